This is an optimization exercise on Yosys and OpenROAD, whose aim is small area, not a production implementation. At most, simulation tests tie the RTL to the original design; equivalence was not proved. Runs are listed by start time; runs that overlapped did not see each other's results, and the first one shown may already differ from the original design. Not every run is shown, and edits may drop behaviour that the tests do not exercise. For runs 1 and 2, only the layout was checked, not whether the RTL still works. Power is estimated from default activity; no workload was simulated.

**design/flow/design.v**
```verilog
module prf_upd #(
    parameter int W = 32
) (
    input  logic [W-1:0] wd,
    input  logic         ld,
    input  logic         hold,
    input  logic [W-1:0] q,
    output logic [W-1:0] d
);
    assign d = (wd & {W{ld}}) | (q & {W{hold}});
endmodule
module prf_rdbit #(
    parameter int N = 31
) (
    input  logic [N-1:0] sel,
    input  logic [N-1:0] q,
    output logic         y
);
    assign y = |(sel & q);
endmodule
module para_regfile #(
    parameter int DATA_WIDTH = 32,
    parameter int ADDR_WIDTH = 5,
    parameter int BYPASS     = 0
) (
    input  logic                  clk,
    input  logic                  rst,
    input  logic                  write_enable,
    input  logic [ADDR_WIDTH-1:0] write_addr,
    input  logic [DATA_WIDTH-1:0] write_data,
    input  logic [ADDR_WIDTH-1:0] read_addr1,
    input  logic [ADDR_WIDTH-1:0] read_addr2,
    output logic [DATA_WIDTH-1:0] read_data1,
    output logic [DATA_WIDTH-1:0] read_data2
);
    localparam int NREGS = 2 ** ADDR_WIDTH;
    logic [NREGS-1:1]      ld;
    logic [NREGS-1:1]      hold;
    logic [NREGS-1:1]      sel1;
    logic [NREGS-1:1]      sel2;
    logic [DATA_WIDTH-1:0] wdat;
    logic [DATA_WIDTH-1:0] regs [NREGS-1:1];
    logic [DATA_WIDTH-1:0] nxt  [NREGS-1:1];
    always_comb begin
        wdat = write_data & {DATA_WIDTH{~rst}};
        for (int k = 1; k < NREGS; k++) begin
            ld[k]   = write_enable & (write_addr == ADDR_WIDTH'(k));
            hold[k] = ~ld[k] & ~rst;
            sel1[k] = (read_addr1 == ADDR_WIDTH'(k));
            sel2[k] = (read_addr2 == ADDR_WIDTH'(k));
        end
    end
    for (genvar k = 1; k < NREGS; k++) begin : g_row
        prf_upd #(.W(DATA_WIDTH)) u_upd (
            .wd(wdat), .ld(ld[k]), .hold(hold[k]), .q(regs[k]), .d(nxt[k])
        );
    end
    always_ff @(posedge clk) begin
        for (int k = 1; k < NREGS; k++)
            regs[k] <= nxt[k];
    end
    logic [DATA_WIDTH-1:0] rd1, rd2;
    for (genvar b = 0; b < DATA_WIDTH; b++) begin : g_col
        logic [NREGS-2:0] col;
        for (genvar k = 1; k < NREGS; k++) begin : g_bit
            assign col[k-1] = regs[k][b];
        end
        prf_rdbit #(.N(NREGS-1)) u_rd1 (.sel(sel1), .q(col), .y(rd1[b]));
        prf_rdbit #(.N(NREGS-1)) u_rd2 (.sel(sel2), .q(col), .y(rd2[b]));
    end
    if (BYPASS != 0) begin : g_bypass
        logic byp1, byp2;
        assign byp1 = (read_addr1 != '0) & write_enable & ~rst & (write_addr == read_addr1);
        assign byp2 = (read_addr2 != '0) & write_enable & ~rst & (write_addr == read_addr2);
        assign read_data1 = byp1 ? write_data : rd1;
        assign read_data2 = byp2 ? write_data : rd2;
    end else begin : g_nobypass
        assign read_data1 = rd1;
        assign read_data2 = rd2;
    end
endmodule
```
**design/flow/run.sh**
```bash
#!/bin/bash
# synth_recipe.tcl (not shown) runs the flow's synth.tcl, then flattens the netlist and writes it again
# the make line also repeats each setting of config.mk as NAME=value (left out here)
make -C /OpenROAD-flow-scripts/flow DESIGN_CONFIG=/design/flow/config.mk WORK_HOME=/design/flow/orfs CLKGATE_MAP_FILE= SYNTH_SCRIPT=/design/flow/synth_recipe.tcl finish
```
**design/flow/config.mk**
```make
export PLATFORM = sky130hd
export DESIGN_NAME = para_regfile
export DESIGN_NICKNAME = para_regfile
export VERILOG_FILES = /design/flow/design.v
export SDC_FILE = /design/flow/constraint.sdc
export NUM_CORES = 4
export LEC_CHECK = 0
export CAP_MARGIN = 20
export CORE_MARGIN = 2
export CORE_UTILIZATION = 25
export PLACE_DENSITY = 0.45
export SLEW_MARGIN = 20
export SYNTH_HIERARCHICAL = 1
export SYNTH_MINIMUM_KEEP_SIZE = 0
```
**design/flow/constraint.sdc**
```tcl
create_clock -name core_clock -period 7.0 [get_ports {clk}]
set_input_delay 1.4000 -clock core_clock [delete_from_list [all_inputs] [get_ports {clk}]]
set_output_delay 1.4000 -clock core_clock [all_outputs]
set_load 0.01 [all_outputs]
```
==> impl_metrics.env, run 1 <==
export IMPL_cp_cell_sequence="clkdlybuf4s50_1 > buf_4 > nand3b_1 > nor2_4 > buf_4 > a221oi_2 > nand3_1 > or4_1 > clkdlybuf4s50_1"
export IMPL_skew_ns=0
export IMPL_cp_start_kind="input port"
export IMPL_cts_sinks=992
export IMPL_slowest_delay_ns=0.83
export IMPL_tns_ns=0
export IMPL_overflow=0
export IMPL_worstMarginPinSlew_ns=1.25
export IMPL_cp_max_fo=17
export IMPL_reg_largest_list="regs x992"
export IMPL_hold_viol=0
export IMPL_min_delay_start="regs[24][20]$_DFF_P_"
export IMPL_largest_reg_flops=992
export IMPL_initial_core_util=0.251
export IMPL_place_gp_congestion=0.900
export IMPL_avgSynthCellArea_sq_um=11.4
export IMPL_hpwl_microns=130000
export IMPL_cellPowerDensity_mw_per_mm2=254
export IMPL_criticalPathCategory="in2out"
export IMPL_rsz0062_at_grt="no"
export IMPL_drt_initial_drc_count=5651
export IMPL_crit_start="read_addr2[0]"
export IMPL_synth_top_area_frac=0.475
export IMPL_nets=3920
export IMPL_nFillCells=16883
export IMPL_coreArea_sq_mm=0.166
export IMPL_placementRows=150
export IMPL_die_w_microns=413
export IMPL_ys_types=30
export IMPL_cts_clk_slew_worst_paths_ns=0.06
export IMPL_netlist_area_sq_mm=0.0418
export IMPL_synth_edff_count=0
export IMPL_fmax_ghz=0.152
export IMPL_status="complete, no violations"
export IMPL_min_path_type="reg2reg"
export IMPL_ant_nets=0
export IMPL_setup_viol_count_final=0
export IMPL_syn_num_nets=3729
export IMPL_via_per_inst=6.37
export IMPL_routedWlPerCell_microns=35.0
export IMPL_io_pins=114
export IMPL_rrSetupSlack_ns=6.28
export IMPL_firstDrtPassIters=10
export IMPL_cts_root_buf="clkbuf_16"
export IMPL_drive_gt1_frac=0.162
export IMPL_synth_area_leaders="dfxtp_1 (48%), a22o_1 (21%), a22oi_1 (14%), buf_6 (5.0%), a221oi_2 (2.3%)"
export IMPL_multi_input_area_sq_mm=0.0208
export IMPL_grt_pass1_wl_microns=297000
export IMPL_totalWireLength_microns=216000
export IMPL_required_ns=5.60
export IMPL_crit_path_end_kind="output pin"
export IMPL_timing_rr_start="regs[23][13]$_DFF_P_"
export IMPL_ys_flop_type="dfxtp_1"
export IMPL_netlist_instances=3679
export IMPL_htreeDepth=3
export IMPL_synth_top_cells_by_count="a22o_1 (994), dfxtp_1 (992), a22oi_1 (768)"
export IMPL_die_area_sq_mm=0.170
export IMPL_maxSlewViolCount=0
export IMPL_async_reset_ff_frac=0
export IMPL_tritoncts="built"
export IMPL_place_inst=5963
export IMPL_num_vias=39315
export IMPL_hold_ws_ns=0.495
export IMPL_arrival_ns=5.17
export IMPL_top_register="regs"
export IMPL_clock_latency_ns=0.74
export IMPL_ys_seq_elements=992
export IMPL_antenna_found_initial=11
export IMPL_crit_slowest_cell="nor2_4"
export IMPL_yosys_area_top_type="dfxtp_1"
export IMPL_first_global_vias=36438
export IMPL_grt_max_degree=40
export IMPL_portBuffers=113
export IMPL_ys_warn_count=10
export IMPL_power_leakage_nw=17.6
export IMPL_drcViolationCount=0
export IMPL_cts_made_buffers=109
export IMPL_max_slew_margin=0.165
export IMPL_regArea_sq_mm=0.0199
export IMPL_fin_crit_ns=6.57
export IMPL_die_y_microns=413
export IMPL_grt_use_total=0.243
export IMPL_seq_area_frac_synth=0.475
export IMPL_cts_setup_buffers=0
export IMPL_synth_most_common_cell="a22o_1"
export IMPL_clockBufferDepth=3
export IMPL_drv_cap=0
export IMPL_fin_crit_sh=0.939
export IMPL_hold_buffers=0
export IMPL_cts_resized=0
export IMPL_area_growth_pct=19.6
export IMPL_peakVddDrop_mv=0.172
export IMPL_stdcell_count=6174
## layout by cell type (no fill, tap or decap), drive strengths merged, types with 74 or more instances in the layout
cell and count:
a22o 1056, dfxtp 992, a22oi 768, buf 177, clkbuf 158, nand3 130
nand4 129, clkdlybuf4s50 112, nor2 74
## metrics by stage
stage	instance area, sq um	util	setup slack (ns)	total power, W
6_report	49900	0.300	0.429	0.0127
5_1_grt	49900	0.300	0.368	0.0130
4_1_cts	49900	0.300	0.533	0.0127
3_5_place_dp	46100	0.277	0.540	0.00654
3_3_place_gp	46000	0.277	0.561	0.00654
2_1_floorplan	41800	-	1.41	0.00617
## worst max-delay path, delay by kind of cell
family	cells	cell delay [ns]
AND/OR/NAND/NOR	4	1.83
buffers and inverters	4	1.79
AO/OA/AOI/OAI	1	0.10
## power by group
part,total (W),internal [W],leakage (nW),switching [W]
registers,0.00572,0.00569,8.00,0.0000349
logic,0.000721,0.000138,7.78,0.000583
clock network,0.00624,0.00367,1.87,0.00257
total,0.0127,0.00949,17.6,0.00319
## per-layer routing
| layer | wire length (microns) | vias to the layer above | GRT usage |
|---|---|---|---|
| met5 | 66 | - | 0.00226 |
| met4 | 11300 | 10 | 0.121 |
| met3 | 22700 | 577 | 0.0625 |
| met2 | 92300 | 2663 | 0.360 |
| met1 | 89900 | 19906 | 0.324 |
| li1 | - | 16159 | - |
## final cells by class
class	count	share of cell area
clock inverters	47	0.0127
repair buffers	289	0.0534
clock buffers	158	0.0637
diodes	6	0.000301
multi-input cells	2478	0.417
well taps	2204	0.0552
flip-flops and latches	992	0.398
## worst paths after layout
kind                          endpoint  cells after the start
setup / recovery        read_data2[11]                      9
hold / removal    regs[24][20]$_DFF_P_                      1
setup reg to reg  regs[23][13]$_DFF_P_                      1
hold reg to reg   regs[24][20]$_DFF_P_                      1
## kinds of logic after synthesis
family	after synthesis	synth area share
buffers and inverters	209	0.0524
AO/OA/AOI/OAI	1983	0.403
flip-flops	992	0.475
AND/OR/NAND/NOR	495	0.0688
==> inputs of run 2 (changes only) <==
--- a/design/flow/design.v
+++ b/design/flow/design.v
@@ -11,2 +11,9 @@
 endmodule
+module prf_aoi3 (
+    input  logic [2:0] sel,
+    input  logic [2:0] q,
+    output logic       yn
+);
+    assign yn = ~|(sel & q);
+endmodule
 module prf_rdbit #(
@@ -18,3 +25,8 @@
 );
-    assign y = |(sel & q);
+    localparam int G = N / 3;
+    logic [G-1:0] grp_n;
+    for (genvar g = 0; g < G; g++) begin : g_grp
+        prf_aoi3 u_aoi (.sel(sel[3*g +: 3]), .q(q[3*g +: 3]), .yn(grp_n[g]));
+    end
+    assign y = ~&grp_n | (|(sel[N-1:3*G] & q[N-1:3*G]));
 endmodule
==> design/flow/flow/run.sh (new file) <==
#!/bin/bash
# The standard layout (standard.sh, unchanged synthesis, floorplan, power grid and
# tap cells), with two changes: the port buffers use a plain small buffer cell
# instead of the one buffer_ports picks by default, and clock tree synthesis
# does not add dummy loads.
set -euo pipefail
export BUFFER_PORTS_ARGS="-buffer_cell sky130_fd_sc_hd__buf_2"
export CTS_ARGS="-sink_clustering_enable -repair_clock_nets -dont_use_dummy_load -buf_list sky130_fd_sc_hd__clkbuf_8"
bash standard.sh > standard.log 2>&1
==> design/flow/standard.sh (new file) <==
#!/bin/bash
# synth_recipe.tcl (not shown) runs the flow's synth.tcl, then flattens the netlist and writes it again
# the make line also repeats each setting of config.mk as NAME=value (left out here)
make -C /OpenROAD-flow-scripts/flow DESIGN_CONFIG=/design/flow/config.mk WORK_HOME=/design/flow/orfs CLKGATE_MAP_FILE= SYNTH_SCRIPT=/design/flow/synth_recipe.tcl "${@:-finish}"
--- a/design/flow/config.mk
+++ b/design/flow/config.mk
@@ -7,7 +7,8 @@
 export LEC_CHECK = 0
-export CAP_MARGIN = 20
+export CAP_MARGIN = 0
 export CORE_MARGIN = 2
-export CORE_UTILIZATION = 25
-export PLACE_DENSITY = 0.45
-export SLEW_MARGIN = 20
+export CORE_UTILIZATION = 55
+export CTS_BUF_LIST = sky130_fd_sc_hd__clkbuf_8
+export PLACE_DENSITY = 0.65
+export SLEW_MARGIN = 0
 export SYNTH_HIERARCHICAL = 1
removed: design/flow/run.sh
==> run 2 against run 1 <==
Now fails the layout checks on capacitance limit, slew limit. Maximum frequency is 11% higher. Die area is 56% lower. Clock power is 34% lower. Wire length is 13% lower. Total power is 17% lower. Flip-flop and latch count stayed put. Synthesized area is 4.0% lower. Largest cell class is now registers. Highest routed layer unchanged.
==> impl_metrics.env, run 2 <==
export IMPL_firstDrtPassIters=14
export IMPL_cts_made_buffers=160
export IMPL_fmax_ghz=0.169
export IMPL_ys_flop_type="dfxtp_1"
export IMPL_first_global_vias=38487
export IMPL_dr_max_layer_used="met5"
export IMPL_fin_crit_ns=5.91
export IMPL_setup_viol_count_final=0
export IMPL_clockPowerShare=0.393
export IMPL_clockBufferDepth=3
export IMPL_cts_clk_slew_worst_paths_ns=0.05
export IMPL_tritoncts="built"
export IMPL_netlist_area_sq_mm=0.0401
export IMPL_yosys_area_top_type="dfxtp_1"
export IMPL_htreeDepth=4
export IMPL_p_comb_frac=0.063
export IMPL_min_delay_start="regs[26][2]$_DFF_P_"
export IMPL_die_w_microns=274
export IMPL_crit_start="read_addr1[0]"
export IMPL_status="failed layout checks"
export IMPL_tns_ns=0
export IMPL_drcViolationCount=0
export IMPL_stdcell_count=4462
export IMPL_max_slew_margin=-0.0518
export IMPL_clock_latency_ns=0.83
export IMPL_die_y_microns=274
export IMPL_drt_initial_drc_count=10464
export IMPL_placementRows=98
export IMPL_place_inst=4298
export IMPL_ant_nets=0
export IMPL_cts_resized=0
export IMPL_nets=3560
export IMPL_peakVddDrop_mv=0.195
export IMPL_area_growth_pct=9.75
export IMPL_grt_max_degree=34
export IMPL_fin_area_sq_mm=0.0440
export IMPL_drt_met1_wl_microns=64500
export IMPL_reg_largest_list="regs x992"
export IMPL_async_reset_ff_frac=0
export IMPL_dr_wl_met3_microns=33300
export IMPL_cts_sinks=992
export IMPL_totalWireLength_microns=188000
export IMPL_largest_reg_flops=992
export IMPL_required_ns=5.60
export IMPL_timing_rr_start="regs[31][31]$_DFF_P_"
export IMPL_worstMarginPinSlew_ns=1.57
export IMPL_grt_pass1_wl_microns=264000
export IMPL_die_area_sq_mm=0.0751
export IMPL_place_gp_congestion=0.991
export IMPL_drv_cap=2
export IMPL_overflow=0
export IMPL_io_pins=114
export IMPL_initial_core_util=0.558
export IMPL_p_int_w=0.00781
export IMPL_ys_types=28
export IMPL_cts_setup_buffers=0
export IMPL_synth_edff_count=0
export IMPL_ys_warn_count=10
export IMPL_criticalPathCategory="in2out"
export IMPL_p_sw_frac=0.257
export IMPL_cts_root_buf="clkbuf_8"
export IMPL_fin_crit_sh=0.844
export IMPL_top_register="regs"
export IMPL_syn_num_nets=3345
export IMPL_rsz0062_at_grt="no"
export IMPL_cp_max_fo=28
export IMPL_portBuffers=113
export IMPL_synth_area_leaders="dfxtp_1 (50%), a22o_1 (20%), a222oi_1 (16%), buf_6 (5.2%), nand4_1 (2.0%)"
export IMPL_wl_met2_microns=76100
export IMPL_antenna_found_initial=7
export IMPL_crit_path_end_kind="output pin"
export IMPL_routedWlPerCell_microns=42.2
export IMPL_hold_buffers=0
export IMPL_final_core_utilization=0.612
export IMPL_netlist_instances=3295
export IMPL_switchingPower_w=0.00271
export IMPL_num_vias=40062
export IMPL_nFillCells=5833
export IMPL_synth_most_common_cell="dfxtp_1"
export IMPL_maxSlewViolCount=66
export IMPL_place_area_sq_mm=0.0418
export IMPL_cellPowerDensity_mw_per_mm2=239
export IMPL_drive_gt1_frac=0.183
export IMPL_hold_viol=0
export IMPL_ys_seq_elements=992
export IMPL_power_leakage_nw=16.3
export IMPL_hold_ws_ns=0.497
export IMPL_arrival_ns=4.51
export IMPL_synth_top_cells_by_count="dfxtp_1 (992), a22o_1 (930), a222oi_1 (640)"
export IMPL_avgSynthCellArea_sq_um=12.2
export IMPL_final_cell_mix="dfxtp_1 (992), a22o_1 (930), a222oi_1 (640)"
export IMPL_pwr_share_seq=0.544
export IMPL_cp_start_kind="input port"
export IMPL_hpwl_microns=103000
export IMPL_final_common_cell="dfxtp_1"
export IMPL_grt_use_total=0.477
export IMPL_coreArea_sq_mm=0.0719
export IMPL_via_per_inst=8.98
export IMPL_synth_top_area_frac=0.495
export IMPL_skew_ns=0
export IMPL_violations="capacitance limit, slew limit"
export IMPL_min_path_type="reg2reg"
export IMPL_seq_area_frac_synth=0.495
## run 2: cell families (layout without fill, tap and decap cells)
group	count (synthesis)	after routing	synth area share
and+or+nand+nor	367	367	0.0497
DFF	992	992	0.495
AOI/OAI and AO/OA	1727	1727	0.400
other	0	4	0
buffers and inverters	209	422	0.0546
## run 2: worst max-delay path, cell delays in order
cell and delay, ns:
buf_2 0.32, or3b_1 0.56, nor2_4 1.07, a222oi_1 0.32, nand4_1 0.32, a2111o_1 0.29
buf_2 0.18
## run 2: per-module statistics from Yosys, one instance, submodules excluded, a selection
module / copies in the design / cells / flops+latches
para_regfile: 1 / 1221 / 992
prf_aoi3: 640 / 1 / 0
## run 2: routing by layer
| layer | vias up | global-route usage |
|---|---|---|
| met4 | 12 | 0.313 |
| met1 | 19265 | 0.589 |
| li1 | 15279 | - |
| met5 | - | 0.0180 |
| met2 | 4418 | 0.673 |
| met3 | 1088 | 0.208 |
## run 2: worst paths after layout
path                          endpoint  slack [ns]  cells past startpoint
setup / recovery         read_data1[6]        1.09                      7
hold / removal     regs[26][2]$_DFF_P_        0.50                      1
setup reg to reg  regs[31][31]$_DFF_P_        6.32                      1
hold reg to reg    regs[26][2]$_DFF_P_        0.50                      1
## run 2: stage by stage
step | worst slack, ns | total power [W]
after global routing | 1.18 | 0.0107
after CTS | 1.35 | 0.0104
after detailed placement | 1.37 | 0.00645
after floorplan | 1.57 | 0.00616
after global placement | 1.39 | 0.00644
final | 1.09 | 0.0105
## run 2: cell type report
| cell class | count | area (sq um) | share of cell area |
|---|---|---|---|
| antenna | 4 | 10.0 | 0.000228 |
| clock buffer | 160 | 2200 | 0.0501 |
| multi-input combinational | 2094 | 19000 | 0.433 |
| sequential | 992 | 19900 | 0.451 |
| tap | 950 | 1190 | 0.0270 |
| timing repair buffer | 262 | 1690 | 0.0383 |
## run 2: power groups by stage
stage          registers (W)  clock network (W)  logic, W
5_1_grt              0.00573            0.00436  0.000644
2_1_floorplan        0.00584                  0  0.000327
3_5_place_dp         0.00584                  0  0.000608
3_3_place_gp         0.00584                  0  0.000594
6_report             0.00573            0.00413  0.000660
4_1_cts              0.00573            0.00410  0.000609
==> inputs of run 3 (changes only) <==
--- a/design/flow/design.v
+++ b/design/flow/design.v
@@ -32,2 +32,27 @@
 endmodule
+module prf_rdec #(
+    parameter int AW = 5
+) (
+    input  logic [AW-1:0]    a,
+    output logic [2**AW-1:1] y
+);
+    always_comb
+        for (int k = 1; k < 2 ** AW; k++)
+            y[k] = (a == AW'(k));
+endmodule
+module prf_wdec #(
+    parameter int AW = 5
+) (
+    input  logic [AW-1:0]    a,
+    input  logic             we,
+    input  logic             rst,
+    output logic [2**AW-1:1] ld,
+    output logic [2**AW-1:1] hold
+);
+    always_comb
+        for (int k = 1; k < 2 ** AW; k++) begin
+            ld[k]   = we & (a == AW'(k)) & ~rst;
+            hold[k] = ~(we & (a == AW'(k))) & ~rst;
+        end
+endmodule
 module para_regfile #(
@@ -55,11 +80,8 @@
     logic [DATA_WIDTH-1:0] nxt  [NREGS-1:1];
-    always_comb begin
-        wdat = write_data & {DATA_WIDTH{~rst}};
-        for (int k = 1; k < NREGS; k++) begin
-            ld[k]   = write_enable & (write_addr == ADDR_WIDTH'(k));
-            hold[k] = ~ld[k] & ~rst;
-            sel1[k] = (read_addr1 == ADDR_WIDTH'(k));
-            sel2[k] = (read_addr2 == ADDR_WIDTH'(k));
-        end
-    end
+    assign wdat = write_data;
+    prf_wdec #(.AW(ADDR_WIDTH)) u_wdec (
+        .a(write_addr), .we(write_enable), .rst(rst), .ld(ld), .hold(hold)
+    );
+    prf_rdec #(.AW(ADDR_WIDTH)) u_rdec1 (.a(read_addr1), .y(sel1));
+    prf_rdec #(.AW(ADDR_WIDTH)) u_rdec2 (.a(read_addr2), .y(sel2));
     for (genvar k = 1; k < NREGS; k++) begin : g_row
--- a/design/flow/flow/run.sh
+++ b/design/flow/flow/run.sh
@@ -7,3 +7,3 @@
 export BUFFER_PORTS_ARGS="-buffer_cell sky130_fd_sc_hd__buf_2"
-export CTS_ARGS="-sink_clustering_enable -repair_clock_nets -dont_use_dummy_load -buf_list sky130_fd_sc_hd__clkbuf_8"
+export CTS_ARGS="-sink_clustering_enable -repair_clock_nets -dont_use_dummy_load -buf_list sky130_fd_sc_hd__clkbuf_4 -sink_clustering_size 10 -sink_clustering_max_diameter 40"
 bash standard.sh > standard.log 2>&1
--- a/design/flow/config.mk
+++ b/design/flow/config.mk
@@ -7,8 +7,7 @@
 export LEC_CHECK = 0
-export CAP_MARGIN = 0
+export CAP_MARGIN = 10
 export CORE_MARGIN = 2
-export CORE_UTILIZATION = 55
-export CTS_BUF_LIST = sky130_fd_sc_hd__clkbuf_8
-export PLACE_DENSITY = 0.65
-export SLEW_MARGIN = 0
+export CORE_UTILIZATION = 45
+export PLACE_DENSITY = 0.55
+export SLEW_MARGIN = 10
 export SYNTH_HIERARCHICAL = 1
==> run 3 against run 2 <==
Now clean on timing, DRC and antenna. Via count decreased by 3.0%. Register-to-register slack about the same. Critical path depth increased by 1. Worst hold slack improved by 0.0018 ns. Clock skew unchanged. Combinational power decreased by 6.4%. Total power shrank 12%. Critical path type unchanged. Highest routed layer unchanged.
==> impl_metrics.env, run 3 <==
export IMPL_status="complete, no violations"
export IMPL_final_cell_mix="dfxtp_1 (992), a22o_1 (930), a222oi_1 (640)"
export IMPL_fin_crit_ns=5.93
export IMPL_hold_ws_ns=0.499
export IMPL_maxSlewViolCount=0
export IMPL_drive_gt1_frac=0.173
export IMPL_netlist_instances=3264
export IMPL_via_per_inst=8.39
export IMPL_ant_nets=0
export IMPL_drcViolationCount=0
export IMPL_cts_clk_slew_worst_paths_ns=0.05
export IMPL_netlist_area_sq_mm=0.0400
export IMPL_grt_max_degree=33
export IMPL_p_comb_frac=0.067
export IMPL_drt_initial_drc_count=9972
export IMPL_antenna_found_initial=11
export IMPL_arrival_ns=4.53
export IMPL_routedWlPerCell_microns=40.9
export IMPL_ys_seq_elements=992
export IMPL_fin_area_sq_mm=0.0430
export IMPL_cts_made_buffers=144
export IMPL_die_area_sq_mm=0.0914
export IMPL_coreArea_sq_mm=0.0882
export IMPL_place_area_sq_mm=0.0419
export IMPL_ys_types=37
export IMPL_placementRows=109
export IMPL_crit_path_end_kind="output pin"
export IMPL_async_reset_ff_frac=0
export IMPL_synth_most_common_cell="dfxtp_1"
export IMPL_largest_reg_flops=992
export IMPL_max_slew_margin=0.0856
export IMPL_p_sw_frac=0.273
export IMPL_cts_setup_buffers=0
export IMPL_reg_largest_list="regs x992"
export IMPL_min_path_type="reg2reg"
export IMPL_final_common_cell="dfxtp_1"
export IMPL_criticalPathCategory="in2out"
export IMPL_clock_latency_ns=1.10
export IMPL_synth_top_area_frac=0.496
export IMPL_initial_core_util=0.454
export IMPL_overflow=0
export IMPL_seq_area_frac_synth=0.496
export IMPL_peakVddDrop_mv=0.171
export IMPL_worstMarginPinSlew_ns=1.37
export IMPL_fin_crit_sh=0.847
export IMPL_top_register="regs"
export IMPL_clockPowerShare=0.315
export IMPL_cp_start_kind="input port"
export IMPL_nFillCells=7820
export IMPL_fmax_ghz=0.169
export IMPL_hold_viol=0
export IMPL_skew_ns=0
export IMPL_htreeDepth=4
export IMPL_num_vias=38865
export IMPL_synth_area_leaders="dfxtp_1 (50%), a22o_1 (20%), a222oi_1 (16%), buf_6 (5.3%), nand4_1 (2.0%)"
export IMPL_io_pins=114
export IMPL_synth_edff_count=0
export IMPL_firstDrtPassIters=14
export IMPL_rsz0062_at_grt="no"
export IMPL_power_leakage_nw=15.8
export IMPL_die_y_microns=302
export IMPL_ys_warn_count=12
export IMPL_syn_num_nets=3314
export IMPL_avgSynthCellArea_sq_um=12.3
export IMPL_p_int_w=0.00672
export IMPL_nets=3507
export IMPL_die_w_microns=302
export IMPL_setup_slack_ns=1.07
export IMPL_grt_use_total=0.397
export IMPL_cp_max_fo=22
export IMPL_tns_ns=0
export IMPL_multi_input_area_sq_mm=0.0189
export IMPL_totalWireLength_microns=189000
export IMPL_ys_flop_type="dfxtp_1"
export IMPL_cellPowerDensity_mw_per_mm2=215
export IMPL_switchingPower_w=0.00253
export IMPL_synth_top_cells_by_count="dfxtp_1 (992), a22o_1 (930), a222oi_1 (640)"
export IMPL_required_ns=5.60
export IMPL_hpwl_microns=110000
export IMPL_cts_resized=0
export IMPL_setup_viol_count_final=0
export IMPL_dp_slack_ns=1.21
export IMPL_grt_pass1_wl_microns=265000
export IMPL_clockBufferDepth=3
export IMPL_pwr_share_seq=0.618
export IMPL_portBuffers=113
export IMPL_regArea_sq_mm=0.0199
export IMPL_place_gp_congestion=0.955
export IMPL_yosys_area_top_type="dfxtp_1"
export IMPL_cts_sinks=992
export IMPL_drv_cap=0
export IMPL_cts_root_buf="clkbuf_4"
export IMPL_area_growth_pct=7.34
export IMPL_first_global_vias=37245
export IMPL_tritoncts="built"
export IMPL_hold_buffers=0
run 3: changes by cell type after synthesis, moves of 6 or more:
cell      change
nor3_2        +6
nor2_1       -11
clkbuf_1      -7
nor2b_1      -31
or3b_4        +6
run 3: metal layers:
metal  share of wire  global-route usage
met1            0.37               0.513
met2            0.42               0.576
met3            0.15               0.136
met4           0.059               0.225
met5         0.00026                   0
run 3: layout make-up:
type | instances | area share
inverters | 1 | 0.0000873
multi-input cells | 2063 | 0.440
well taps | 1165 | 0.0339
diodes | 10 | 0.000582
flip-flops and latches | 992 | 0.462
repair buffers | 255 | 0.0380
clock buffers | 144 | 0.0252
run 3: worst paths after layout:
| check | slack, ns | startpoint | to | cells past startpoint |
|---|---|---|---|---|
| hold / removal | 0.50 | regs[13][10]$_DFF_P_ | regs[13][10]$_DFF_P_ | 1 |
| setup reg to reg | 6.32 | regs[17][31]$_DFF_P_ | regs[17][31]$_DFF_P_ | 1 |
| setup / recovery | 1.07 | read_addr1[3] | read_data1[17] | 8 |
| hold reg to reg | 0.50 | regs[13][10]$_DFF_P_ | regs[13][10]$_DFF_P_ | 1 |
run 3: critical path, stage by stage:
cell and delay [ns]:
buf_2 0.10, nand2b_1 0.71, nor2_4 0.32, buf_4 0.29, a222oi_1 0.69, nand4_1 0.42
a2111o_1 0.41, buf_2 0.16
run 3: Yosys stat by module, one instance, submodules excluded, a selection:
module / cell area (sq um) / flops+latches / times used
prf_aoi3: 10.0 / 0 / 640
para_regfile: 19900 / 992 / 1
run 3: cell families after synthesis:
| group | share of synthesized area |
|---|---|
| AOI/OAI and AO/OA | 0.401 |
| buffers and inverters | 0.0551 |
| DFF | 0.496 |
| and+or+nand+nor | 0.0480 |
run 3: power groups by stage:
stage                     Combinational (W)  Sequential (W)  Clock, W
after floorplan                    0.000261         0.00584         0
after global placement             0.000574         0.00584         0
after detailed placement           0.000585         0.00584         0
after CTS                          0.000586         0.00571   0.00293
after global routing               0.000615         0.00572   0.00316
final                              0.000618         0.00572   0.00292
run 3: metrics by stage:
step	cells	util	power [W]
2_1_floorplan	3264	-	0.00610
4_1_cts	4620	0.487	0.00923
5_1_grt	4622	0.487	0.00950
6_report	4630	0.487	0.00925
3_3_place_gp	4476	0.475	0.00642
3_5_place_dp	4476	0.475	0.00643
==> inputs of run 4 (changes only) <==
--- a/design/flow/design.v
+++ b/design/flow/design.v
@@ -87,5 +87,7 @@
     for (genvar k = 1; k < NREGS; k++) begin : g_row
-        prf_upd #(.W(DATA_WIDTH)) u_upd (
-            .wd(wdat), .ld(ld[k]), .hold(hold[k]), .q(regs[k]), .d(nxt[k])
-        );
+        for (genvar b = 0; b < DATA_WIDTH; b++) begin : g_bit
+            prf_upd #(.W(1)) u_upd (
+                .wd(wdat[b]), .ld(ld[k]), .hold(hold[k]), .q(regs[k][b]), .d(nxt[k][b])
+            );
+        end
     end
==> run 4 against run 3 <==
Sequential share of layout area about the same. Synthesized cell count decreased by 5.7%. Sequential power about the same. Setup slack improved by 0.048 ns. Via count increased by 3.9%. Register-to-register slack about the same. Total power increased by 1.3%. Worst hold slack improved by 0.0026 ns.
==> impl_metrics.env, run 4 <==
export IMPL_status="complete, no violations"
export IMPL_cts_root_buf="clkbuf_4"
export IMPL_coreArea_sq_mm=0.0834
export IMPL_cp_start_kind="input port"
export IMPL_cts_sinks=992
export IMPL_synthAdderAreaFrac=0
export IMPL_arrival_ns=4.48
export IMPL_hpwl_microns=121000
export IMPL_synth_top_area_frac=0.524
export IMPL_grt_max_degree=43
export IMPL_clock_latency_ns=1.02
export IMPL_required_ns=5.60
export IMPL_die_w_microns=294
export IMPL_syn_num_nets=3128
export IMPL_skew_ns=0
export IMPL_maxSlewViolCount=0
export IMPL_drv_cap=0
export IMPL_reg_largest_list="regs x992"
export IMPL_crit_path_end_kind="output pin"
export IMPL_drt_met1_wl_microns=72400
export IMPL_crit_slowest_cell="nand2b_1"
export IMPL_area_growth_pct=13.5
export IMPL_synthXorXnorAreaFrac=0
export IMPL_routedWlPerCell_microns=46.6
export IMPL_firstDrtPassIters=17
export IMPL_tritoncts="built"
export IMPL_cp_cell_sequence="buf_2 > nand2b_1 > nor2_4 > buf_4 > a222oi_1 > nand4_1 > a2111o_1 > buf_2"
export IMPL_num_vias=40399
export IMPL_io_pins=114
export IMPL_setup_viol_count_final=0
export IMPL_dr_wl_met3_microns=35900
export IMPL_clockBufferDepth=3
export IMPL_avgSynthCellArea_sq_um=12.3
export IMPL_drcViolationCount=0
export IMPL_placementRows=106
export IMPL_synth_comb_area_leader="compound AO/OA/AOI/OAI gates"
export IMPL_final_cell_mix="a22o_1 (992), dfxtp_1 (992), a222oi_1 (640)"
export IMPL_netlist_instances=3078
export IMPL_power_leakage_nw=15.8
export IMPL_ys_warn_count=12
export IMPL_cts_setup_buffers=0
export IMPL_ant_nets=0
export IMPL_ys_seq_elements=992
export IMPL_rsz0062_at_grt="no"
export IMPL_die_y_microns=294
export IMPL_portBuffers=113
export IMPL_via_per_inst=8.86
export IMPL_worstMarginPinSlew_ns=1.39
export IMPL_criticalPathCategory="in2out"
export IMPL_cellPowerDensity_mw_per_mm2=218
export IMPL_slowest_delay_ns=0.70
export IMPL_htreeDepth=4
export IMPL_grt_use_total=0.475
export IMPL_cts_made_buffers=149
export IMPL_cts_clk_slew_worst_paths_ns=0.07
export IMPL_tns_ns=0
export IMPL_ys_flop_type="dfxtp_1"
export IMPL_hold_viol=0
export IMPL_initial_core_util=0.454
export IMPL_yosys_area_top_type="dfxtp_1"
export IMPL_wl_met2_microns=85100
export IMPL_synth_compound_gate_area_share=0.422
export IMPL_drt_initial_drc_count=9692
export IMPL_cp_max_fo=22
export IMPL_max_slew_margin=0.0712
export IMPL_die_area_sq_mm=0.0865
export IMPL_cts_resized=0
export IMPL_overflow=0
export IMPL_synth_area_leaders="dfxtp_1 (52%), a22o_1 (23%), a222oi_1 (17%), nand4_1 (2.1%), a2111o_1 (1.9%)"
export IMPL_synth_top_cells_by_count="a22o_1 (992), dfxtp_1 (992), a222oi_1 (640)"
export IMPL_netlist_area_sq_mm=0.0379
export IMPL_fmax_ghz=0.170
export IMPL_synth_area_mux_share=0
export IMPL_peakVddDrop_mv=0.141
export IMPL_nets=3516
export IMPL_fin_crit_sh=0.840
export IMPL_fin_crit_ns=5.88
export IMPL_first_global_vias=38335
export IMPL_cpMostUsedCell="buf_2"
export IMPL_ys_types=36
export IMPL_dr_max_layer_used="met5"
export IMPL_grt_pass1_wl_microns=293000
export IMPL_min_path_type="reg2reg"
export IMPL_top_register="regs"
export IMPL_antenna_found_initial=13
export IMPL_drive_gt1_frac=0.158
export IMPL_largest_reg_flops=992
export IMPL_hold_buffers=0
export IMPL_synthSimpleGateAreaFrac=0.0508
export IMPL_totalWireLength_microns=213000
export IMPL_seq_area_frac_synth=0.524
export IMPL_place_inst=4395
export IMPL_async_reset_ff_frac=0
export IMPL_stdcell_count=4559
export IMPL_synth_edff_count=0
export IMPL_place_gp_congestion=0.933
==> run 4: cell types whose count changed in the layout (fill, tap and decap cells not counted), sizes merged <==
cell    before  now
buf        255  259
clkbuf     144  149
diode       10   15
==> run 4: logic make-up after synthesis <==
logic type / after synthesis
AO/OA/AOI/OAI: 1727
flip-flops: 992
buffers and inverters: 23
AND/OR/NAND/NOR: 336
==> run 4: worst max-delay path, delay by kind of cell <==
kind / cells / cell delay [ns]
AO/OA/AOI/OAI: 2 / 0.99
buffers and inverters: 3 / 0.65
AND/OR/NAND/NOR: 3 / 1.40
==> run 4: path summary, 6_finish.rpt <==
kind / start / to / slack (ns) / depth (start not counted)
setup / recovery: read_addr2[4] / read_data2[24] / 1.12 / 8
hold / removal: regs[1][10]$_DFF_P_ / regs[1][10]$_DFF_P_ / 0.50 / 1
setup reg to reg: regs[20][6]$_DFF_P_ / regs[20][6]$_DFF_P_ / 6.32 / 1
hold reg to reg: regs[1][10]$_DFF_P_ / regs[1][10]$_DFF_P_ / 0.50 / 1
==> run 4: metrics by stage <==
stage          power (W)  area, sq um  hold slack (ns)  setup slack, ns  utilization
2_1_floorplan    0.00603        37900            0.462             2.23            -
3_3_place_gp     0.00646        41800            0.476             1.33        0.501
3_5_place_dp     0.00647        41800            0.477             1.29        0.501
4_1_cts          0.00930        42900            0.498             1.28        0.515
5_1_grt          0.00958        42900            0.515             1.16        0.515
6_report         0.00937        43000            0.502             1.12        0.515
==> run 4: routing by layer <==
layer  GRT usage  up-vias
met4       0.344       14
met5      0.0119        -
li1            -    15265
met3       0.214     1175
met1       0.568    19635
met2       0.669     4310
==> run 4: power breakdown <==
group          internal [W]  leakage, nW  switching, W
sequential          0.00568         8.00     0.0000359
clock              0.000976        0.686       0.00200
combinational      0.000106         7.16      0.000576
==> run 4: area by class of cell <==
class / count / area (sq um)
well taps: 1080 / 1350
inverters: 1 / 3.75
repair buffers: 259 / 1700
clock buffers: 149 / 1120
flip-flops and latches: 992 / 19900
fillers: 7334 / 40500
multi-input cells: 2063 / 18900
diodes: 15 / 37.5
==> run 4: per-module statistics from Yosys (local to each module, per instance), a selection <==
module,cells inside,times used,flops+latches
prf_aoi3,1,640,0
para_regfile,992,1,992
==> inputs of run 5 (changes only) <==
--- a/design/flow/design.v
+++ b/design/flow/design.v
@@ -87,7 +87,5 @@
     for (genvar k = 1; k < NREGS; k++) begin : g_row
-        for (genvar b = 0; b < DATA_WIDTH; b++) begin : g_bit
-            prf_upd #(.W(1)) u_upd (
-                .wd(wdat[b]), .ld(ld[k]), .hold(hold[k]), .q(regs[k][b]), .d(nxt[k][b])
-            );
-        end
+        prf_upd #(.W(DATA_WIDTH)) u_upd (
+            .wd(wdat), .ld(ld[k]), .hold(hold[k]), .q(regs[k]), .d(nxt[k])
+        );
     end
--- a/design/flow/flow/run.sh
+++ b/design/flow/flow/run.sh
@@ -7,3 +7,3 @@
 export BUFFER_PORTS_ARGS="-buffer_cell sky130_fd_sc_hd__buf_2"
-export CTS_ARGS="-sink_clustering_enable -repair_clock_nets -dont_use_dummy_load -buf_list sky130_fd_sc_hd__clkbuf_4 -sink_clustering_size 10 -sink_clustering_max_diameter 40"
+export CTS_ARGS="-sink_clustering_enable -repair_clock_nets -dont_use_dummy_load -buf_list sky130_fd_sc_hd__clkbuf_4 -sink_clustering_size 8 -sink_clustering_max_diameter 40"
 bash standard.sh > standard.log 2>&1
==> run 5 against run 4 <==
Sequential share of layout area fell by 0.13 points. Maximum frequency is 0.42% lower. Critical endpoint is now read_data2[17]. First-iteration DRC count down 1.2%. Non-clock buffer count is 4 lower. Largest cell class unchanged. Via count down 3.5%. Flip-flop and latch count did not move. Utilization is 2.7 points lower. Combinational power down 9.4%. Largest power group unchanged. Clock skew unchanged. Die area up 5.7%. Total power about the same.
==> impl_metrics.env, run 5 <==
export IMPL_p_int_w=0.00683
export IMPL_cp_cell_sequence="buf_2 > nand2b_1 > nor2_4 > a222oi_1 > nand4_1 > a2111o_1 > buf_2"
export IMPL_totalWireLength_microns=189000
export IMPL_fin_crit_sh=0.844
export IMPL_criticalPathCategory="in2out"
export IMPL_cp_start_kind="input port"
export IMPL_area_growth_pct=7.61
export IMPL_drcViolationCount=0
export IMPL_fin_crit_ns=5.91
export IMPL_cpMostUsedCell="buf_2"
export IMPL_nets=3523
export IMPL_ys_seq_elements=992
export IMPL_p_sw_frac=0.272
export IMPL_final_cell_mix="dfxtp_1 (992), a22o_1 (930), a222oi_1 (640)"
export IMPL_clockBufferDepth=3
export IMPL_arrival_ns=4.51
export IMPL_synth_edff_count=0
export IMPL_cts_root_buf="clkbuf_4"
export IMPL_status="complete, no violations"
export IMPL_synth_top_cells_by_count="dfxtp_1 (992), a22o_1 (930), a222oi_1 (640)"
export IMPL_routedWlPerCell_microns=40.7
export IMPL_cts_made_buffers=160
export IMPL_pwr_share_seq=0.609
export IMPL_max_slew_margin=0.110
export IMPL_worstMarginPinSlew_ns=1.33
export IMPL_drt_initial_drc_count=9574
export IMPL_cellPowerDensity_mw_per_mm2=218
export IMPL_ys_flop_type="dfxtp_1"
export IMPL_hpwl_microns=110000
export IMPL_cts_setup_buffers=0
export IMPL_clockPowerShare=0.325
export IMPL_firstDrtPassIters=14
export IMPL_slowest_delay_ns=0.79
export IMPL_clock_latency_ns=1.07
export IMPL_crit_slowest_cell="a222oi_1"
export IMPL_power_leakage_nw=15.9
export IMPL_io_pins=114
export IMPL_largest_reg_flops=992
export IMPL_async_reset_ff_frac=0
export IMPL_yosys_area_top_type="dfxtp_1"
export IMPL_htreeDepth=4
export IMPL_die_y_microns=302
export IMPL_regArea_sq_mm=0.0199
export IMPL_via_per_inst=8.40
export IMPL_overflow=0
export IMPL_place_gp_congestion=0.955
export IMPL_fin_area_sq_mm=0.0431
export IMPL_final_common_cell="dfxtp_1"
export IMPL_tritoncts="built"
export IMPL_die_w_microns=302
export IMPL_cp_max_fo=20
export IMPL_cts_sinks=992
export IMPL_seq_area_frac_synth=0.496
export IMPL_switchingPower_w=0.00255
export IMPL_crit_path_end_kind="output pin"
export IMPL_initial_core_util=0.454
export IMPL_synth_most_common_cell="dfxtp_1"
export IMPL_grt_use_total=0.396
export IMPL_hold_buffers=0
export IMPL_first_global_vias=37648
export IMPL_syn_num_nets=3314
export IMPL_synth_area_leaders="dfxtp_1 (50%), a22o_1 (20%), a222oi_1 (16%), buf_6 (5.3%), nand4_1 (2.0%)"
export IMPL_cts_clk_slew_worst_paths_ns=0.06
export IMPL_hold_viol=0
export IMPL_cts_resized=0
export IMPL_reg_largest_list="regs x992"
export IMPL_netlist_instances=3264
export IMPL_peakVddDrop_mv=0.164
export IMPL_place_area_sq_mm=0.0419
export IMPL_grt_max_degree=33
export IMPL_ys_warn_count=12
export IMPL_antenna_found_initial=9
export IMPL_top_register="regs"
export IMPL_num_vias=38977
export IMPL_fmax_ghz=0.169
export IMPL_tns_ns=0
export IMPL_placementRows=109
export IMPL_avgSynthCellArea_sq_um=12.3
export IMPL_portBuffers=113
export IMPL_ant_nets=0
export IMPL_p_comb_frac=0.066
export IMPL_drive_gt1_frac=0.177
export IMPL_ys_types=37
export IMPL_nFillCells=7829
export IMPL_netlist_area_sq_mm=0.0400
export IMPL_required_ns=5.60
export IMPL_setup_viol_count_final=0
export IMPL_rsz0062_at_grt="no"
export IMPL_grt_pass1_wl_microns=265000
export IMPL_multi_input_area_sq_mm=0.0189
export IMPL_coreArea_sq_mm=0.0882
export IMPL_drv_cap=0
export IMPL_skew_ns=0
export IMPL_synth_top_area_frac=0.496
export IMPL_min_path_type="reg2reg"
export IMPL_die_area_sq_mm=0.0914
export IMPL_maxSlewViolCount=0
-- run 5: cell count changes in the layout (fill, tap and decap cells not counted) --
| cell | previous run | this run |
|---|---|---|
| buf_4 | 144 | 143 |
| a22o_1 | 992 | 930 |
| buf_12 | 3 | 0 |
| clkbuf_4 | 149 | 160 |
| a22o_2 | 0 | 62 |
| diode_2 | 15 | 5 |
| nor2_4 | 62 | 52 |
| nor2_2 | 0 | 10 |
-- run 5: through the flow --
step	util	worst slack, ns	power (W)	instances	hold slack (ns)
after global routing	0.488	1.07	0.00962	4638	0.514
after CTS	0.488	1.19	0.00937	4636	0.500
after global placement	0.475	1.26	0.00642	4476	0.472
after detailed placement	0.475	1.21	0.00643	4476	0.475
after floorplan	-	2.23	0.00610	3264	0.460
final	0.488	1.09	0.00938	4641	0.500
-- run 5: power groups by stage --
stage | Clock (W) | Combinational [W] | Sequential [W]
3_5_place_dp | 0 | 0.000585 | 0.00584
5_1_grt | 0.00329 | 0.000615 | 0.00572
6_report | 0.00304 | 0.000618 | 0.00572
3_3_place_gp | 0 | 0.000574 | 0.00584
2_1_floorplan | 0 | 0.000261 | 0.00584
4_1_cts | 0.00307 | 0.000586 | 0.00571
-- run 5: routing by layer --
layer	GRT usage	vias to the layer above	wire length, microns
met4	0.230	10	11400
met5	0	-	67
li1	-	15263	-
met3	0.138	800	28500
met2	0.574	3731	79000
met1	0.510	19173	70100
-- run 5: cell families after synthesis --
| group | after synthesis | share of synthesized area |
|---|---|---|
| buffers and inverters | 209 | 0.0551 |
| DFF | 992 | 0.496 |
| and+or+nand+nor | 336 | 0.0480 |
| AOI/OAI and AO/OA | 1727 | 0.401 |
-- run 5: Yosys stat by module (local to each module, per instance), excerpt --
module        times used  cells inside  flops+latches
para_regfile           1           992            992
prf_aoi3             640             1              0
-- run 5: final timing paths --
path              slack, ns                 start  cells past startpoint                   end
setup / recovery       1.09         read_addr2[3]                      7        read_data2[17]
hold / removal         0.50  regs[13][10]$_DFF_P_                      1  regs[13][10]$_DFF_P_
setup reg to reg       6.32  regs[17][31]$_DFF_P_                      1  regs[17][31]$_DFF_P_
hold reg to reg        0.50  regs[13][10]$_DFF_P_                      1  regs[13][10]$_DFF_P_
-- run 5: critical path, delay by kind of cell --
kind            cells  cell delay [ns]
compound gates      2             1.22
buf+inv             2             0.29
simple gates        3             1.56
-- run 5: layout make-up --
class                   count  share of cell area
flip-flops and latches    992               0.461
repair buffers            255              0.0379
clock buffers             160              0.0279
diodes                      5            0.000290
inverters                   1           0.0000871
well taps                1165              0.0338
multi-input cells        2063               0.439
==> inputs of run 6 (changes only) <==
==> design/flow/flow/run.sh (replaced) <==
#!/bin/bash
# The standard layout (standard.sh: unchanged synthesis, floorplan, power grid
# and tap cells) with three changes: the port buffers use a plain small buffer
# cell instead of the one buffer_ports picks by default; after placement,
# over-sized combinational cells are downsized where their load allows
# (flow/downsize.tcl); and clock tree synthesis uses small clusters of
# clkbuf_4 without dummy loads. Each tool's output goes to a log file here.
set -euo pipefail
here=$(pwd)
export BUFFER_PORTS_ARGS="-buffer_cell sky130_fd_sc_hd__buf_2"
export CTS_ARGS="-sink_clustering_enable -repair_clock_nets -dont_use_dummy_load -buf_list sky130_fd_sc_hd__clkbuf_4 -sink_clustering_size 8 -sink_clustering_max_diameter 40"
bash standard.sh place > standard_place.log 2>&1
RESULTS=$here/orfs/results/${FLOW_PLATFORM}/para_regfile/base \
DOWNSIZE_MARGIN=0.3 SLEW_MARGIN=10 CAP_MARGIN=10 \
DONT_USE_CELLS="sky130_fd_sc_hd__probe_p_8 sky130_fd_sc_hd__probec_p_8 sky130_fd_sc_hd__lpflow_*" \
  openroad -no_init -exit flow/downsize.tcl > downsize.log 2>&1
bash standard.sh > standard.log 2>&1
==> design/flow/flow/downsize.tcl (new file) <==
# Downsize over-sized combinational cells of the placed design: each cell whose
# output net's load (pins and estimated wire) stays within (1 - DOWNSIZE_MARGIN)
# of a smaller drive strength's max capacitance takes that smaller strength.
# Flip-flops and clock cells are left alone. Any slew or capacitance
# violation left is then repaired as the standard flow repairs it.
set results $::env(RESULTS)
read_liberty $::env(FLOW_HOME)/platforms/sky130hd/lib/sky130_fd_sc_hd__tt_025C_1v80.lib
read_db $results/3_place.odb
read_sdc $results/3_place.sdc
source $::env(FLOW_HOME)/platforms/sky130hd/setRC.tcl
source [file join [file dirname [info script]] maxcap.tcl]
set_dont_use $::env(DONT_USE_CELLS)
estimate_parasitics -placement
puts "area before [expr {[rsz::design_area] * 1e12}]"
report_worst_slack -max
set keep [expr {1.0 - $::env(DOWNSIZE_MARGIN)}]
set plan {}
foreach inst [get_cells *] {
  set m [get_property $inst ref_name]
  if {![regexp {^(sky130_fd_sc_hd__[a-z0-9]+)_([0-9]+)$} $m -> base sz]} continue
  if {[regexp {df|clk|lpflow|probe} $base] || $sz <= 1} continue
  set out [get_pins -of_objects $inst -filter "direction==output"]
  if {[llength $out] != 1} continue
  set net [get_nets -of_objects $out]
  set cap [expr {[$net capacitance [sta::cmd_scene] max] * 1e12}]
  foreach s {1 2 4} {
    if {$s >= $sz} break
    set small ${base}_$s
    if {![info exists maxcap($small)]} continue
    if {[llength [get_lib_cells */$small]] == 0} continue
    if {$maxcap($small) * $keep >= $cap} { lappend plan $inst $small; break }
  }
}
foreach {inst small} $plan {
  puts "downsize [get_full_name $inst] [get_property $inst ref_name] -> $small"
  replace_cell $inst $small
}
puts "downsized [expr {[llength $plan] / 2}] cells"
estimate_parasitics -placement
repair_design -slew_margin $::env(SLEW_MARGIN) -cap_margin $::env(CAP_MARGIN)
puts "area after [expr {[rsz::design_area] * 1e12}]"
report_worst_slack -max
report_check_types -max_slew -max_capacitance
write_db $results/3_place.odb
==> design/flow/flow/maxcap.tcl (new file) <==
# Max output capacitance (pF) of sky130hd cells, from the liberty file
array set maxcap {
  sky130_fd_sc_hd__a2111o_1 0.175791
  sky130_fd_sc_hd__a2111o_2 0.324107
  sky130_fd_sc_hd__a2111o_4 0.535593
  sky130_fd_sc_hd__a2111oi_0 0.021067
  sky130_fd_sc_hd__a2111oi_1 0.031138
  sky130_fd_sc_hd__a2111oi_2 0.056773
  sky130_fd_sc_hd__a2111oi_4 0.105296
  sky130_fd_sc_hd__a211o_1 0.176707
  sky130_fd_sc_hd__a211o_2 0.325022
  sky130_fd_sc_hd__a211o_4 0.559397
  sky130_fd_sc_hd__a211oi_1 0.047617
  sky130_fd_sc_hd__a211oi_2 0.088816
  sky130_fd_sc_hd__a211oi_4 0.141917
  sky130_fd_sc_hd__a21bo_1 0.183115
  sky130_fd_sc_hd__a21bo_2 0.288401
  sky130_fd_sc_hd__a21bo_4 0.475169
  sky130_fd_sc_hd__a21boi_0 0.048533
  sky130_fd_sc_hd__a21boi_1 0.075999
  sky130_fd_sc_hd__a21boi_2 0.129099
  sky130_fd_sc_hd__a21boi_4 0.215159
  sky130_fd_sc_hd__a21o_1 0.177622
  sky130_fd_sc_hd__a21o_2 0.309458
  sky130_fd_sc_hd__a21o_4 0.568552
  sky130_fd_sc_hd__a21oi_1 0.074168
  sky130_fd_sc_hd__a21oi_2 0.128184
  sky130_fd_sc_hd__a21oi_4 0.221568
  sky130_fd_sc_hd__a221o_1 0.158396
  sky130_fd_sc_hd__a221o_2 0.299387
  sky130_fd_sc_hd__a221o_4 0.537424
  sky130_fd_sc_hd__a221oi_1 0.054942
  sky130_fd_sc_hd__a221oi_2 0.09614
  sky130_fd_sc_hd__a221oi_4 0.166636
  sky130_fd_sc_hd__a222oi_1 0.065928
  sky130_fd_sc_hd__a22o_1 0.159312
  sky130_fd_sc_hd__a22o_2 0.301218
  sky130_fd_sc_hd__a22o_4 0.55665
  sky130_fd_sc_hd__a22oi_1 0.088816
  sky130_fd_sc_hd__a22oi_2 0.170298
  sky130_fd_sc_hd__a22oi_4 0.293894
  sky130_fd_sc_hd__a2bb2o_1 0.158396
  sky130_fd_sc_hd__a2bb2o_2 0.300303
  sky130_fd_sc_hd__a2bb2o_4 0.502634
  sky130_fd_sc_hd__a2bb2oi_1 0.06959
  sky130_fd_sc_hd__a2bb2oi_2 0.130015
  sky130_fd_sc_hd__a2bb2oi_4 0.226145
  sky130_fd_sc_hd__a311o_1 0.142832
  sky130_fd_sc_hd__a311o_2 0.298472
  sky130_fd_sc_hd__a311o_4 0.453196
  sky130_fd_sc_hd__a311oi_1 0.043955
  sky130_fd_sc_hd__a311oi_2 0.084238
  sky130_fd_sc_hd__a311oi_4 0.133677
  sky130_fd_sc_hd__a31o_1 0.160227
  sky130_fd_sc_hd__a31o_2 0.271922
  sky130_fd_sc_hd__a31o_4 0.498972
  sky130_fd_sc_hd__a31oi_1 0.065928
  sky130_fd_sc_hd__a31oi_2 0.118113
  sky130_fd_sc_hd__a31oi_4 0.211497
  sky130_fd_sc_hd__a32o_1 0.151072
  sky130_fd_sc_hd__a32o_2 0.264597
  sky130_fd_sc_hd__a32o_4 0.536509
  sky130_fd_sc_hd__a32oi_1 0.085154
  sky130_fd_sc_hd__a32oi_2 0.15565
  sky130_fd_sc_hd__a32oi_4 0.25178
  sky130_fd_sc_hd__a41o_1 0.16572
  sky130_fd_sc_hd__a41o_2 0.325022
  sky130_fd_sc_hd__a41o_4 0.560313
  sky130_fd_sc_hd__a41oi_1 0.065928
  sky130_fd_sc_hd__a41oi_2 0.124522
  sky130_fd_sc_hd__a41oi_4 0.194102
  sky130_fd_sc_hd__and2_0 0.108958
  sky130_fd_sc_hd__and2_1 0.158396
  sky130_fd_sc_hd__and2_2 0.303049
  sky130_fd_sc_hd__and2_4 0.539255
  sky130_fd_sc_hd__and2b_1 0.169383
  sky130_fd_sc_hd__and2b_2 0.310374
  sky130_fd_sc_hd__and2b_4 0.46876
  sky130_fd_sc_hd__and3_1 0.157481
  sky130_fd_sc_hd__and3_2 0.309458
  sky130_fd_sc_hd__and3_4 0.532847
  sky130_fd_sc_hd__and3b_1 0.157481
  sky130_fd_sc_hd__and3b_2 0.309458
  sky130_fd_sc_hd__and3b_4 0.46052
  sky130_fd_sc_hd__and4_1 0.161143
  sky130_fd_sc_hd__and4_2 0.300303
  sky130_fd_sc_hd__and4_4 0.531931
  sky130_fd_sc_hd__and4b_1 0.15565
  sky130_fd_sc_hd__and4b_2 0.297556
  sky130_fd_sc_hd__and4b_4 0.463267
  sky130_fd_sc_hd__and4bb_1 0.156565
  sky130_fd_sc_hd__and4bb_2 0.27009
  sky130_fd_sc_hd__and4bb_4 0.461436
  sky130_fd_sc_hd__buf_1 0.130015
  sky130_fd_sc_hd__buf_12 5.0
  sky130_fd_sc_hd__buf_16 5.0
  sky130_fd_sc_hd__buf_2 0.315867
  sky130_fd_sc_hd__buf_4 0.561228
  sky130_fd_sc_hd__buf_6 0.785532
  sky130_fd_sc_hd__buf_8 5.0
  sky130_fd_sc_hd__bufbuf_16 1.49415
  sky130_fd_sc_hd__bufbuf_8 0.941172
  sky130_fd_sc_hd__bufinv_16 1.509714
  sky130_fd_sc_hd__bufinv_8 0.942087
  sky130_fd_sc_hd__clkbuf_1 0.130015
  sky130_fd_sc_hd__clkbuf_16 1.531687
  sky130_fd_sc_hd__clkbuf_2 0.281077
  sky130_fd_sc_hd__clkbuf_4 0.517283
  sky130_fd_sc_hd__clkbuf_8 0.909128
  sky130_fd_sc_hd__clkdlybuf4s15_1 0.160227
  sky130_fd_sc_hd__clkdlybuf4s15_2 0.280161
  sky130_fd_sc_hd__clkdlybuf4s18_1 0.160227
  sky130_fd_sc_hd__clkdlybuf4s18_2 0.297556
  sky130_fd_sc_hd__clkdlybuf4s25_1 0.151987
  sky130_fd_sc_hd__clkdlybuf4s25_2 0.298472
  sky130_fd_sc_hd__clkdlybuf4s50_1 0.156565
  sky130_fd_sc_hd__clkdlybuf4s50_2 0.292979
  sky130_fd_sc_hd__clkinv_1 0.19044
  sky130_fd_sc_hd__clkinv_16 2.348337
  sky130_fd_sc_hd__clkinv_2 0.395518
  sky130_fd_sc_hd__clkinv_4 0.782786
  sky130_fd_sc_hd__clkinv_8 1.38154
  sky130_fd_sc_hd__clkinvlp_2 0.154734
  sky130_fd_sc_hd__clkinvlp_4 0.32136
  sky130_fd_sc_hd__conb_1 1.9038
  sky130_fd_sc_hd__dfbbn_1 0.168467
  sky130_fd_sc_hd__dfbbn_2 0.31312
  sky130_fd_sc_hd__dfbbp_1 0.168467
  sky130_fd_sc_hd__dfrbp_1 0.16572
  sky130_fd_sc_hd__dfrbp_2 0.253611
  sky130_fd_sc_hd__dfrtn_1 0.174876
  sky130_fd_sc_hd__dfrtp_1 0.174876
  sky130_fd_sc_hd__dfrtp_2 0.322276
  sky130_fd_sc_hd__dfrtp_4 0.551157
  sky130_fd_sc_hd__dfsbp_1 0.166636
  sky130_fd_sc_hd__dfsbp_2 0.311289
  sky130_fd_sc_hd__dfstp_1 0.167551
  sky130_fd_sc_hd__dfstp_2 0.311289
  sky130_fd_sc_hd__dfstp_4 0.622568
  sky130_fd_sc_hd__dfxbp_1 0.159312
  sky130_fd_sc_hd__dfxbp_2 0.292063
  sky130_fd_sc_hd__dfxtp_1 0.162058
  sky130_fd_sc_hd__dfxtp_2 0.303049
  sky130_fd_sc_hd__dfxtp_4 0.54658
  sky130_fd_sc_hd__dlclkp_1 0.152903
  sky130_fd_sc_hd__dlclkp_2 0.295725
  sky130_fd_sc_hd__dlclkp_4 0.508128
  sky130_fd_sc_hd__dlrbn_1 0.162058
  sky130_fd_sc_hd__dlrbn_2 0.285654
  sky130_fd_sc_hd__dlrbp_1 0.161143
  sky130_fd_sc_hd__dlrbp_2 0.287486
  sky130_fd_sc_hd__dlrtn_1 0.158396
  sky130_fd_sc_hd__dlrtn_2 0.285654
  sky130_fd_sc_hd__dlrtn_4 0.545664
  sky130_fd_sc_hd__dlrtp_1 0.157481
  sky130_fd_sc_hd__dlrtp_2 0.285654
  sky130_fd_sc_hd__dlrtp_4 0.545664
  sky130_fd_sc_hd__dlxbn_1 0.161143
  sky130_fd_sc_hd__dlxbn_2 0.293894
  sky130_fd_sc_hd__dlxbp_1 0.161143
  sky130_fd_sc_hd__dlxtn_1 0.162058
  sky130_fd_sc_hd__dlxtn_2 0.303965
  sky130_fd_sc_hd__dlxtn_4 0.545664
  sky130_fd_sc_hd__dlxtp_1 0.160227
  sky130_fd_sc_hd__dlygate4sd1_1 0.159312
  sky130_fd_sc_hd__dlygate4sd2_1 0.159312
  sky130_fd_sc_hd__dlygate4sd3_1 0.154734
  sky130_fd_sc_hd__dlymetal6s2s_1 0.157481
  sky130_fd_sc_hd__dlymetal6s4s_1 0.156565
  sky130_fd_sc_hd__dlymetal6s6s_1 0.160227
  sky130_fd_sc_hd__ebufn_1 0.075999
  sky130_fd_sc_hd__ebufn_2 0.125437
  sky130_fd_sc_hd__ebufn_4 0.219736
  sky130_fd_sc_hd__ebufn_8 0.380869
  sky130_fd_sc_hd__edfxbp_1 0.170298
  sky130_fd_sc_hd__edfxtp_1 0.171214
  sky130_fd_sc_hd__einvn_0 0.050364
  sky130_fd_sc_hd__einvn_1 0.074168
  sky130_fd_sc_hd__einvn_2 0.128184
  sky130_fd_sc_hd__einvn_4 0.244456
  sky130_fd_sc_hd__einvn_8 0.411082
  sky130_fd_sc_hd__einvp_1 0.076914
  sky130_fd_sc_hd__einvp_2 0.135508
  sky130_fd_sc_hd__einvp_4 0.236216
  sky130_fd_sc_hd__einvp_8 0.403757
  sky130_fd_sc_hd__fa_1 0.156565
  sky130_fd_sc_hd__fa_2 0.292979
  sky130_fd_sc_hd__fa_4 0.532847
  sky130_fd_sc_hd__fah_1 0.162974
  sky130_fd_sc_hd__fahcin_1 0.071421
  sky130_fd_sc_hd__fahcon_1 0.068675
  sky130_fd_sc_hd__ha_1 0.157481
  sky130_fd_sc_hd__ha_2 0.295725
  sky130_fd_sc_hd__ha_4 0.523691
  sky130_fd_sc_hd__inv_1 0.181284
  sky130_fd_sc_hd__inv_12 1.417246
  sky130_fd_sc_hd__inv_16 1.681833
  sky130_fd_sc_hd__inv_2 0.331431
  sky130_fd_sc_hd__inv_4 0.563059
  sky130_fd_sc_hd__inv_6 0.782786
  sky130_fd_sc_hd__inv_8 1.035471
  sky130_fd_sc_hd__lpflow_clkbufkapwr_1 0.13093
  sky130_fd_sc_hd__lpflow_clkbufkapwr_16 1.742258
  sky130_fd_sc_hd__lpflow_clkbufkapwr_2 0.281992
  sky130_fd_sc_hd__lpflow_clkbufkapwr_4 0.52186
  sky130_fd_sc_hd__lpflow_clkbufkapwr_8 0.950327
  sky130_fd_sc_hd__lpflow_clkinvkapwr_1 0.191355
  sky130_fd_sc_hd__lpflow_clkinvkapwr_16 2.351084
  sky130_fd_sc_hd__lpflow_clkinvkapwr_2 0.395518
  sky130_fd_sc_hd__lpflow_clkinvkapwr_4 0.784617
  sky130_fd_sc_hd__lpflow_clkinvkapwr_8 1.42457
  sky130_fd_sc_hd__lpflow_inputiso0n_1 0.158396
  sky130_fd_sc_hd__lpflow_inputiso0p_1 0.169383
  sky130_fd_sc_hd__lpflow_inputiso1n_1 0.169383
  sky130_fd_sc_hd__lpflow_inputiso1p_1 0.164805
  sky130_fd_sc_hd__lpflow_inputisolatch_1 0.162058
  sky130_fd_sc_hd__lpflow_isobufsrc_1 0.082407
  sky130_fd_sc_hd__lpflow_isobufsrc_16 0.576792
  sky130_fd_sc_hd__lpflow_isobufsrc_2 0.142832
  sky130_fd_sc_hd__lpflow_isobufsrc_4 0.254527
  sky130_fd_sc_hd__lpflow_isobufsrc_8 0.420237
  sky130_fd_sc_hd__lpflow_isobufsrckapwr_16 1.71937
  sky130_fd_sc_hd__lpflow_lsbuf_lh_hl_isowell_tap_1 0.128184
  sky130_fd_sc_hd__lpflow_lsbuf_lh_hl_isowell_tap_2 0.301218
  sky130_fd_sc_hd__lpflow_lsbuf_lh_hl_isowell_tap_4 0.549326
  sky130_fd_sc_hd__lpflow_lsbuf_lh_isowell_4 0.549326
  sky130_fd_sc_hd__lpflow_lsbuf_lh_isowell_tap_1 0.128184
  sky130_fd_sc_hd__lpflow_lsbuf_lh_isowell_tap_2 0.301218
  sky130_fd_sc_hd__lpflow_lsbuf_lh_isowell_tap_4 0.549326
  sky130_fd_sc_hd__macro_sparecell 1.8948
  sky130_fd_sc_hd__maj3_1 0.15565
  sky130_fd_sc_hd__maj3_2 0.30488
  sky130_fd_sc_hd__maj3_4 0.534678
  sky130_fd_sc_hd__mux2_1 0.173045
  sky130_fd_sc_hd__mux2_2 0.297556
  sky130_fd_sc_hd__mux2_4 0.536509
  sky130_fd_sc_hd__mux2_8 0.931101
  sky130_fd_sc_hd__mux2i_1 0.068675
  sky130_fd_sc_hd__mux2i_2 0.108042
  sky130_fd_sc_hd__mux2i_4 0.19044
  sky130_fd_sc_hd__mux4_1 0.161143
  sky130_fd_sc_hd__mux4_2 0.301218
  sky130_fd_sc_hd__mux4_4 0.548411
  sky130_fd_sc_hd__nand2_1 0.166636
  sky130_fd_sc_hd__nand2_2 0.295725
  sky130_fd_sc_hd__nand2_4 0.5301
  sky130_fd_sc_hd__nand2_8 0.933848
  sky130_fd_sc_hd__nand2b_1 0.150156
  sky130_fd_sc_hd__nand2b_2 0.285654
  sky130_fd_sc_hd__nand2b_4 0.52186
  sky130_fd_sc_hd__nand3_1 0.146494
  sky130_fd_sc_hd__nand3_2 0.26002
  sky130_fd_sc_hd__nand3_4 0.469675
  sky130_fd_sc_hd__nand3b_1 0.143748
  sky130_fd_sc_hd__nand3b_2 0.263682
  sky130_fd_sc_hd__nand3b_4 0.479746
  sky130_fd_sc_hd__nand4_1 0.124522
  sky130_fd_sc_hd__nand4_2 0.20051
  sky130_fd_sc_hd__nand4_4 0.357981
  sky130_fd_sc_hd__nand4b_1 0.124522
  sky130_fd_sc_hd__nand4b_2 0.20051
  sky130_fd_sc_hd__nand4b_4 0.36439
  sky130_fd_sc_hd__nand4bb_1 0.123606
  sky130_fd_sc_hd__nand4bb_2 0.20051
  sky130_fd_sc_hd__nand4bb_4 0.35615
  sky130_fd_sc_hd__nor2_1 0.08607
  sky130_fd_sc_hd__nor2_2 0.141917
  sky130_fd_sc_hd__nor2_4 0.25178
  sky130_fd_sc_hd__nor2_8 0.433054
  sky130_fd_sc_hd__nor2b_1 0.082407
  sky130_fd_sc_hd__nor2b_2 0.142832
  sky130_fd_sc_hd__nor2b_4 0.254527
  sky130_fd_sc_hd__nor3_1 0.052195
  sky130_fd_sc_hd__nor3_2 0.092478
  sky130_fd_sc_hd__nor3_4 0.153819
  sky130_fd_sc_hd__nor3b_1 0.049448
  sky130_fd_sc_hd__nor3b_2 0.093394
  sky130_fd_sc_hd__nor3b_4 0.146494
  sky130_fd_sc_hd__nor4_1 0.036631
  sky130_fd_sc_hd__nor4_2 0.064097
  sky130_fd_sc_hd__nor4_4 0.11262
  sky130_fd_sc_hd__nor4b_1 0.033884
  sky130_fd_sc_hd__nor4b_2 0.065012
  sky130_fd_sc_hd__nor4b_4 0.113535
  sky130_fd_sc_hd__nor4bb_1 0.036631
  sky130_fd_sc_hd__nor4bb_2 0.060435
  sky130_fd_sc_hd__nor4bb_4 0.111704
  sky130_fd_sc_hd__o2111a_1 0.161143
  sky130_fd_sc_hd__o2111a_2 0.299387
  sky130_fd_sc_hd__o2111a_4 0.551157
  sky130_fd_sc_hd__o2111ai_1 0.071421
  sky130_fd_sc_hd__o2111ai_2 0.129099
  sky130_fd_sc_hd__o2111ai_4 0.215159
  sky130_fd_sc_hd__o211a_1 0.183115
  sky130_fd_sc_hd__o211a_2 0.268259
  sky130_fd_sc_hd__o211a_4 0.509043
  sky130_fd_sc_hd__o211ai_1 0.074168
  sky130_fd_sc_hd__o211ai_2 0.133677
  sky130_fd_sc_hd__o211ai_4 0.215159
  sky130_fd_sc_hd__o21a_1 0.162974
  sky130_fd_sc_hd__o21a_2 0.29481
  sky130_fd_sc_hd__o21a_4 0.509959
  sky130_fd_sc_hd__o21ai_0 0.050364
  sky130_fd_sc_hd__o21ai_1 0.080576
  sky130_fd_sc_hd__o21ai_2 0.13917
  sky130_fd_sc_hd__o21ai_4 0.224314
  sky130_fd_sc_hd__o21ba_1 0.156565
  sky130_fd_sc_hd__o21ba_2 0.264597
  sky130_fd_sc_hd__o21ba_4 0.45228
  sky130_fd_sc_hd__o21bai_1 0.07783
  sky130_fd_sc_hd__o21bai_2 0.140086
  sky130_fd_sc_hd__o21bai_4 0.245371
  sky130_fd_sc_hd__o221a_1 0.152903
  sky130_fd_sc_hd__o221a_2 0.281077
  sky130_fd_sc_hd__o221a_4 0.487986
  sky130_fd_sc_hd__o221ai_1 0.070506
  sky130_fd_sc_hd__o221ai_2 0.128184
  sky130_fd_sc_hd__o221ai_4 0.216074
  sky130_fd_sc_hd__o22a_1 0.162058
  sky130_fd_sc_hd__o22a_2 0.30488
  sky130_fd_sc_hd__o22a_4 0.5301
  sky130_fd_sc_hd__o22ai_1 0.073252
  sky130_fd_sc_hd__o22ai_2 0.137339
  sky130_fd_sc_hd__o22ai_4 0.21699
  sky130_fd_sc_hd__o2bb2a_1 0.156565
  sky130_fd_sc_hd__o2bb2a_2 0.29481
  sky130_fd_sc_hd__o2bb2a_4 0.497141
  sky130_fd_sc_hd__o2bb2ai_1 0.075999
  sky130_fd_sc_hd__o2bb2ai_2 0.134592
  sky130_fd_sc_hd__o2bb2ai_4 0.246287
  sky130_fd_sc_hd__o311a_1 0.15565
  sky130_fd_sc_hd__o311a_2 0.293894
  sky130_fd_sc_hd__o311a_4 0.539255
  sky130_fd_sc_hd__o311ai_0 0.029307
  sky130_fd_sc_hd__o311ai_1 0.045786
  sky130_fd_sc_hd__o311ai_2 0.082407
  sky130_fd_sc_hd__o311ai_4 0.142832
  sky130_fd_sc_hd__o31a_1 0.149241
  sky130_fd_sc_hd__o31a_2 0.285654
  sky130_fd_sc_hd__o31a_4 0.544749
  sky130_fd_sc_hd__o31ai_1 0.047617
  sky130_fd_sc_hd__o31ai_2 0.080576
  sky130_fd_sc_hd__o31ai_4 0.144663
  sky130_fd_sc_hd__o32a_1 0.150156
  sky130_fd_sc_hd__o32a_2 0.300303
  sky130_fd_sc_hd__o32a_4 0.55665
  sky130_fd_sc_hd__o32ai_1 0.046702
  sky130_fd_sc_hd__o32ai_2 0.088816
  sky130_fd_sc_hd__o32ai_4 0.153819
  sky130_fd_sc_hd__o41a_1 0.14741
  sky130_fd_sc_hd__o41a_2 0.305796
  sky130_fd_sc_hd__o41a_4 0.544749
  sky130_fd_sc_hd__o41ai_1 0.033884
  sky130_fd_sc_hd__o41ai_2 0.062266
  sky130_fd_sc_hd__o41ai_4 0.108958
  sky130_fd_sc_hd__or2_0 0.100718
  sky130_fd_sc_hd__or2_1 0.164805
  sky130_fd_sc_hd__or2_2 0.299387
  sky130_fd_sc_hd__or2_4 0.514536
  sky130_fd_sc_hd__or2b_1 0.169383
  sky130_fd_sc_hd__or2b_2 0.312205
  sky130_fd_sc_hd__or2b_4 0.515452
  sky130_fd_sc_hd__or3_1 0.167551
  sky130_fd_sc_hd__or3_2 0.310374
  sky130_fd_sc_hd__or3_4 0.531931
  sky130_fd_sc_hd__or3b_1 0.167551
  sky130_fd_sc_hd__or3b_2 0.269175
  sky130_fd_sc_hd__or3b_4 0.469675
  sky130_fd_sc_hd__or4_1 0.167551
  sky130_fd_sc_hd__or4_2 0.310374
  sky130_fd_sc_hd__or4_4 0.534678
  sky130_fd_sc_hd__or4b_1 0.167551
  sky130_fd_sc_hd__or4b_2 0.265513
  sky130_fd_sc_hd__or4b_4 0.533762
  sky130_fd_sc_hd__or4bb_1 0.167551
  sky130_fd_sc_hd__or4bb_2 0.312205
  sky130_fd_sc_hd__or4bb_4 0.532847
  sky130_fd_sc_hd__probe_p_8 0.954905
  sky130_fd_sc_hd__probec_p_8 0.952158
  sky130_fd_sc_hd__sdfbbn_1 0.168467
  sky130_fd_sc_hd__sdfbbn_2 0.31312
  sky130_fd_sc_hd__sdfbbp_1 0.168467
  sky130_fd_sc_hd__sdfrbp_1 0.181284
  sky130_fd_sc_hd__sdfrbp_2 0.253611
  sky130_fd_sc_hd__sdfrtn_1 0.1822
  sky130_fd_sc_hd__sdfrtp_1 0.183115
  sky130_fd_sc_hd__sdfrtp_2 0.328684
  sky130_fd_sc_hd__sdfrtp_4 0.58137
  sky130_fd_sc_hd__sdfsbp_1 0.168467
  sky130_fd_sc_hd__sdfsbp_2 0.309458
  sky130_fd_sc_hd__sdfstp_1 0.167551
  sky130_fd_sc_hd__sdfstp_2 0.315867
  sky130_fd_sc_hd__sdfstp_4 0.554819
  sky130_fd_sc_hd__sdfxbp_1 0.159312
  sky130_fd_sc_hd__sdfxbp_2 0.290232
  sky130_fd_sc_hd__sdfxtp_1 0.162974
  sky130_fd_sc_hd__sdfxtp_2 0.308543
  sky130_fd_sc_hd__sdfxtp_4 0.539255
  sky130_fd_sc_hd__sdlclkp_1 0.154734
  sky130_fd_sc_hd__sdlclkp_2 0.301218
  sky130_fd_sc_hd__sdlclkp_4 0.532847
  sky130_fd_sc_hd__sedfxbp_1 0.170298
  sky130_fd_sc_hd__sedfxbp_2 0.314036
  sky130_fd_sc_hd__sedfxtp_1 0.171214
  sky130_fd_sc_hd__sedfxtp_2 0.315867
  sky130_fd_sc_hd__sedfxtp_4 0.560313
  sky130_fd_sc_hd__xnor2_1 0.06959
  sky130_fd_sc_hd__xnor2_2 0.121775
  sky130_fd_sc_hd__xnor2_4 0.211497
  sky130_fd_sc_hd__xnor3_1 0.154734
  sky130_fd_sc_hd__xnor3_2 0.301218
  sky130_fd_sc_hd__xnor3_4 0.554819
  sky130_fd_sc_hd__xor2_1 0.076914
  sky130_fd_sc_hd__xor2_2 0.130015
  sky130_fd_sc_hd__xor2_4 0.219736
  sky130_fd_sc_hd__xor3_1 0.151072
  sky130_fd_sc_hd__xor3_2 0.285654
  sky130_fd_sc_hd__xor3_4 0.506296
}
==> run 6 against run 5 <==
Critical path type unchanged. Synthesized area unchanged. Flip-flop and latch count unchanged. First-iteration DRC count down 1.3%. Largest power group unchanged. Via count down 0.27%. Sequential power is essentially flat. Non-clock buffer count unchanged. Highest routed layer unchanged. Total power fell by 0.49%.
==> impl_metrics.env, run 6 <==
export IMPL_status="complete, no violations"
export IMPL_min_delay_start="regs[14][5]$_DFF_P_"
export IMPL_largest_reg_flops=992
export IMPL_setup_viol_count_final=0
export IMPL_reg2reg_depth=1
export IMPL_ant_nets=0
export IMPL_clock_latency_ns=1.06
export IMPL_top_register="regs"
export IMPL_fin_area_sq_mm=0.0418
export IMPL_io_pins=114
export IMPL_cts_root_buf="clkbuf_4"
export IMPL_cts_made_buffers=160
export IMPL_hold_ws_ns=0.500
export IMPL_tritoncts="built"
export IMPL_rrSetupSlack_ns=6.32
export IMPL_via_per_inst=8.38
export IMPL_synth_top_cells_by_count="dfxtp_1 (992), a22o_1 (930), a222oi_1 (640)"
export IMPL_cts_sinks=992
export IMPL_clockBufferDepth=3
export IMPL_avgSynthCellArea_sq_um=12.3
export IMPL_overflow=0
export IMPL_initial_core_util=0.454
export IMPL_drv_cap=0
export IMPL_slowest_delay_ns=0.74
export IMPL_first_global_vias=37756
export IMPL_min_to="regs[14][5]$_DFF_P_"
export IMPL_syn_num_nets=3314
export IMPL_max_slew_margin=0.0868
export IMPL_grt_use_total=0.396
export IMPL_criticalPathCategory="in2out"
export IMPL_netlist_area_sq_mm=0.0400
export IMPL_cp_start_kind="input port"
export IMPL_htreeDepth=4
export IMPL_synth_most_common_cell="dfxtp_1"
export IMPL_drive_gt1_frac=0.0974
export IMPL_synth_area_leaders="dfxtp_1 (50%), a22o_1 (20%), a222oi_1 (16%), buf_6 (5.3%), nand4_1 (2.0%)"
export IMPL_min_path_type="reg2reg"
export IMPL_seq_area_frac_synth=0.496
export IMPL_place_area_sq_mm=0.0419
export IMPL_synth_edff_count=0
export IMPL_cts_clk_slew_worst_paths_ns=0.08
export IMPL_regArea_sq_mm=0.0199
export IMPL_hold_viol=0
export IMPL_cpMostUsedCell="buf_1"
export IMPL_num_vias=38871
export IMPL_routedWlPerCell_microns=40.7
export IMPL_cts_setup_buffers=0
export IMPL_ys_seq_elements=992
export IMPL_required_ns=5.60
export IMPL_multi_input_area_sq_mm=0.0181
export IMPL_arrival_ns=4.92
export IMPL_die_w_microns=302
export IMPL_coreArea_sq_mm=0.0882
export IMPL_peakVddDrop_mv=0.164
export IMPL_tns_ns=0
export IMPL_place_gp_congestion=0.955
export IMPL_fmax_ghz=0.158
export IMPL_drcViolationCount=0
export IMPL_fin_crit_ns=6.32
export IMPL_reg_largest_list="regs x992"
export IMPL_synth_top_area_frac=0.496
export IMPL_hold_depth=1
export IMPL_hold_buffers=0
export IMPL_totalWireLength_microns=189000
export IMPL_ys_types=37
export IMPL_r2r_end="regs[16][30]$_DFF_P_"
export IMPL_rsz0062_at_grt="no"
export IMPL_placementRows=109
export IMPL_cp_max_fo=18
export IMPL_power_leakage_nw=15.2
export IMPL_yosys_area_top_type="dfxtp_1"
export IMPL_drt_initial_drc_count=9447
export IMPL_firstDrtPassIters=13
export IMPL_grt_pass1_wl_microns=265000
export IMPL_worstMarginPinSlew_ns=1.37
export IMPL_nFillCells=8079
export IMPL_timing_rr_start="regs[16][30]$_DFF_P_"
export IMPL_cts_resized=0
export IMPL_die_area_sq_mm=0.0914
export IMPL_antenna_found_initial=9
export IMPL_skew_ns=0
export IMPL_portBuffers=113
export IMPL_crit_slowest_cell="nand2b_1"
export IMPL_hpwl_microns=110000
export IMPL_cellPowerDensity_mw_per_mm2=223
export IMPL_final_cell_mix="a22o_1 (992), dfxtp_1 (992), a222oi_1 (640)"
export IMPL_finalPower_w=0.00933
export IMPL_ys_flop_type="dfxtp_1"
export IMPL_area_growth_pct=4.39
export IMPL_fin_crit_sh=0.902
export IMPL_netlist_instances=3264
export IMPL_ys_warn_count=12
export IMPL_nets=3523
export IMPL_maxSlewViolCount=0
export IMPL_die_y_microns=302
export IMPL_grt_max_degree=33
export IMPL_crit_path_end_kind="output pin"
export IMPL_async_reset_ff_frac=0
export IMPL_cp_cell_sequence="buf_1 > nand2b_1 > nor2_4 > buf_1 > a222oi_1 > nand4_1 > a2111o_1 > buf_1"
run 6: cell counts after synthesis:
Identical to the previous run, type by type.
run 6: worst max path at each step:
| stage | startpoint | end | slack (ns) | cells past startpoint |
|---|---|---|---|---|
| 2_1_floorplan | read_addr1[4] | read_data1[0] | 2.23 | 6 |
| 3_3_place_gp | read_addr2[3] | read_data2[11] | 1.26 | 8 |
| 3_5_place_dp | read_addr2[3] | read_data2[11] | 1.21 | 8 |
| 4_1_cts | read_addr2[3] | read_data2[11] | 0.79 | 8 |
| 5_1_grt | read_addr1[0] | read_data1[17] | 0.73 | 8 |
| 6_report | read_addr2[3] | read_data2[11] | 0.68 | 8 |
run 6: Yosys stat by module, one instance, submodules excluded, a selection:
module	times used	cells	cell area, sq um
prf_aoi3	640	1	10.0
para_regfile	1	992	19900
run 6: routing by layer:
| layer | global-route usage | vias up | share of wire |
|---|---|---|---|
| li1 | - | 15278 | - |
| met1 | 0.506 | 19022 | 0.37 |
| met2 | 0.578 | 3726 | 0.42 |
| met3 | 0.144 | 829 | 0.15 |
| met4 | 0.224 | 16 | 0.059 |
| met5 | 0 | - | 0.00054 |
run 6: where the power goes:
group	internal, W	switching (W)	leakage, nW	total (W)
Clock	0.00105	0.00200	0.736	0.00305
Sequential	0.00568	0.0000347	8.00	0.00572
Combinational	0.0000741	0.000493	6.52	0.000568
run 6: through the flow:
| step | setup WS (ns) | cells | utilization |
|---|---|---|---|
| after floorplan | 2.23 | 3264 | - |
| after global placement | 1.26 | 4476 | 0.475 |
| after detailed placement | 1.21 | 4476 | 0.475 |
| after CTS | 0.793 | 4636 | 0.474 |
| after global routing | 0.734 | 4638 | 0.474 |
| final | 0.685 | 4640 | 0.474 |
run 6: critical path, delay by kind of cell:
kind	cells	cell delay (ns)
buffers and inverters	3	0.93
AOI/OAI and AO/OA	2	1.05
and+or+nand+nor	3	1.50
run 6: area by class of cell:
class | count | area share
inverters | 1 | 0.0000898
flip-flops and latches | 992 | 0.475
repair buffers | 255 | 0.0281
well taps | 1165 | 0.0349
clock buffers | 160 | 0.0287
diodes | 4 | 0.000239
multi-input cells | 2063 | 0.433
run 6: logic make-up (layout without fill, tap and decap cells):
logic type / after synthesis / after routing / share of synthesized area
other: 0 / 4 / 0
DFF: 992 / 992 / 0.496
AOI/OAI and AO/OA: 1727 / 1727 / 0.401
and+or+nand+nor: 336 / 336 / 0.0480
buffers and inverters: 209 / 416 / 0.0551
==> inputs of run 7 (changes only) <==
--- a/design/flow/flow/run.sh
+++ b/design/flow/flow/run.sh
@@ -13,3 +13,3 @@
 RESULTS=$here/orfs/results/${FLOW_PLATFORM}/para_regfile/base \
-DOWNSIZE_MARGIN=0.3 SLEW_MARGIN=10 CAP_MARGIN=10 \
+DOWNSIZE_MARGIN=0.3 SLEW_MARGIN=15 CAP_MARGIN=15 \
 DONT_USE_CELLS="sky130_fd_sc_hd__probe_p_8 sky130_fd_sc_hd__probec_p_8 sky130_fd_sc_hd__lpflow_*" \
--- a/design/flow/config.mk
+++ b/design/flow/config.mk
@@ -7,7 +7,7 @@
 export LEC_CHECK = 0
-export CAP_MARGIN = 10
+export CAP_MARGIN = 15
 export CORE_MARGIN = 2
-export CORE_UTILIZATION = 45
-export PLACE_DENSITY = 0.55
-export SLEW_MARGIN = 10
+export CORE_UTILIZATION = 40
+export PLACE_DENSITY = 0.7
+export SLEW_MARGIN = 15
 export SYNTH_HIERARCHICAL = 1
==> run 7 against run 6 <==
Largest cell class unchanged. First-iteration DRC count grew 1.0%. Global-route usage shrank 7.6 points. Clock skew unchanged. Utilization down 5.4 points. Flip-flop and latch count stayed put. Clock-buffer cell count is 11 lower. Still clean. Final cell count up 1.8%. Critical path depth stayed put.
==> impl_metrics.env, run 7 <==
export IMPL_cts_resized=0
export IMPL_seq_area_frac_synth=0.496
export IMPL_cp_start_kind="input port"
export IMPL_routedWlPerCell_microns=36.7
export IMPL_ys_types=37
export IMPL_fin_crit_sh=0.927
export IMPL_stdcell_count=4725
export IMPL_cts_clk_slew_worst_paths_ns=0.06
export IMPL_clock_latency_ns=1.09
export IMPL_area_growth_pct=4.56
export IMPL_die_area_sq_mm=0.103
export IMPL_largest_reg_flops=992
export IMPL_totalWireLength_microns=173000
export IMPL_num_vias=38412
export IMPL_nets=3471
export IMPL_top_register="regs"
export IMPL_placementRows=116
export IMPL_r2r_end="regs[28][24]$_DFF_P_"
export IMPL_synth_edff_count=0
export IMPL_cp_max_fo=17
export IMPL_cts_sinks=992
export IMPL_min_to="regs[7][28]$_DFF_P_"
export IMPL_grt_max_degree=43
export IMPL_antenna_found_initial=11
export IMPL_drcViolationCount=0
export IMPL_overflow=0
export IMPL_hold_ws_ns=0.500
export IMPL_hpwl_microns=99100
export IMPL_cp_cell_sequence="buf_1 > or3b_1 > nor2_2 > buf_1 > a222oi_1 > nand4_1 > a2111o_1 > buf_1"
export IMPL_fin_crit_ns=6.49
export IMPL_fin_area_sq_mm=0.0419
export IMPL_cts_made_buffers=149
export IMPL_reg2reg_depth=1
export IMPL_reg_largest_list="regs x992"
export IMPL_power_leakage_nw=15.1
export IMPL_ys_warn_count=12
export IMPL_grt_use_total=0.320
export IMPL_arrival_ns=5.09
export IMPL_die_y_microns=320
export IMPL_ys_seq_elements=992
export IMPL_io_pins=114
export IMPL_drt_initial_drc_count=9541
export IMPL_tritoncts="built"
export IMPL_hold_viol=0
export IMPL_cts_root_buf="clkbuf_4"
export IMPL_ys_flop_type="dfxtp_1"
export IMPL_place_inst=4563
export IMPL_syn_num_nets=3314
export IMPL_max_slew_margin=0.0683
export IMPL_tns_ns=0
export IMPL_synth_top_area_frac=0.496
export IMPL_min_path_type="reg2reg"
export IMPL_place_gp_congestion=0.971
export IMPL_required_ns=5.60
export IMPL_netlist_instances=3264
export IMPL_drv_cap=0
export IMPL_initial_core_util=0.402
export IMPL_place_area_sq_mm=0.0417
export IMPL_ant_nets=0
export IMPL_crit_path_end_kind="output pin"
export IMPL_hold_depth=1
export IMPL_async_reset_ff_frac=0
export IMPL_coreArea_sq_mm=0.0997
export IMPL_final_cell_mix="a22o_1 (992), dfxtp_1 (992), a222oi_1 (640)"
export IMPL_first_global_vias=35775
export IMPL_peakVddDrop_mv=0.141
export IMPL_die_w_microns=320
export IMPL_crit_slowest_cell="nor2_2"
export IMPL_grt_pass1_wl_microns=247000
export IMPL_drive_gt1_frac=0.0945
export IMPL_skew_ns=0
export IMPL_crit_start="read_addr2[2]"
export IMPL_fmax_ghz=0.154
export IMPL_firstDrtPassIters=13
export IMPL_via_per_inst=8.13
export IMPL_status="complete, no violations"
export IMPL_synth_area_leaders="dfxtp_1 (50%), a22o_1 (20%), a222oi_1 (16%), buf_6 (5.3%), nand4_1 (2.0%)"
export IMPL_cpMostUsedCell="buf_1"
export IMPL_finalPower_w=0.00922
export IMPL_maxSlewViolCount=0
export IMPL_synth_most_common_cell="dfxtp_1"
export IMPL_min_delay_start="regs[7][28]$_DFF_P_"
export IMPL_yosys_area_top_type="dfxtp_1"
export IMPL_cellPowerDensity_mw_per_mm2=220
export IMPL_rsz0062_at_grt="no"
export IMPL_criticalPathCategory="in2out"
export IMPL_timing_rr_start="regs[28][24]$_DFF_P_"
export IMPL_cts_setup_buffers=0
export IMPL_worstMarginPinSlew_ns=1.40
export IMPL_htreeDepth=4
export IMPL_nFillCells=9381
export IMPL_avgSynthCellArea_sq_um=12.3
export IMPL_portBuffers=113
export IMPL_hold_buffers=0
export IMPL_synth_top_cells_by_count="dfxtp_1 (992), a22o_1 (930), a222oi_1 (640)"
export IMPL_clockBufferDepth=3
export IMPL_netlist_area_sq_mm=0.0400
export IMPL_rrSetupSlack_ns=6.32
export IMPL_setup_viol_count_final=0
export IMPL_slowest_delay_ns=0.90
## run 7: cell counts after synthesis
Identical to the previous run, type by type.
## run 7: cell type report
class	instances	area, sq um	area share
clock buffers	149	1120	0.0267
multi-input cells	2063	18200	0.435
flip-flops and latches	992	19900	0.474
inverters	1	3.75	0.0000897
repair buffers	214	1030	0.0246
diodes	8	20.0	0.000478
well taps	1298	1620	0.0388
## run 7: cell families after synthesis
group,after synthesis,share of synthesized area
buf+inv,209,0.0551
simple gates,336,0.0480
flops,992,0.496
compound gates,1727,0.401
## run 7: stage by stage
step | setup slack (ns) | utilization
detailed placement | 1.33 | 0.419
floorplan | 2.23 | -
CTS | 0.822 | 0.419
global placement | 1.29 | 0.419
finish | 0.513 | 0.420
global route | 0.601 | 0.420
## run 7: worst max path at each step
stage	endpoint	depth (start not counted)
2_1_floorplan	read_data1[0]	6
3_3_place_gp	read_data2[12]	7
3_5_place_dp	read_data1[15]	7
4_1_cts	read_data2[19]	8
5_1_grt	read_data2[2]	8
6_report	read_data2[2]	8
## run 7: power breakdown
group,switching (W),total [W],internal (W)
Sequential,0.0000348,0.00572,0.00568
Clock,0.00198,0.00295,0.000976
Combinational,0.000481,0.000554,0.0000726
## run 7: critical path, delay by kind of cell
family / cells / cell delay [ns]
compound gates: 2 / 0.57
buf+inv: 3 / 1.33
simple gates: 3 / 1.75
## run 7: per-module statistics from Yosys, one instance, submodules excluded, excerpt
module	cells inside	copies in the design
para_regfile	992	1
prf_aoi3	1	640
## run 7: metal layers
layer / GRT usage / up-vias / share of wire
li1: - / 15154 / -
met2: 0.468 / 4024 / 0.41
met4: 0.184 / 10 / 0.075
met3: 0.127 / 1012 / 0.16
met1: 0.400 / 18212 / 0.35
met5: 0 / - / 0.0018
==> inputs of run 8 (changes only) <==
--- a/design/flow/flow/run.sh
+++ b/design/flow/flow/run.sh
@@ -13,3 +13,3 @@
 RESULTS=$here/orfs/results/${FLOW_PLATFORM}/para_regfile/base \
-DOWNSIZE_MARGIN=0.3 SLEW_MARGIN=15 CAP_MARGIN=15 \
+DOWNSIZE_MARGIN=0.25 SLEW_MARGIN=15 CAP_MARGIN=15 \
 DONT_USE_CELLS="sky130_fd_sc_hd__probe_p_8 sky130_fd_sc_hd__probec_p_8 sky130_fd_sc_hd__lpflow_*" \
--- a/design/flow/config.mk
+++ b/design/flow/config.mk
@@ -10,3 +10,3 @@
 export CORE_UTILIZATION = 40
-export PLACE_DENSITY = 0.7
+export PLACE_DENSITY = 0.75
 export SLEW_MARGIN = 15
==> run 8 against run 7 <==
Synthesized area unchanged. First-iteration DRC count increased by 6.6%. Flip-flop and latch count unchanged. Largest cell class unchanged. Highest routed layer unchanged.
==> impl_metrics.env, run 8 <==
export IMPL_die_y_microns=320
export IMPL_async_reset_ff_frac=0
export IMPL_nets=3475
export IMPL_seq_area_frac_synth=0.496
export IMPL_die_area_sq_mm=0.103
export IMPL_cts_resized=0
export IMPL_netlist_instances=3264
export IMPL_clockBufferDepth=3
export IMPL_synth_area_leaders="dfxtp_1 (50%), a22o_1 (20%), a222oi_1 (16%), buf_6 (5.3%), nand4_1 (2.0%)"
export IMPL_grt_pass1_wl_microns=248000
export IMPL_synth_edff_count=0
export IMPL_num_vias=38672
export IMPL_rsz0062_at_grt="no"
export IMPL_reg_largest_list="regs x992"
export IMPL_cts_made_buffers=149
export IMPL_hold_viol=0
export IMPL_hpwl_microns=100000
export IMPL_criticalPathCategory="in2out"
export IMPL_worstMarginPinSlew_ns=1.42
export IMPL_top_register="regs"
export IMPL_ys_types=37
export IMPL_yosys_area_top_type="dfxtp_1"
export IMPL_fmax_ghz=0.154
export IMPL_ys_warn_count=12
export IMPL_clockPowerShare=0.320
export IMPL_largest_reg_flops=992
export IMPL_coreArea_sq_mm=0.0997
export IMPL_netlist_area_sq_mm=0.0400
export IMPL_place_area_sq_mm=0.0418
export IMPL_drv_cap=0
export IMPL_synth_top_cells_by_count="dfxtp_1 (992), a22o_1 (930), a222oi_1 (640)"
export IMPL_setup_slack_ns=0.496
export IMPL_overflow=0
export IMPL_routedWlPerCell_microns=36.8
export IMPL_final_cell_mix="a22o_1 (992), dfxtp_1 (992), a222oi_1 (640)"
export IMPL_portBuffers=113
export IMPL_skew_ns=0
export IMPL_switchingPower_w=0.00249
export IMPL_setup_viol_count_final=0
export IMPL_first_global_vias=35480
export IMPL_p_comb_frac=0.060
export IMPL_ys_flop_type="dfxtp_1"
export IMPL_grt_use_total=0.321
export IMPL_synth_top_area_frac=0.496
export IMPL_power_leakage_nw=15.0
export IMPL_fin_area_sq_mm=0.0418
export IMPL_tritoncts="built"
export IMPL_cp_start_kind="input port"
export IMPL_firstDrtPassIters=20
export IMPL_tns_ns=0
export IMPL_crit_path_end_kind="output pin"
export IMPL_dp_slack_ns=1.33
export IMPL_synth_most_common_cell="dfxtp_1"
export IMPL_placementRows=116
export IMPL_drt_initial_drc_count=10172
export IMPL_arrival_ns=5.10
export IMPL_cp_max_fo=19
export IMPL_cts_sinks=992
export IMPL_cts_setup_buffers=0
export IMPL_totalWireLength_microns=174000
export IMPL_finalPower_w=0.00922
export IMPL_cts_root_buf="clkbuf_4"
export IMPL_p_int_w=0.00673
export IMPL_peakVddDrop_mv=0.152
export IMPL_initial_core_util=0.402
export IMPL_drcViolationCount=0
export IMPL_status="complete, no violations"
export IMPL_place_gp_congestion=0.935
export IMPL_min_path_type="reg2reg"
export IMPL_fin_crit_ns=6.50
export IMPL_required_ns=5.60
export IMPL_clock_latency_ns=1.09
export IMPL_ant_nets=0
export IMPL_via_per_inst=8.18
export IMPL_die_w_microns=320
export IMPL_max_slew_margin=0.0496
export IMPL_antenna_found_initial=17
export IMPL_syn_num_nets=3314
export IMPL_nFillCells=9346
export IMPL_maxSlewViolCount=0
export IMPL_area_growth_pct=4.44
export IMPL_io_pins=114
export IMPL_hold_buffers=0
export IMPL_cts_clk_slew_worst_paths_ns=0.09
export IMPL_avgSynthCellArea_sq_um=12.3
export IMPL_fin_crit_sh=0.929
export IMPL_drive_gt1_frac=0.0952
export IMPL_htreeDepth=4
export IMPL_pwr_share_seq=0.620
export IMPL_cellPowerDensity_mw_per_mm2=220
export IMPL_ys_seq_elements=992
export IMPL_grt_max_degree=43
export IMPL_p_sw_frac=0.270
run 8: per-module statistics from Yosys, one instance, submodules excluded, excerpt:
module / copies in the design / flops+latches / cells inside / area [sq um]
prf_aoi3: 640 / 0 / 1 / 10.0
para_regfile: 1 / 992 / 992 / 19900
run 8: through the flow:
| step | hold WS, ns | instances | utilization |
|---|---|---|---|
| CTS | 0.501 | 4720 | 0.419 |
| global route | 0.514 | 4723 | 0.419 |
| global placement | 0.473 | 4571 | 0.419 |
| finish | 0.505 | 4730 | 0.419 |
| detailed placement | 0.477 | 4571 | 0.419 |
| floorplan | 0.460 | 3264 | - |
run 8: cell families after synthesis:
logic type | after synthesis | synth area share
simple gates | 336 | 0.0480
compound gates | 1727 | 0.401
flops | 992 | 0.496
buf+inv | 209 | 0.0551
run 8: final timing paths:
path	from	endpoint	slack (ns)	depth (start not counted)
worst max-delay path	read_addr2[4]	read_data2[2]	0.50	8
worst min register to register	regs[26][26]$_DFF_P_	regs[26][26]$_DFF_P_	0.51	1
worst min-delay path	regs[26][26]$_DFF_P_	regs[26][26]$_DFF_P_	0.51	1
worst max register to register	regs[31][10]$_DFF_P_	regs[31][10]$_DFF_P_	6.31	1
run 8: per-layer routing:
layer	track usage	share of wire	vias to the layer above
li1	-	-	15174
met1	0.401	0.35	18314
met2	0.449	0.40	4162
met3	0.144	0.18	1004
met4	0.200	0.079	18
met5	0.00236	0.0011	-
run 8: area by class of cell:
class / count / area, sq um / area share
antenna: 9 / 22.5 / 0.000539
clock buffer: 149 / 1120 / 0.0267
inverter: 1 / 3.75 / 0.0000898
multi-input combinational: 2063 / 18200 / 0.436
sequential: 992 / 19900 / 0.475
tap: 1298 / 1620 / 0.0388
timing repair buffer: 218 / 965 / 0.0231
run 8: power by group through the flow:
stage	combinational, W	clock (W)	sequential (W)
3_3_place_gp	0.000545	0	0.00584
3_5_place_dp	0.000554	0	0.00584
6_report	0.000552	0.00295	0.00572
2_1_floorplan	0.000261	0	0.00584
4_1_cts	0.000511	0.00292	0.00571
5_1_grt	0.000545	0.00314	0.00572
run 8: critical path: stages:
cell and delay [ns]:
buf_1 0.29, nand2_1 0.45, nor2_2 1.16, buf_1 0.75
a222oi_1 0.24, nand4_1 0.23, a2111o_1 0.35, buf_1 0.22

[what the ideal ports hide]
The flow's constraints put no driver on any port. The routed layouts listed below were extracted and timed again, unchanged, in two steps. Step 1 (the two cells are an assumption about what drives the block):
set clk [get_ports {clk}]
set_driving_cell -lib_cell sky130_fd_sc_hd__clkbuf_16 $clk
set_driving_cell -lib_cell sky130_fd_sc_hd__buf_2 [delete_from_list [all_inputs] $clk]
Step 2 times the ports against the registers' clock, not the clock port: input delays grow and output delays shrink by t, the midpoint of the rising clock arrivals with the driver on. Slacks: ideal / step 1 / step 2; pairs: ideal / step 1.
| run | t (ns) | setup WS [ns] | worst hold slack (ns) | latest minus earliest clock arrival (ns) | worst slew at a driven data input, ns |
|---|---|---|---|---|---|
| run 1 | 0.827 | 0.429 / 0.404 / 0.404 | 0.495 / 0.495 / 0.495 | 0.028 / 0.028 | 0.14 |
| run 2 | 0.873 | 1.093 / 1.005 / 1.005 | 0.497 / 0.497 / 0.497 | 0.109 / 0.109 | 0.10 |
| run 3 | 1.139 | 1.071 / 1.051 / 1.051 | 0.499 / 0.499 / 0.499 | 0.139 / 0.139 | 0.15 |
| run 4 | 1.103 | 1.119 / 1.082 / 1.082 | 0.502 / 0.502 / 0.502 | 0.132 / 0.132 | 0.16 |
| run 5 | 1.115 | 1.094 / 1.070 / 1.070 | 0.500 / 0.500 / 0.500 | 0.119 / 0.118 | 0.15 |
| run 6 | 1.120 | 0.685 / 0.659 / 0.659 | 0.500 / 0.500 / 0.500 | 0.122 / 0.122 | 0.15 |
| run 7 | 1.119 | 0.513 / 0.486 / 0.486 | 0.500 / 0.500 / 0.500 | 0.157 / 0.158 | 0.21 |
| run 8 | 1.138 | 0.496 / 0.455 / 0.455 | 0.505 / 0.505 / 0.505 | 0.171 / 0.170 | 0.14 |
For run 2, which loses most, drivers alone change the setup slack by -0.088 ns; drivers and shift together by -0.088 ns.
